What follows belongs to an exercise in optimizing a design on an open flow for small area, a short achievable clock period and few clock cycles; a production flow would make more cautious choices. At most, simulation tests tie the RTL to the original design; equivalence was not proved. The runs stand in the order in which they began. Some may have run side by side, so a run need not build on the results above it, and the first need not be the original design. Not every run is shown, and edits may drop behaviour that the tests do not exercise. No functional check of the RTL was part of runs 2 to 4. Power and IR drop assume default switching activity.

`flow/config.mk`:
```
export PLATFORM = sky130hd
export DESIGN_NAME = muldiv_sched
export DESIGN_NICKNAME = muldiv_sched
export VERILOG_FILES = /design/flow/design.v
export SDC_FILE = /design/flow/constraint.sdc
export NUM_CORES = 4
export LEC_CHECK = 0
export CAP_MARGIN = 20
export CORE_MARGIN = 2
export CORE_UTILIZATION = 40
export SLEW_MARGIN = 20
```
`flow/design.v`:
```
module muldiv_sched #(
    parameter int MULT_LAT = 4
) (
    input  logic        clk,
    input  logic        rst_n,
    input  logic        ex_mult,
    input  logic        ex_div,
    input  logic        ex_signed,
    input  logic        ex_mthi,
    input  logic        ex_mtlo,
    input  logic [31:0] ex_rs,
    input  logic [31:0] ex_rt,
    input  logic        id_hilo_use,
    output logic [31:0] hi,
    output logic [31:0] lo,
    output logic        busy,
    output logic        stall
);
    typedef enum logic [1:0] {S_IDLE, S_MUL, S_DIV, S_FIX} state_t;
    state_t      state_q, state_d;
    logic [4:0]  cnt_q, cnt_d;
    logic [63:0] a_q, a_d;
    logic [63:0] acc_q, acc_d;
    logic [31:0] b_q, b_d;
    logic [31:0] hi_q, hi_d, lo_q, lo_d;
    logic        neg_q, neg_d, rs_neg_q, rs_neg_d;
    logic        rs_neg, rt_neg;
    logic [31:0] rs_mag, rt_mag;
    logic [63:0] mul_mag, mul_res;
    logic [32:0] part, diff;
    logic        div_ge;
    assign rs_neg = ex_signed & ex_rs[31];
    assign rt_neg = ex_signed & ex_rt[31];
    assign rs_mag = rs_neg ? (~ex_rs + 32'd1) : ex_rs;
    assign rt_mag = rt_neg ? (~ex_rt + 32'd1) : ex_rt;
    localparam int BPC = (32 + MULT_LAT - 1) / MULT_LAT;
    logic [63:0] pp [BPC];
    logic [63:0] step_sum;
    generate
        for (genvar gi = 0; gi < BPC; gi++) begin : g_pp
            assign pp[gi] = b_q[gi] ? (a_q << gi) : 64'd0;
        end
    endgenerate
    always_comb begin
        step_sum = '0;
        for (int i = 0; i < BPC; i++) step_sum = step_sum + pp[i];
    end
    assign mul_mag = acc_q + step_sum;
    assign mul_res = neg_q ? (~mul_mag + 64'd1) : mul_mag;
    assign part   = {acc_q[31:0], a_q[31]};
    assign diff   = part - {1'b0, b_q};
    assign div_ge = ~diff[32];
    always_ff @(posedge clk) begin
        if (!rst_n) begin
            state_q  <= S_IDLE;
            cnt_q    <= '0;
            a_q      <= '0;
            acc_q    <= '0;
            b_q      <= '0;
            hi_q     <= '0;
            lo_q     <= '0;
            neg_q    <= 1'b0;
            rs_neg_q <= 1'b0;
        end else begin
            state_q  <= state_d;
            cnt_q    <= cnt_d;
            a_q      <= a_d;
            acc_q    <= acc_d;
            b_q      <= b_d;
            hi_q     <= hi_d;
            lo_q     <= lo_d;
            neg_q    <= neg_d;
            rs_neg_q <= rs_neg_d;
        end
    end
    always_comb begin
        state_d = state_q;
        case (state_q)
            S_IDLE: begin
                if (ex_mult)                       state_d = S_MUL;
                else if (ex_div && ex_rt != 32'd0) state_d = S_DIV;
            end
            S_MUL:  if (cnt_q == 5'd0) state_d = S_IDLE;
            S_DIV:  if (cnt_q == 5'd0) state_d = S_FIX;
            S_FIX:  state_d = S_IDLE;
            default: state_d = S_IDLE;
        endcase
    end
    always_comb begin
        cnt_d    = cnt_q;
        a_d      = a_q;
        acc_d    = acc_q;
        b_d      = b_q;
        hi_d     = hi_q;
        lo_d     = lo_q;
        neg_d    = neg_q;
        rs_neg_d = rs_neg_q;
        case (state_q)
            S_IDLE: begin
                if (ex_mult || (ex_div && ex_rt != 32'd0)) begin
                    a_d      = {32'd0, rs_mag};
                    b_d      = rt_mag;
                    acc_d    = '0;
                    neg_d    = rs_neg ^ rt_neg;
                    rs_neg_d = rs_neg;
                    cnt_d    = ex_mult ? 5'(MULT_LAT - 1) : 5'd31;
                end else if (ex_div) begin
                    lo_d = 32'hFFFF_FFFF;
                    hi_d = ex_rs;
                end else begin
                    if (ex_mthi) hi_d = ex_rs;
                    if (ex_mtlo) lo_d = ex_rs;
                end
            end
            S_MUL: begin
                acc_d = mul_mag;
                a_d   = a_q << BPC;
                b_d   = b_q >> BPC;
                cnt_d = cnt_q - 5'd1;
                if (cnt_q == 5'd0) {hi_d, lo_d} = mul_res;
            end
            S_DIV: begin
                a_d   = {a_q[63:32], a_q[30:0], div_ge};
                acc_d = {acc_q[63:32], div_ge ? diff[31:0] : part[31:0]};
                cnt_d = cnt_q - 5'd1;
            end
            S_FIX: begin
                lo_d = neg_q    ? (~a_q[31:0] + 32'd1)   : a_q[31:0];
                hi_d = rs_neg_q ? (~acc_q[31:0] + 32'd1) : acc_q[31:0];
            end
            default: ;
        endcase
    end
    always_comb begin
        busy  = (state_q != S_IDLE);
        stall = busy & id_hilo_use;
        hi    = hi_q;
        lo    = lo_q;
    end
endmodule
```
`flow/constraint.sdc`:
```
create_clock -name core_clock -period 10.0 [get_ports {clk}]
set_input_delay 2.0000 -clock core_clock [delete_from_list [all_inputs] [get_ports {clk}]]
set_output_delay 2.0000 -clock core_clock [all_outputs]
set_load 0.01 [all_outputs]
```
`flow/run.sh`:
```
#!/bin/bash
# synth_recipe.tcl (not shown) runs the flow's synth.tcl, then flattens the netlist and writes it again
# the make line also repeats each setting of config.mk as NAME=value (left out here)
make -C /OpenROAD-flow-scripts/flow DESIGN_CONFIG=/design/flow/config.mk WORK_HOME=/design/flow/orfs CLKGATE_MAP_FILE= SYNTH_SCRIPT=/design/flow/synth_recipe.tcl finish
```
==> metrics.log, run 1 <==
INFO  metric result_of_the_run = timing/DRC/antenna clean
INFO  metric grt_setup_unrepaired = false
INFO  metric final-hold-violation-count = 0
INFO  metric ys.flop_type = dfxtp_1
INFO  metric hold_buffers = 0
INFO  metric grt_pass1_wl = 205,000 µm
INFO  metric synthesis.area_per_instance = 7.60 µm²
INFO  metric final_antenna_net_count = 0
INFO  metric tritoncts = done
INFO  metric initial_core_util = 40.5%
INFO  metric clock_sink_count = 233
INFO  metric drtPass1Iterations = 7
INFO  metric part_of_the_cycle_the_worst_path_needs = 87.2%
INFO  metric grt_antenna_before_repair = 5
INFO  metric tritoncts.num_buffers = 34
INFO  metric holdCritPathClass = register to register
INFO  metric die-area = 87,400 µm²
INFO  metric fp.dieW = 296 µm
INFO  metric fmax = 115 MHz
INFO  metric worst_slew_margin_rel = 20.2%
INFO  metric ir_drop = 0.182 mV
INFO  metric crit_start = b_q[2]
INFO  metric post_cts_clock_slew_at_the_launch_and_capture_registers_of_the_worst_setup_and_hold_paths = 0.06 ns
INFO  metric power = 10,100 µW
INFO  metric cells_after_dpl = 5,491
INFO  metric timing.hold.worst.start = acc_q[47]
INFO  metric cts_htree_levels = 2
INFO  metric synth-edff-count = 0
INFO  metric wl_per_cell = 24.5 µm
INFO  metric std_cell_rows = 106
INFO  metric vias = 33,000
INFO  metric pin_count_of_the_biggest_net_entering_global_routing = 75
INFO  metric post_synth_inst_count = 4,474
INFO  metric post_route_cells_drive_above_1_share = 3.94%
INFO  metric worst-path-max-fanout = 37
INFO  metric place_congestion = 1.03
INFO  metric drt-initial-drc-count = 3,461
INFO  metric worst-endpoint-arrival = 9.19 ns
INFO  metric first_global_vias = 32,300
INFO  metric max-clock-path-buffers = 3
INFO  metric timing.setup.critical_path_class = register to register
INFO  metric max_capacitance_violation_count = 0
INFO  metric grt_overflow = 0
INFO  metric worst_slew_pin_slew = 1.20 ns
INFO  metric r2r_start = b_q[2]
INFO  metric routed_wirelength = 136,000 µm
INFO  metric netlist_top_cells_area = fa_1, dfxtp_1, inv_1
INFO  metric clock-root-buffer = clkbuf_16
INFO  metric yosysSeqAreaShare = 13.7%
INFO  metric num-fill-cells = 8,621
INFO  metric cp_data_required_time = 10.46 ns
INFO  metric areaGrowthSynthToFinish = 9.54%
INFO  metric cp-start-kind = register
INFO  metric multiInputGateArea = 25,800 µm²
INFO  metric synth_cell_type_count = 88
INFO  metric ys_seq_elements = 233
INFO  metric pin_count = 138
INFO  metric synth_fp_nets = 5,072
INFO  metric cellPowerDensity = 270 nW/µm²
INFO  metric async_flop_share = 0%
INFO  metric seq_area = 4680 µm²
INFO  metric non_filler_instances = 5,549
INFO  metric synth.cell_area = 34,000 µm²
INFO  metric placeableCoreArea = 84,000 µm²
INFO  metric remaining_drcs = 0
INFO  metric portBuffers = 137
INFO  metric track_usage = 31.0%
INFO  metric r2r_slack = 1.28 ns
INFO  metric power.leakage = 0.0162 µW
INFO  metric final.setup.tns = 0 ns
INFO  metric finalClockSkew = 0.0430 ns
INFO  metric final_nets = 4,992
INFO  metric cts_setup_buffers = 0
INFO  metric cts_resized = 0
INFO  metric setup_viol_count_final = 0
INFO  metric detail_route.vias_per_cell = 5.95
INFO  metric post-synth-top-area-cell = fa_1
INFO  metric final_period_minus_worst_setup_slack = 8.72 ns
INFO  metric place.detailed.hpwl = 104,000 µm
INFO  metric insertion_delay = 0.59 ns
INFO  metric post-synth-top-area-fraction = 24.3%
INFO  metric synth_top_cells_by_count = inv_1, nand2_1, fa_1
INFO  metric most_frequent_cell_after_synthesis = inv_1
INFO  metric yosysWarningCount = 2
INFO  metric critPathCaptureType = register
INFO  metric report.final.slew_viol_count = 0
INFO  metric die_h = 296 µm
-- layout by cell type, fill, tap and decap left out, drive strengths merged, types with 114 or more instances in the layout --
cell type,synthesis,layout
and2,208,208
dfxtp,233,233
o21ai,209,209
fa,412,412
nor2,221,221
nand2,611,611
inv,640,641
ha,114,114
clkdlybuf4s50,0,136
a21oi,301,301
xnor2,172,172
-- where the power goes --
part           switching, µW  total (µW)  internal (µW)
sequential               600        1750           1150
combinational           4700        7040           2340
clock                    526        1260            736
-- critical path: stages, from the launching register on --
cell,delay (ns)
dfxtp_2,0.96
inv_1,0.37
nor2_1,0.50
fa_1,0.50
fa_1,0.48
fa_1,0.55
inv_1,0.06
fa_1,0.56
inv_1,0.05
ha_1,0.44
a21oi_1,0.32
o21ai_0,0.21
a221oi_1,0.50
o21ai_0,0.23
a2111o_1,0.43
o211a_1,0.26
a31oi_1,0.44
nand4_1,0.33
nor4_1,0.70
nand4_1,0.25
mux2i_1,0.18
nor4b_1,0.28
-- layer usage --
layer,share of wire (%),vias up,routed length (µm),global-route usage (%)
met5,0.023,-,31,0
met4,4.8,6,6510,13.1
met3,9.9,351,13500,6.65
met2,44,1673,59900,48.2
met1,41,16300,56200,41.7
li1,-,14700,-,-
-- through the flow --
stage | hold WS, ns | instance area (µm²) | util (%) | setup slack [ns]
after CTS | 0.452 | 37200 | 44.4 | 1.50
after detailed placement | 0.444 | 36100 | 43.0 | 1.53
after global routing | 0.471 | 37200 | 44.4 | 0.904
after global placement | 0.440 | 36100 | 43.0 | 1.57
final | 0.452 | 37200 | 44.4 | 1.28
after floorplan | 0.432 | 34000 | - | 3.17
-- state kept, by name, indices dropped and copies added, names as in the netlist --
| register | count |
|---|---|
| lo_q | 32 |
| b_q | 32 |
| a_q | 64 |
| acc_q | 64 |
| hi_q | 32 |
| cnt_q | 5 |
| state_q | 2 |
| neg_q | 1 |
| rs_neg_q | 1 |
-- logic make-up after synthesis --
| group | count (synthesis) | synth area share [%] |
|---|---|---|
| buffers and inverters | 955 | 10.6 |
| DFF | 233 | 13.7 |
| AOI/OAI and AO/OA | 1023 | 19.5 |
| xor gates and xnor gates | 231 | 5.95 |
| and+or+nand+nor | 1466 | 20.6 |
| adders and majority gates | 526 | 28.5 |
| muxes | 40 | 1.20 |
-- worst paths after layout --
check,cells after the start,to
max,21,hi_q[24]
min,2,acc_q[47]
max reg2reg,21,hi_q[24]
min reg2reg,2,acc_q[47]
-- final cells by class --
type	instances	share of cell area, %
tap	1134	3.81
multi-input combinational	3286	69.3
clock buffer	47	2.63
clock inverter	9	0.326
sequential	233	12.6
antenna	1	0.00672
inverter	643	6.49
timing repair buffer	196	4.85
Testbench counts, summed over its fixed seeds: cycles 20,113.
==> run 2: changes to the inputs <==
==> flow/design.v (replaced) <==
module muldiv_sched (
    input  logic        clk,
    input  logic        rst_n,
    input  logic        ex_mult,
    input  logic        ex_div,
    input  logic        ex_signed,
    input  logic        ex_mthi,
    input  logic        ex_mtlo,
    input  logic [31:0] ex_rs,
    input  logic [31:0] ex_rt,
    input  logic        id_hilo_use,
    output logic [31:0] hi,
    output logic [31:0] lo,
    output logic        busy,
    output logic        stall
);
    typedef enum logic [2:0] {S_IDLE, S_MUL, S_MCOR, S_DNORM, S_DIV} state_t;
    state_t      state_q, state_d;
    logic [4:0]  cnt_q, cnt_d;
    logic [31:0] hi_q, hi_d, lo_q, lo_d;
    logic        hx_q, hx_d;           
    logic [32:0] b_q, b_d;             
    logic        mp_q, mp_d;           
    logic        cor_q, cor_d;         
    logic        negq_q, negq_d, negr_q, negr_d;
    logic        rs_neg, rt_neg;
    logic [31:0] rs_mag, rt_mag;
    assign rs_neg = ex_signed & ex_rs[31];
    assign rt_neg = ex_signed & ex_rt[31];
    assign rs_mag = rs_neg ? (~ex_rs + 32'd1) : ex_rs;
    assign rt_mag = rt_neg ? (~ex_rt + 32'd1) : ex_rt;
    localparam int TW = 41;
    logic [33:0] bx;                   
    logic [8:0]  mbits;                
    logic [TW-1:0] row [4];
    logic [TW-1:0] krow, acc;
    logic [TW-1:0] s1, c1, s2, c2, s3, c3, s4, c4;
    logic [TW-1:0] tsum;
    assign bx    = {b_q[32], b_q};
    assign mbits = {lo_q[7:0], mp_q};
    function automatic logic [TW-1:0] maj(input logic [TW-1:0] a, input logic [TW-1:0] b,
                                          input logic [TW-1:0] c);
        maj = (a & b) | (a & c) | (b & c);
    endfunction
    logic [3:0] bneg;
    always_comb begin
        for (int m = 0; m < 4; m++) begin
            logic [2:0]  d3;
            logic        one, two, ng;
            logic [33:0] sel;
            d3  = mbits[2*m +: 3];
            one = d3[0] ^ d3[1];
            two = (d3 == 3'b011) | (d3 == 3'b100);
            ng  = d3[2];
            for (int j = 0; j < 34; j++)
                sel[j] = (one & bx[j]) | (two & ((j == 0) ? 1'b0 : bx[j-1]));
            sel = sel ^ {34{ng}};
            bneg[m] = ng;
            row[m] = TW'({~sel[33], sel[32:0]}) << (2 * m);
        end
        krow = TW'(41'h155_0000_0000) | TW'({bneg[3], 1'b0, bneg[2], 1'b0, bneg[1], 1'b0, bneg[0]});
        acc  = TW'({~hx_q, hi_q});
    end
    assign s1 = row[0] ^ row[1] ^ row[2];
    assign c1 = maj(row[0], row[1], row[2]) << 1;
    assign s2 = row[3] ^ krow ^ acc;
    assign c2 = maj(row[3], krow, acc) << 1;
    assign s3 = s1 ^ c1 ^ s2;
    assign c3 = maj(s1, c1, s2) << 1;
    assign s4 = s3 ^ c3 ^ c2;
    assign c4 = maj(s3, c3, c2) << 1;
    assign tsum = s4 + c4;
    logic [32:0] dsub;
    logic        dq;
    assign dsub = {1'b0, hi_q} - {1'b0, b_q[31:0]};
    assign dq   = ~dsub[32];
    logic [5:0] clz_a, clz_b;
    always_comb begin
        clz_a = 6'd32;
        for (int i = 0; i < 32; i++) if (hi_q[i]) clz_a = 6'(31 - i);
        clz_b = 6'd32;
        for (int i = 0; i < 32; i++) if (b_q[i]) clz_b = 6'(31 - i);
    end
    logic [5:0] jdiff;
    assign jdiff = clz_b - clz_a;
    logic [31:0] r_nx, q_nx;
    always_comb begin
        if (state_q == S_DIV) begin
            r_nx = dq ? dsub[31:0] : hi_q;
            q_nx = {lo_q[30:0], dq};
        end else begin
            r_nx = hi_q;
            q_nx = lo_q;
        end
    end
    always_comb begin
        state_d = state_q;
        cnt_d   = cnt_q;
        hi_d    = hi_q;
        lo_d    = lo_q;
        hx_d    = hx_q;
        b_d     = b_q;
        mp_d    = mp_q;
        cor_d   = cor_q;
        negq_d  = negq_q;
        negr_d  = negr_q;
        case (state_q)
            S_IDLE: begin
                if (ex_mult) begin
                    state_d = S_MUL;
                    cnt_d   = 5'd3;
                    hi_d    = '0;
                    hx_d    = 1'b0;
                    mp_d    = 1'b0;
                    if (!ex_signed && ex_rt[31] && !ex_rs[31]) begin
                        lo_d = ex_rs;
                        b_d  = {1'b0, ex_rt};
                    end else begin
                        lo_d = ex_rt;
                        b_d  = {ex_signed & ex_rs[31], ex_rs};
                    end
                    cor_d = !ex_signed && ex_rt[31] && ex_rs[31];
                end else if (ex_div && ex_rt != 32'd0) begin
                    state_d = S_DNORM;
                    hi_d    = rs_mag;
                    lo_d    = '0;
                    b_d     = {1'b0, rt_mag};
                    negq_d  = rs_neg ^ rt_neg;
                    negr_d  = rs_neg;
                end else if (ex_div) begin
                    lo_d = 32'hFFFF_FFFF;
                    hi_d = ex_rs;
                end else begin
                    if (ex_mthi) hi_d = ex_rs;
                    if (ex_mtlo) lo_d = ex_rs;
                end
            end
            S_MUL: begin
                {hx_d, hi_d} = tsum[40:8];
                lo_d  = {tsum[7:0], lo_q[31:8]};
                mp_d  = lo_q[7];
                cnt_d = cnt_q - 5'd1;
                if (cnt_q == 5'd0) begin if (cor_q) state_d = S_MCOR; else state_d = S_IDLE; end
            end
            S_MCOR: begin
                hi_d    = hi_q + b_q[31:0];
                state_d = S_IDLE;
            end
            S_DNORM: begin
                if (clz_a > clz_b) begin
                    state_d = S_IDLE;
                    hi_d    = negr_q ? (~r_nx + 32'd1) : r_nx;
                    lo_d    = '0;
                end else begin
                    state_d = S_DIV;
                    b_d     = {1'b0, b_q[31:0] << jdiff[4:0]};
                    cnt_d   = jdiff[4:0];
                end
            end
            S_DIV: begin
                b_d   = b_q >> 1;
                cnt_d = cnt_q - 5'd1;
                if (cnt_q == 5'd0) begin
                    state_d = S_IDLE;
                    hi_d    = negr_q ? (~r_nx + 32'd1) : r_nx;
                    lo_d    = negq_q ? (~q_nx + 32'd1) : q_nx;
                end else begin
                    hi_d = r_nx;
                    lo_d = q_nx;
                end
            end
            default: state_d = S_IDLE;
        endcase
    end
    always_ff @(posedge clk) begin
        if (!rst_n) begin
            state_q <= S_IDLE;
            hi_q    <= '0;
            lo_q    <= '0;
        end else begin
            state_q <= state_d;
            hi_q    <= hi_d;
            lo_q    <= lo_d;
        end
        cnt_q  <= cnt_d;
        hx_q   <= hx_d;
        b_q    <= b_d;
        mp_q   <= mp_d;
        cor_q  <= cor_d;
        negq_q <= negq_d;
        negr_q <= negr_d;
    end
    assign busy  = (state_q != S_IDLE);
    assign stall = busy & id_hilo_use;
    assign hi    = hi_q;
    assign lo    = lo_q;
endmodule
==> run 2 against run 1 <==
  * Still clean on timing, DRC and antenna
  * Global-route usage rose by 4.2 points
  * Clock skew shrank 0.023 ns
  * Hold slack better by 0.045 ns
  * Final area fell by 29%
  * Register-to-register slack gained 1.5 ns
  * Wire length shrank 19%
  * Critical path depth increased by 1
  * Area after synthesis down 30%
  * Maximum frequency is 21% higher
  * First-iteration DRC count fell by 3.1%
  * Count of clock-buffer cells in the layout is 38 lower
  * Critical path type unchanged
  * Critical endpoint is now hx_q
  * Largest cell class unchanged
  * Highest routed layer unchanged
==> metrics.log, run 2 <==
INFO  metric clock_sink_count = 110
INFO  metric cp_data_required_time = 10.31 ns
INFO  metric synthesis.area_per_instance = 7.44 µm²
INFO  metric final-hold-violation-count = 0
INFO  metric worst-endpoint-arrival = 7.50 ns
INFO  metric areaGrowthSynthToFinish = 10.3%
INFO  metric cts_resized = 0
INFO  metric vias = 26,100
INFO  metric placeableCoreArea = 58,900 µm²
INFO  metric most_frequent_cell_after_synthesis = inv_1
INFO  metric report.final.slew_viol_count = 0
INFO  metric yosysSeqAreaShare = 11.1%
INFO  metric globalRouteMet1Util = 46.6%
INFO  metric r2r_slack = 2.80 ns
INFO  metric final.setup.tns = 0 ns
INFO  metric drt-initial-drc-count = 3,352
INFO  metric ys.flop_type = dfxtp_1
INFO  metric final_antenna_net_count = 0
INFO  metric fmax = 139 MHz
INFO  metric pin_count_of_the_biggest_net_entering_global_routing = 63
INFO  metric grt_overflow = 0
INFO  metric die-area = 61,500 µm²
INFO  metric cpMostUsedCell = fa_1
INFO  metric mostFrequentLayoutCells = inv_1, a21oi_1, nor2_1
INFO  metric die_h = 248 µm
INFO  metric final_nets = 3,533
INFO  metric antenna-diode-count = 0
INFO  metric track_usage = 35.2%
INFO  metric synth.cell_area = 23,800 µm²
INFO  metric num-fill-cells = 5,991
INFO  metric worst-path-max-fanout = 37
INFO  metric first_global_vias = 24,600
INFO  metric critPathCaptureType = register
INFO  metric post_synth_fa_ha_maj_area_fraction = 17.2%
INFO  metric pin_count = 138
INFO  metric place_congestion = 0.976
INFO  metric max_capacitance_violation_count = 0
INFO  metric tritoncts = done
INFO  metric synth_top_cells_by_count = inv_1, a21oi_1, nor2_1
INFO  metric cts_htree_levels = 3
INFO  metric finalClockSkew = 0.0201 ns
INFO  metric final_period_minus_worst_setup_slack = 7.20 ns
INFO  metric timing.setup.critical_path_class = register to register
INFO  metric grt_antenna_before_repair = 5
INFO  metric post-synth-top-area-fraction = 8.83%
INFO  metric portBuffers = 137
INFO  metric remaining_drcs = 0
INFO  metric post_cts_clock_slew_at_the_launch_and_capture_registers_of_the_worst_setup_and_hold_paths = 0.11 ns
INFO  metric tritoncts.num_buffers = 9
INFO  metric biggestRegsByFlops = b_q: 33 flops, hi_q: 32 flops, lo_q: 32 flops
INFO  metric hold_buffers = 0
INFO  metric initial_core_util = 40.4%
INFO  metric grt_util_met2 = 54.6%
INFO  metric grt_busiest_layer = met2
INFO  metric cell_chain_of_the_critical_path = buf_4 -> ha_1 -> mux2_2 -> a22oi_1 -> xnor2_1 -> fa_1 -> inv_1 -> fa_1 -> fa_1 -> inv_1 -> ha_1 -> o21a_1 -> o21ai_0 -> a211oi_1 -> nor2_1 -> o22a_1 -> o41ai_1 -> o211ai_1 -> a21oi_1 -> nor3_1 -> or3_1 -> nand3_1
INFO  metric async_flop_share = 0%
INFO  metric max-clock-path-buffers = 2
INFO  metric detail_route.vias_per_cell = 6.57
INFO  metric critical-path-slowest-cell = o41ai_1
INFO  metric cts_setup_buffers = 0
INFO  metric result_of_the_run = timing/DRC/antenna clean
INFO  metric place.detailed.hpwl = 85,200 µm
INFO  metric synth_cell_type_count = 100
INFO  metric netlist_top_cells_area = ha_1, fa_1, xnor2_1
INFO  metric ys_seq_elements = 110
INFO  metric post-synth-top-area-cell = ha_1
INFO  metric met3_demand_to_capacity_share_in_global_routing = 6.26%
INFO  metric main_combinational_cell_family_by_area_after_synthesis = compound AO/OA/AOI/OAI gates
INFO  metric part_of_the_cycle_the_worst_path_needs = 72.0%
INFO  metric synth-edff-count = 43
INFO  metric drtPass1Iterations = 9
INFO  metric post_synthesis_xor_xnor_area_fraction = 11.3%
INFO  metric grt_setup_unrepaired = false
INFO  metric grt_pass1_wl = 161,000 µm
INFO  metric clock-root-buffer = clkbuf_16
INFO  metric synth-compound-area-share = 30.5%
INFO  metric synth-simple-area-share = 15.7%
INFO  metric mostFrequentLayoutCell = inv_1
INFO  metric insertion_delay = 0.43 ns
INFO  metric yosysWarningCount = 2
INFO  metric routed_wirelength = 110,000 µm
INFO  metric worst_slew_pin_slew = 1.22 ns
INFO  metric std_cell_rows = 89
INFO  metric synth_mux_area_share = 5.63%
INFO  metric fp.dieW = 248 µm
INFO  metric worst_path_largest_cell_delay = 0.67 ns
INFO  metric synth_fp_nets = 3,542
INFO  metric registers.top_by_ff_count = b_q
INFO  metric post_synth_inst_count = 3,202
INFO  metric setup_viol_count_final = 0
INFO  metric cp-start-kind = register
INFO  metric holdCritPathClass = register to register
INFO  metric largest_register_ff_count = 33
INFO  metric post_route_cells_drive_above_1_share = 6.04%
INFO  metric wl_per_cell = 27.8 µm
INFO  metric worst_slew_margin_rel = 18.4%
## run 2: final timing paths
path              depth (start not counted)     start        to
setup / recovery                         22   lo_q[3]      hx_q
hold / removal                            2  lo_q[31]  lo_q[31]
setup reg to reg                         22   lo_q[3]      hx_q
hold reg to reg                           2  lo_q[31]  lo_q[31]
## run 2: layer usage
| metal | up-vias | routed length (µm) |
|---|---|---|
| li1 | 11600 | - |
| met2 | 1569 | 48100 |
| met5 | - | 26 |
| met4 | 4 | 6420 |
| met3 | 265 | 11400 |
| met1 | 12700 | 44400 |
## run 2: cell families (layout without fill, tap and decap cells)
group | after synthesis | count (layout)
AOI/OAI and AO/OA | 1098 | 1098
and+or+nand+nor | 780 | 780
buffers and inverters | 535 | 531
xor gates and xnor gates | 307 | 307
adders and majority gates | 268 | 268
DFF | 110 | 110
muxes | 104 | 104
## run 2: layout make-up
type | count | area (µm²) | area share [%]
Timing Repair Buffer | 217 | 1960 | 7.47
Sequential cell | 110 | 2640 | 10.0
Clock inverter | 7 | 88.8 | 0.338
Multi-Input combinational cell | 2557 | 19300 | 73.3
Inverter | 298 | 1120 | 4.26
Clock buffer | 9 | 225 | 0.858
Tap cell | 773 | 967 | 3.68
## run 2: through the flow
step	hold slack (ns)	util [%]	setup slack, ns	area, µm²	cells
6_report	0.496	44.6	2.80	26300	3971
3_3_place_gp	0.486	44.0	2.97	25900	3955
4_1_cts	0.507	44.6	2.88	26300	3971
2_1_floorplan	0.464	-	3.75	23800	3202
3_5_place_dp	0.485	44.0	2.92	25900	3955
5_1_grt	0.542	44.6	2.43	26300	3971
## run 2: worst max-delay path: cells and delay by family (launching register included)
family                     cells  cell delay [ns]
muxes                          1             0.63
AOI/OAI and AO/OA              8             2.31
buffers and inverters          3             0.62
and+or+nand+nor                4             0.76
xor gates and xnor gates       1             0.20
adders and majority gates      5             2.18
DFF                            1             0.35
Power of run 2 is not shown: default switching activity piles up to over one toggle a cycle in this logic, so the estimate is an artifact.
==> run 3: changes to the inputs <==
--- a/flow/design.v
+++ b/flow/design.v
@@ -16,7 +16,9 @@
 );
-    typedef enum logic [2:0] {S_IDLE, S_MUL, S_MCOR, S_DNORM, S_DIV} state_t;
+    typedef enum logic [2:0] {S_IDLE, S_MUL, S_MCPA, S_MCOR, S_DNORM, S_DIV, S_FIX} state_t;
     state_t      state_q, state_d;
-    logic [4:0]  cnt_q, cnt_d;
+    logic [3:0]  cnt_q, cnt_d;
     logic [31:0] hi_q, hi_d, lo_q, lo_d;
-    logic        hx_q, hx_d;           
+    logic [1:0]  hx_q, hx_d;           
+    logic [33:0] hc_q, hc_d;           
+    logic        c8_q, c8_d;           
     logic [32:0] b_q, b_d;             
@@ -31,9 +33,10 @@
     assign rt_mag = rt_neg ? (~ex_rt + 32'd1) : ex_rt;
-    localparam int TW = 41;
-    logic [33:0] bx;                   
-    logic [8:0]  mbits;                
+    localparam int TW = 42;
+    logic [33:0] bx;
+    logic [8:0]  mbits;
     logic [TW-1:0] row [4];
-    logic [TW-1:0] krow, acc;
-    logic [TW-1:0] s1, c1, s2, c2, s3, c3, s4, c4;
-    logic [TW-1:0] tsum;
+    logic [TW-1:0] krow, accs, accc;
+    logic [TW-1:0] s1, c1, s2, c2, s3, c3, s4, c4, s5, c5;
+    logic [3:0]  bneg;
+    logic [8:0]  lowsum;
     assign bx    = {b_q[32], b_q};
@@ -44,3 +47,2 @@
     endfunction
-    logic [3:0] bneg;
     always_comb begin
@@ -60,4 +62,9 @@
         end
-        krow = TW'(41'h155_0000_0000) | TW'({bneg[3], 1'b0, bneg[2], 1'b0, bneg[1], 1'b0, bneg[0]});
-        acc  = TW'({~hx_q, hi_q});
+        row[1][0] = bneg[0];
+        row[2][2] = bneg[1];
+        row[2][0] = c8_q;
+        row[3][4] = bneg[2];
+        krow = TW'(42'h154_0000_0000) | TW'({bneg[3], 6'd0});
+        accs = TW'({hx_q, hi_q});
+        accc = TW'(hc_q);
     end
@@ -65,13 +72,30 @@
     assign c1 = maj(row[0], row[1], row[2]) << 1;
-    assign s2 = row[3] ^ krow ^ acc;
-    assign c2 = maj(row[3], krow, acc) << 1;
+    assign s2 = row[3] ^ krow ^ accs;
+    assign c2 = maj(row[3], krow, accs) << 1;
     assign s3 = s1 ^ c1 ^ s2;
     assign c3 = maj(s1, c1, s2) << 1;
-    assign s4 = s3 ^ c3 ^ c2;
-    assign c4 = maj(s3, c3, c2) << 1;
-    assign tsum = s4 + c4;
-    logic [32:0] dsub;
-    logic        dq;
-    assign dsub = {1'b0, hi_q} - {1'b0, b_q[31:0]};
-    assign dq   = ~dsub[32];
+    assign s4 = c2 ^ accc ^ s3;
+    assign c4 = maj(c2, accc, s3) << 1;
+    assign s5 = s4 ^ c4 ^ c3;
+    assign c5 = maj(s4, c4, c3) << 1;
+    assign lowsum = {1'b0, s5[7:0]} + {1'b0, c5[7:0]};
+    logic [33:0] a1;
+    logic        q1, q2;
+    logic [31:0] r1, r2;
+    logic [32:0] a2_y;
+    logic        a2_ci;
+    logic [33:0] a2;
+    assign a1 = {2'b0, hi_q} + ~{1'b0, b_q} + 34'd1;
+    assign q1 = ~a1[33] & (state_q == S_DIV);
+    assign r1 = q1 ? a1[31:0] : hi_q;
+    always_comb begin
+        case (state_q)
+            S_MCPA:  begin a2_y = hc_q[32:0];          a2_ci = c8_q; end
+            S_MCOR:  begin a2_y = {1'b0, b_q[31:0]};   a2_ci = 1'b0; end
+            default: begin a2_y = ~{1'b0, b_q[32:1]};  a2_ci = 1'b1; end
+        endcase
+    end
+    assign a2 = {2'b0, r1} + {1'b0, a2_y} + 34'(a2_ci);
+    assign q2 = ~a2[32];
+    assign r2 = q2 ? a2[31:0] : r1;
     logic [5:0] clz_a, clz_b;
@@ -85,12 +109,2 @@
     assign jdiff = clz_b - clz_a;
-    logic [31:0] r_nx, q_nx;
-    always_comb begin
-        if (state_q == S_DIV) begin
-            r_nx = dq ? dsub[31:0] : hi_q;
-            q_nx = {lo_q[30:0], dq};
-        end else begin
-            r_nx = hi_q;
-            q_nx = lo_q;
-        end
-    end
     always_comb begin
@@ -101,2 +115,4 @@
         hx_d    = hx_q;
+        hc_d    = hc_q;
+        c8_d    = c8_q;
         b_d     = b_q;
@@ -110,5 +126,7 @@
                     state_d = S_MUL;
-                    cnt_d   = 5'd3;
+                    cnt_d   = 4'd3;
                     hi_d    = '0;
-                    hx_d    = 1'b0;
+                    hx_d    = 2'b10;
+                    hc_d    = '0;
+                    c8_d    = 1'b0;
                     mp_d    = 1'b0;
@@ -138,10 +156,17 @@
             S_MUL: begin
-                {hx_d, hi_d} = tsum[40:8];
-                lo_d  = {tsum[7:0], lo_q[31:8]};
+                {hx_d, hi_d} = s5[41:8];
+                hc_d  = c5[41:8];
+                c8_d  = lowsum[8];
+                lo_d  = {lowsum[7:0], lo_q[31:8]};
                 mp_d  = lo_q[7];
-                cnt_d = cnt_q - 5'd1;
-                if (cnt_q == 5'd0) begin if (cor_q) state_d = S_MCOR; else state_d = S_IDLE; end
+                cnt_d = cnt_q - 4'd1;
+                if (cnt_q == 4'd0) state_d = S_MCPA;
+            end
+            S_MCPA: begin
+                hi_d = a2[31:0];
+                if (cor_q) state_d = S_MCOR;
+                else       state_d = S_IDLE;
             end
             S_MCOR: begin
-                hi_d    = hi_q + b_q[31:0];
+                hi_d    = a2[31:0];
                 state_d = S_IDLE;
@@ -150,9 +175,8 @@
                 if (clz_a > clz_b) begin
-                    state_d = S_IDLE;
-                    hi_d    = negr_q ? (~r_nx + 32'd1) : r_nx;
-                    lo_d    = '0;
+                    if (negr_q) state_d = S_FIX;
+                    else        state_d = S_IDLE;
                 end else begin
                     state_d = S_DIV;
-                    b_d     = {1'b0, b_q[31:0] << jdiff[4:0]};
-                    cnt_d   = jdiff[4:0];
+                    b_d     = {1'b0, b_q[31:0]} << (jdiff[4:0] | 5'd1);
+                    cnt_d   = jdiff[4:1];
                 end
@@ -160,12 +184,15 @@
             S_DIV: begin
-                b_d   = b_q >> 1;
-                cnt_d = cnt_q - 5'd1;
-                if (cnt_q == 5'd0) begin
-                    state_d = S_IDLE;
-                    hi_d    = negr_q ? (~r_nx + 32'd1) : r_nx;
-                    lo_d    = negq_q ? (~q_nx + 32'd1) : q_nx;
-                end else begin
-                    hi_d = r_nx;
-                    lo_d = q_nx;
+                hi_d  = r2;
+                lo_d  = {lo_q[29:0], q1, q2};
+                b_d   = b_q >> 2;
+                cnt_d = cnt_q - 4'd1;
+                if (cnt_q == 4'd0) begin
+                    if (negr_q || negq_q) state_d = S_FIX;
+                    else                  state_d = S_IDLE;
                 end
+            end
+            S_FIX: begin
+                if (negr_q) hi_d = ~hi_q + 32'd1;
+                if (negq_q) lo_d = ~lo_q + 32'd1;
+                state_d = S_IDLE;
             end
@@ -186,2 +213,4 @@
         hx_q   <= hx_d;
+        hc_q   <= hc_d;
+        c8_q   <= c8_d;
         b_q    <= b_d;
==> run 3 against run 2 <==
  * Sequential share of layout area increased by 3.7 points
  * Register-to-register slack got worse by 0.48 ns
  * Wire length increased by 9.9%
  * Hold slack improved by 0.078 ns
  * Synthesized cell count decreased by 0.47%
  * Final area increased by 1.6%
  * Count of clock-buffer cells in the layout increased by 11
  * Setup slack got worse by 0.48 ns
  * Via count decreased by 2.6%
  * First-iteration DRC count decreased by 2.4%
  * Critical path type unchanged
  * Highest routed layer is now met4
==> metrics.log, run 3 <==
INFO  metric clock_sink_count = 144
INFO  metric initial_core_util = 40.5%
INFO  metric mostFrequentLayoutCells = inv_1, nand2_1, nor2_1
INFO  metric drt-initial-drc-count = 3,271
INFO  metric place_congestion = 1.02
INFO  metric worst_slew_margin_rel = 13.1%
INFO  metric die-area = 63,100 µm²
INFO  metric post_route_cells_drive_above_1_share = 5.86%
INFO  metric r2r_start = b_q[2]
INFO  metric timing.setup.critical_path_class = register to register
INFO  metric cp-start-kind = register
INFO  metric worst-endpoint-arrival = 8.10 ns
INFO  metric antenna-diode-count = 0
INFO  metric whs_path_depth = 2
INFO  metric fp.dieW = 251 µm
INFO  metric vias = 25,400
INFO  metric pin_count = 138
INFO  metric cpMostUsedCell = buf_4
INFO  metric placeableCoreArea = 60,400 µm²
INFO  metric remaining_drcs = 0
INFO  metric result_of_the_run = timing/DRC/antenna clean
INFO  metric part_of_the_cycle_the_worst_path_needs = 76.8%
INFO  metric grt_pass1_wl = 175,000 µm
INFO  metric pin_count_of_the_biggest_net_entering_global_routing = 75
INFO  metric yosysWarningCount = 2
INFO  metric report.final.slew_viol_count = 0
INFO  metric final.setup.tns = 0 ns
INFO  metric tritoncts = done
INFO  metric cell_chain_of_the_critical_path = inv_1 -> ha_1 -> o21a_1 -> o31a_1 -> o22ai_1 -> buf_4 -> o211a_1 -> o21ai_1 -> o31ai_2 -> o21ai_4 -> buf_4 -> mux2_2 -> ha_1 -> nand2_1 -> a221oi_1 -> o21ai_1 -> a21oi_1 -> o2111ai_1 -> a21o_1 -> a22oi_2 -> buf_4 -> a22oi_1 -> a41oi_1
INFO  metric max-clock-path-buffers = 2
INFO  metric ys_seq_elements = 144
INFO  metric wl_per_cell = 31.0 µm
INFO  metric track_usage = 38.0%
INFO  metric synth_cell_type_count = 94
INFO  metric final_period_minus_worst_setup_slack = 7.68 ns
INFO  metric cts_setup_buffers = 0
INFO  metric worstPathBufferInverterCount = 4
INFO  metric mostFrequentLayoutCell = inv_1
INFO  metric critPathCaptureType = register
INFO  metric grt_overflow = 0
INFO  metric synth.cell_area = 24,500 µm²
INFO  metric hold_buffers = 0
INFO  metric grt_setup_unrepaired = false
INFO  metric grt_antenna_before_repair = 2
INFO  metric synth_top_cells_by_count = inv_1, nand2_1, nor2_1
INFO  metric fmax = 130 MHz
INFO  metric std_cell_rows = 90
INFO  metric final-hold-violation-count = 0
INFO  metric holdCritPathClass = register to register
INFO  metric synthesis.area_per_instance = 7.67 µm²
INFO  metric r2r_slack = 2.32 ns
INFO  metric post-synth-top-area-cell = fa_1
INFO  metric post-synth-top-area-fraction = 11.0%
INFO  metric tritoncts.num_buffers = 17
INFO  metric final_antenna_net_count = 0
INFO  metric cts_resized = 0
INFO  metric first_global_vias = 24,400
INFO  metric ys.flop_type = edfxtp_1
INFO  metric r2r-end = hi_q[3]
INFO  metric yosysSeqAreaShare = 14.9%
INFO  metric max_capacitance_violation_count = 0
INFO  metric place.detailed.hpwl = 94,500 µm
INFO  metric post_synth_inst_count = 3,187
INFO  metric r2r_cells = 23
INFO  metric insertion_delay = 0.51 ns
INFO  metric portBuffers = 137
INFO  metric whs_endpoint = lo_q[30]
INFO  metric cts_htree_levels = 4
INFO  metric post_cts_clock_slew_at_the_launch_and_capture_registers_of_the_worst_setup_and_hold_paths = 0.07 ns
INFO  metric areaGrowthSynthToFinish = 9.11%
INFO  metric worst-path-max-fanout = 23
INFO  metric netlist_top_cells_area = fa_1, edfxtp_1, xnor2_1
INFO  metric clock-root-buffer = clkbuf_16
INFO  metric routed_wirelength = 121,000 µm
INFO  metric finalClockSkew = 0.0154 ns
INFO  metric synth-edff-count = 77
INFO  metric cp_data_required_time = 10.42 ns
INFO  metric final_nets = 3,459
INFO  metric drtPass1Iterations = 6
INFO  metric synth_fp_nets = 3,534
INFO  metric most_frequent_cell_after_synthesis = inv_1
INFO  metric worst_slew_pin_slew = 1.29 ns
INFO  metric critical-path-slowest-cell = edfxtp_1
INFO  metric setup_viol_count_final = 0
INFO  metric path_delay_family = compound AO/OA/AOI/OAI gates
INFO  metric timing.hold.worst.start = lo_q[30]
INFO  metric async_flop_share = 0%
INFO  metric detail_route.vias_per_cell = 6.51
INFO  metric biggestRegsByFlops = b_q: 33 flops, hc_q: 33 flops
INFO  metric die_h = 251 µm
INFO  metric worst_path_largest_cell_delay = 0.70 ns
## run 3: final cells by class
| type | instances | area, µm² |
|---|---|---|
| Fill cell | 6207 | 33700 |
| Tap cell | 782 | 978 |
| Clock inverter | 12 | 95.1 |
| Timing Repair Buffer | 196 | 1810 |
| Clock buffer | 20 | 458 |
| Inverter | 264 | 991 |
| Multi-Input combinational cell | 2489 | 18700 |
| Sequential cell | 144 | 3660 |
## run 3: metrics by stage
stage	utilization (%)	std cells	hold slack [ns]	cell area (µm²)	setup slack [ns]
2_1_floorplan	-	3187	0.525	24500	3.62
3_5_place_dp	43.3	3875	0.561	26100	2.48
5_1_grt	44.2	3907	0.607	26700	1.93
3_3_place_gp	43.3	3874	0.558	26100	2.62
6_report	44.2	3907	0.575	26700	2.32
4_1_cts	44.2	3907	0.575	26700	2.43
## run 3: how the worst max path moves through the flow
| stage | end | slack [ns] | startpoint | depth (start not counted) |
|---|---|---|---|---|
| global placement | hi_q[3] | 2.62 | b_q[2] | 23 |
| floorplan | b_q[0] | 3.62 | hi_q[1] | 22 |
| detailed placement | hi_q[3] | 2.48 | b_q[2] | 23 |
| global route | hi_q[19] | 1.93 | b_q[2] | 23 |
| CTS | hi_q[3] | 2.43 | b_q[2] | 23 |
| finish | hi_q[3] | 2.32 | b_q[2] | 23 |
## run 3: worst reg2reg max path, delay by kind of cell (launching register included)
kind / cells / cell delay (ns)
adder cells (fa/ha/maj): 2 / 0.79
AO/OA/AOI/OAI: 15 / 4.19
AND/OR/NAND/NOR: 1 / 0.17
flip-flops: 1 / 0.70
buffers and inverters: 4 / 1.31
multiplexers: 1 / 0.43
## run 3: metal layers
metal	global-route usage [%]	up-vias	share of wire, %
met2	59.9	1571	45
met4	26.0	0	8.1
met3	6.53	326	8.5
li1	-	11100	-
met1	47.5	12400	39
met5	0	-	0
## run 3: logic make-up after synthesis
kind of cell               Yosys count  share of synthesized area [%]
AOI/OAI and AO/OA                  980                           26.2
xor gates and xnor gates           291                           10.4
adders and majority gates          275                           18.2
buffers and inverters              554                           9.17
DFF                                144                           14.9
muxes                              113                           4.89
and+or+nand+nor                    830                           16.2
Power of run 3 is left out for the same reason.
==> run 4: changes to the inputs <==
--- a/flow/config.mk
+++ b/flow/config.mk
@@ -10,2 +10,3 @@
 export CORE_UTILIZATION = 40
+export SETUP_SLACK_MARGIN = 4.0
 export SLEW_MARGIN = 20
==> run 4 against run 3 <==
  * Sequential share of layout area down 0.34 points
  * Global-route usage fell by 1.1 points
  * First-iteration DRC count shrank 4.6%
  * Count of clock-buffer cells in the layout down 3
  * Critical path type unchanged
  * Critical path depth is 3 higher
  * Maximum frequency rose by 31%
  * Synthesized cell count did not move
  * Setup slack better by 1.8 ns
  * Clock skew barely moved
==> metrics.log, run 4 <==
INFO  metric result_of_the_run = timing/DRC/antenna clean
INFO  metric report.final.slew_viol_count = 0
INFO  metric remaining_drcs = 0
INFO  metric tritoncts.num_buffers = 17
INFO  metric final.setup.tns = 0 ns
INFO  metric post_route_cells_drive_above_1_share = 9.70%
INFO  metric critPathCaptureType = register
INFO  metric grt_overflow = 0
INFO  metric vias = 25,800
INFO  metric whs_endpoint = lo_q[0]
INFO  metric max_capacitance_violation_count = 0
INFO  metric routed_wirelength = 118,000 µm
INFO  metric synth_fp_nets = 3,534
INFO  metric synthesis.area_per_instance = 7.67 µm²
INFO  metric grt_setup_unrepaired = true
INFO  metric drt-initial-drc-count = 3,122
INFO  metric worst_slew_margin_rel = 20.4%
INFO  metric cp_data_required_time = 10.44 ns
INFO  metric wl_per_cell = 29.8 µm
INFO  metric std_cell_rows = 90
INFO  metric tritoncts = done
INFO  metric drtPass1Iterations = 6
INFO  metric max-clock-path-buffers = 2
INFO  metric post-synth-top-area-cell = fa_1
INFO  metric die_h = 251 µm
INFO  metric place_congestion = 1.03
INFO  metric synth.cell_area = 24,500 µm²
INFO  metric synth_top_cells_by_count = inv_1, nand2_1, nor2_1
INFO  metric timing.hold.worst.start = lo_q[0]
INFO  metric r2r-end = hi_q[30]
INFO  metric biggestRegsByFlops = b_q: 33 flops, hc_q: 33 flops
INFO  metric r2r_cells = 26
INFO  metric track_usage = 36.9%
INFO  metric whs_path_depth = 2
INFO  metric grt_busiest_layer = met2
INFO  metric fmax = 171 MHz
INFO  metric antenna-diode-count = 0
INFO  metric pin_count_of_the_biggest_net_entering_global_routing = 87
INFO  metric timing.setup.critical_path_class = register to register
INFO  metric mostFrequentLayoutCells = inv_1, nand2_1, nor2_1
INFO  metric detail_route.vias_per_cell = 6.49
INFO  metric place.detailed.hpwl = 90,000 µm
INFO  metric met3_demand_to_capacity_share_in_global_routing = 6.62%
INFO  metric die-area = 63,100 µm²
INFO  metric initial_core_util = 40.5%
INFO  metric worst-path-max-fanout = 20
INFO  metric r2r_slack = 4.16 ns
INFO  metric worst_slew_pin_slew = 1.19 ns
INFO  metric cts_htree_levels = 4
INFO  metric mostFrequentLayoutCell = inv_1
INFO  metric ys_seq_elements = 144
INFO  metric yosysSeqAreaShare = 14.9%
INFO  metric final_nets = 3,521
INFO  metric synth-edff-count = 77
INFO  metric setup_viol_count_final = 0
INFO  metric finalClockSkew = 0.0150 ns
INFO  metric post_synth_inst_count = 3,187
INFO  metric post_cts_clock_slew_at_the_launch_and_capture_registers_of_the_worst_setup_and_hold_paths = 0.09 ns
INFO  metric post-synth-top-area-fraction = 11.0%
INFO  metric synth_cell_type_count = 94
INFO  metric final_period_minus_worst_setup_slack = 5.84 ns
INFO  metric part_of_the_cycle_the_worst_path_needs = 58.4%
INFO  metric pin_count = 138
INFO  metric r2r_start = hi_q[9]
INFO  metric clock_sink_count = 144
INFO  metric num-fill-cells = 6,067
INFO  metric worst-endpoint-arrival = 6.29 ns
INFO  metric cp-start-kind = register
INFO  metric first_global_vias = 24,600
INFO  metric grt_antenna_before_repair = 1
INFO  metric grt_pass1_wl = 171,000 µm
INFO  metric holdCritPathClass = register to register
INFO  metric portBuffers = 137
INFO  metric fp.dieW = 251 µm
INFO  metric placeableCoreArea = 60,400 µm²
INFO  metric insertion_delay = 0.51 ns
INFO  metric final-hold-violation-count = 0
INFO  metric yosysWarningCount = 2
INFO  metric areaGrowthSynthToFinish = 12.7%
INFO  metric final_antenna_net_count = 0
INFO  metric grt_util_met2 = 58.6%
INFO  metric globalRouteMet1Util = 46.5%
INFO  metric hold_buffers = 0
INFO  metric netlist_top_cells_area = fa_1, edfxtp_1, xnor2_1
INFO  metric ys.flop_type = edfxtp_1
INFO  metric clock-root-buffer = clkbuf_16
INFO  metric async_flop_share = 0%
INFO  metric most_frequent_cell_after_synthesis = inv_1
run 4: cell counts after synthesis:
No cell type changed its count.
run 4: worst max path at each step:
stage                     startpoint  cells past startpoint  endpoint  slack, ns
after floorplan              lo_q[1]                     23  lo_q[31]       4.22
after global placement        b_q[2]                     23  hi_q[25]       2.38
after detailed placement      b_q[2]                     23  hi_q[30]       2.20
after CTS                    hi_q[0]                     21  hi_q[30]       3.96
after global routing          b_q[1]                     25  hi_q[30]       3.93
final                        hi_q[9]                     26  hi_q[30]       4.16
run 4: stage by stage:
step	util, %	worst slack, ns	hold slack (ns)	cell area (µm²)	std cells
after floorplan	-	4.22	0.525	24500	3187
after global placement	43.3	2.38	0.544	26200	3881
after detailed placement	43.3	2.20	0.546	26200	3881
after CTS	45.0	3.96	0.561	27100	3950
after global routing	45.7	3.93	0.600	27600	3969
final	45.7	4.16	0.548	27600	3969
run 4: layout make-up:
cell class,instances,area (µm²),share of cell area [%]
timing repair buffer,258,2380,8.62
clock buffer,17,425,1.54
multi-input combinational,2489,18900,68.6
tap,782,978,3.55
sequential,144,3680,13.4
inverter,264,1000,3.63
clock inverter,15,179,0.649
run 4: timing repair:
item                                    4_1_cts  5_1_grt
cloned                                        1        2
setup buffers                                36       17
pin swaps                                     4       13
resized for setup                            37       64
endpoints found under the setup margin       48       77
run 4: critical path: stages (launching register included):
cell       delay, ns
dfxtp_1         0.30
buf_4           0.19
ha_1            0.39
nand3_1         0.16
nor2_4          0.18
nand2_1         0.11
o211a_4         0.30
o21ai_4         0.24
o31ai_4         0.10
buf_4           0.17
o21ai_4         0.25
buf_12          0.16
mux2i_1         0.27
fa_2            0.27
inv_1           0.07
fa_1            0.46
nor2b_1         0.17
o31a_1          0.26
o21ai_4         0.13
a21oi_2         0.23
o2111ai_2       0.18
a21o_1          0.22
a22oi_2         0.24
buf_8           0.24
o31a_1          0.19
a211oi_1        0.08
o22ai_1         0.19
run 4: logic make-up (layout without fill, tap and decap cells):
family,count (synthesis),in the layout,synth area share (%)
buffers and inverters,554,554,9.17
and+or+nand+nor,830,830,16.2
xor gates and xnor gates,291,291,10.4
adders and majority gates,275,275,18.2
AOI/OAI and AO/OA,980,980,26.2
DFF,144,144,14.9
muxes,113,113,4.89
run 4: routing by layer:
metal	routed length (µm)	vias to the layer above
met5	0	-
met4	9100	0
met3	11300	323
met2	52600	1665
met1	45400	12500
li1	-	11200
Power of run 4 is left out for the same reason.
==> run 5: changes to the inputs <==
--- a/flow/design.v
+++ b/flow/design.v
@@ -26,2 +26,3 @@
     logic        cor_q, cor_d;         
+    logic [1:0]  nb_q, nb_d;           
     logic        negq_q, negq_d, negr_q, negr_d;
@@ -33,2 +34,24 @@
     assign rt_mag = rt_neg ? (~ex_rt + 32'd1) : ex_rt;
+    function automatic logic [1:0] sbytes(input logic [31:0] x);
+        if (x[31:7] == {25{x[31]}})        sbytes = 2'd0;
+        else if (x[31:15] == {17{x[31]}})  sbytes = 2'd1;
+        else if (x[31:23] == {9{x[31]}})   sbytes = 2'd2;
+        else                               sbytes = 2'd3;
+    endfunction
+    logic [1:0] nb_rs, nb_rt;
+    logic [3:0] fit_rs, fit_rt;        
+    logic       use_rs;
+    assign nb_rs = sbytes(ex_rs);
+    assign nb_rt = sbytes(ex_rt);
+    function automatic logic [3:0] fits(input logic [31:0] x, input logic extra);
+        logic [3:0] f;
+        f[0] = x[31:7]  == {25{x[31]}};
+        f[1] = x[31:15] == {17{x[31]}};
+        f[2] = x[31:23] == {9{x[31]}};
+        f[3] = 1'b1;
+        fits = extra ? {f[2:0], 1'b0} : f;
+    endfunction
+    assign fit_rs = fits(ex_rs, !ex_signed && ex_rs[31]);
+    assign fit_rt = fits(ex_rt, !ex_signed && ex_rt[31]);
+    assign use_rs = |(fit_rs & ~fit_rt);
     localparam int TW = 42;
@@ -97,3 +120,3 @@
     end
-    assign a2 = {2'b0, r1} + {1'b0, a2_y} + 34'(a2_ci);
+    assign a2 = {1'b0, hx_q[0] & (state_q == S_MCPA), r1} + {1'b0, a2_y} + 34'(a2_ci);
     assign q2 = ~a2[32];
@@ -120,2 +143,3 @@
         cor_d   = cor_q;
+        nb_d    = nb_q;
         negq_d  = negq_q;
@@ -126,3 +150,4 @@
                     state_d = S_MUL;
-                    cnt_d   = 4'd3;
+                    cnt_d   = {2'b0, use_rs ? nb_rs : nb_rt};
+                    nb_d    = use_rs ? nb_rs : nb_rt;
                     hi_d    = '0;
@@ -132,10 +157,11 @@
                     mp_d    = 1'b0;
-                    if (!ex_signed && ex_rt[31] && !ex_rs[31]) begin
-                        lo_d = ex_rs;
-                        b_d  = {1'b0, ex_rt};
+                    if (use_rs) begin
+                        lo_d  = ex_rs;
+                        b_d   = {ex_signed & ex_rt[31], ex_rt};
+                        cor_d = !ex_signed && ex_rs[31];
                     end else begin
-                        lo_d = ex_rt;
-                        b_d  = {ex_signed & ex_rs[31], ex_rs};
+                        lo_d  = ex_rt;
+                        b_d   = {ex_signed & ex_rs[31], ex_rs};
+                        cor_d = !ex_signed && ex_rt[31];
                     end
-                    cor_d = !ex_signed && ex_rt[31] && ex_rs[31];
                 end else if (ex_div && ex_rt != 32'd0) begin
@@ -165,3 +191,8 @@
             S_MCPA: begin
-                hi_d = a2[31:0];
+                case (nb_q)
+                    2'd0: begin hi_d = {{24{a2[32]}}, a2[31:24]}; lo_d = {a2[23:0], lo_q[31:24]}; end
+                    2'd1: begin hi_d = {{16{a2[32]}}, a2[31:16]}; lo_d = {a2[15:0], lo_q[31:16]}; end
+                    2'd2: begin hi_d = {{8{a2[32]}},  a2[31:8]};  lo_d = {a2[7:0],  lo_q[31:8]};  end
+                    default: hi_d = a2[31:0];
+                endcase
                 if (cor_q) state_d = S_MCOR;
@@ -218,2 +249,3 @@
         cor_q  <= cor_d;
+        nb_q   <= nb_d;
         negq_q <= negq_d;
--- a/flow/config.mk
+++ b/flow/config.mk
@@ -10,3 +10,3 @@
 export CORE_UTILIZATION = 40
-export SETUP_SLACK_MARGIN = 4.0
+export SETUP_SLACK_MARGIN = 5
 export SLEW_MARGIN = 20
==> run 5 against run 4 <==
  * Count of clock-buffer cells in the layout is 2 higher
  * Critical path depth is 4 lower
  * Core utilization is 6.3 points higher
  * Final cell count is 14% higher
  * Still clean on timing, DRC and antenna
  * Clock skew is 0.0061 ns higher
  * Area after synthesis is 8.4% higher
  * Global-route usage is 2.6 points higher
  * Setup slack better by 0.023 ns
  * First-iteration DRC count is 66% higher
==> metrics.log, run 5 <==
INFO  metric critical-path-slowest-cell = a2111o_1
INFO  metric yosysWarningCount = 2
INFO  metric grt_antenna_before_repair = 4
INFO  metric timing.setup.critical_path_class = register to register
INFO  metric wl_per_cell = 31.4 µm
INFO  metric worst_slew_pin_slew = 1.22 ns
INFO  metric async_flop_share = 0%
INFO  metric die-area = 68,400 µm²
INFO  metric mostFrequentLayoutCell = inv_1
INFO  metric final_nets = 3,992
INFO  metric place.detailed.hpwl = 97,800 µm
INFO  metric worst_path_largest_cell_delay = 0.46 ns
INFO  metric tritoncts.num_buffers = 17
INFO  metric seq_area = 3780 µm²
INFO  metric post-synth-top-area-cell = fa_1
INFO  metric post_synth_fa_ha_maj_area_fraction = 17.1%
INFO  metric pin_count_of_the_biggest_net_entering_global_routing = 82
INFO  metric grt_overflow = 0
INFO  metric worst_slew_margin_rel = 17.8%
INFO  metric synth_cell_type_count = 86
INFO  metric mostFrequentLayoutCells = inv_1, buf_4, nor2_1
INFO  metric result_of_the_run = timing/DRC/antenna clean
INFO  metric synth-edff-count = 79
INFO  metric finalClockSkew = 0.0211 ns
INFO  metric track_usage = 39.5%
INFO  metric detail_route.vias_per_cell = 6.82
INFO  metric max_capacitance_violation_count = 0
INFO  metric yosysSeqAreaShare = 14.0%
INFO  metric num-fill-cells = 6,135
INFO  metric synth_fp_nets = 3,840
INFO  metric grt_pass1_wl = 197,000 µm
INFO  metric biggestRegsByFlops = b_q: 33 flops, hc_q: 33 flops
INFO  metric synth-simple-area-share = 14.4%
INFO  metric final_period_minus_worst_setup_slack = 5.82 ns
INFO  metric most_frequent_cell_after_synthesis = a21oi_1
INFO  metric routed_wirelength = 142,000 µm
INFO  metric grt_setup_unrepaired = true
INFO  metric worst-path-max-fanout = 4
INFO  metric ys.flop_type = edfxtp_1
INFO  metric synth.cell_area = 26,500 µm²
INFO  metric insertion_delay = 0.53 ns
INFO  metric std_cell_rows = 94
INFO  metric synth-compound-area-share = 29.8%
INFO  metric holdCritPathClass = register to register
INFO  metric synth_top_cells_by_count = a21oi_1, inv_1, clkbuf_1
INFO  metric hold_buffers = 0
INFO  metric drtPass1Iterations = 7
INFO  metric multiInputGateArea = 23,200 µm²
INFO  metric max-clock-path-buffers = 2
INFO  metric cp-start-kind = register
INFO  metric setup_viol_count_final = 0
INFO  metric initial_core_util = 40.3%
INFO  metric die_h = 261 µm
INFO  metric post_cts_clock_slew_at_the_launch_and_capture_registers_of_the_worst_setup_and_hold_paths = 0.08 ns
INFO  metric pin_count = 138
INFO  metric drt-initial-drc-count = 5,177
INFO  metric synth_mux_area_share = 5.35%
INFO  metric main_combinational_cell_family_by_area_after_synthesis = compound AO/OA/AOI/OAI gates
INFO  metric cts_htree_levels = 4
INFO  metric netlist_top_cells_area = fa_1, edfxtp_1, xnor2_1
INFO  metric cell_chain_of_the_critical_path = inv_2 -> ha_1 -> a2111o_1 -> o21ai_4 -> o211ai_1 -> buf_4 -> and4bb_2 -> nor2_4 -> buf_12 -> mux2_4 -> fa_2 -> fa_2 -> nand2b_4 -> a21o_4 -> a31o_4 -> o211ai_1 -> xor2_4 -> a21o_1 -> a22o_1 -> a31oi_4 -> or3b_4 -> o211a_1
INFO  metric final.setup.tns = 0 ns
INFO  metric first_global_vias = 28,000
INFO  metric place_congestion = 1.05
INFO  metric tritoncts = done
INFO  metric final_antenna_net_count = 0
INFO  metric part_of_the_cycle_the_worst_path_needs = 58.2%
INFO  metric critPathCaptureType = register
INFO  metric post_synthesis_xor_xnor_area_fraction = 10.0%
INFO  metric clock-root-buffer = clkbuf_16
INFO  metric areaGrowthSynthToFinish = 28.9%
INFO  metric final-hold-violation-count = 0
INFO  metric post_route_cells_drive_above_1_share = 23.8%
INFO  metric worst-endpoint-arrival = 6.24 ns
INFO  metric fp.dieW = 261 µm
INFO  metric synthesis.area_per_instance = 7.60 µm²
INFO  metric vias = 30,800
INFO  metric portBuffers = 137
INFO  metric report.final.slew_viol_count = 0
INFO  metric fmax = 172 MHz
INFO  metric clock_sink_count = 146
INFO  metric cp_data_required_time = 10.42 ns
INFO  metric ys_seq_elements = 146
INFO  metric remaining_drcs = 0
INFO  metric post_synth_inst_count = 3,487
INFO  metric post-synth-top-area-fraction = 10.1%
INFO  metric placeableCoreArea = 65,700 µm²
==> run 5: per-layer routing <==
metal  up-vias  wire [µm]  GRT usage, %
met2      2512      57600          56.3
met4         4      14100          32.0
li1      12900          -             -
met3       642      18800          8.73
met1     14700      51200          51.2
met5         -         65             0
==> run 5: timing repair <==
action	4_1_cts	5_1_grt
cloned	10	6
pin swaps	158	116
gates resized for setup	461	224
endpoints found under the hold margin	0	0
setup buffers	166	64
endpoints found under the setup margin	144	137
==> run 5: cell type report <==
cell class	count	share of cell area [%]
clock buffers	19	1.36
diodes	4	0.0293
flip-flops and latches	146	11.1
inverters	281	3.31
multi-input cells	2731	67.9
well taps	864	3.16
repair inverters	2	0.0805
clock inverters	13	0.399
repair buffers	460	12.7
==> run 5: worst max-delay path, delay by kind of cell (launching register included) <==
kind                     cells  cell delay (ns)
AO/OA/AOI/OAI               10             2.39
XOR/XNOR                     1             0.13
adder cells (fa/ha/maj)      3             1.01
buffers and inverters        3             0.44
flip-flops                   1             0.43
multiplexers                 1             0.32
AND/OR/NAND/NOR              4             1.02
==> run 5: cell families after synthesis <==
kind of cell,count (synthesis)
AOI/OAI and AO/OA,1187
and+or+nand+nor,819
buffers and inverters,615
xor gates and xnor gates,304
adders and majority gates,281
DFF,146
muxes,135
==> run 5: path summary, 6_finish.rpt <==
| check | from | end | slack, ns | cells after the start |
|---|---|---|---|---|
| hold reg to reg | lo_q[0] | lo_q[0] | 0.54 | 1 |
| setup reg to reg | b_q[5] | hi_q[6] | 4.18 | 22 |
| setup / recovery | b_q[5] | hi_q[6] | 4.18 | 22 |
| hold / removal | lo_q[0] | lo_q[0] | 0.54 | 1 |
==> run 5: through the flow <==
step           area, µm²  worst slack [ns]  utilization, %  std cells  hold WS, ns
6_report           34200              4.18            52.0       4520        0.544
2_1_floorplan      27100              4.69               -       3487        0.545
3_5_place_dp       28700              2.79            43.6       4238        0.581
3_3_place_gp       28700              2.89            43.6       4238        0.582
4_1_cts            32700              4.31            49.7       4446        0.593
5_1_grt            34200              4.06            52.0       4517        0.556
Testbench counts for the RTL of run 5, summed over its fixed seeds: cycles 5,406.
Power of run 5 is left out for the same reason.
==> run 6: changes to the inputs <==
--- a/flow/config.mk
+++ b/flow/config.mk
@@ -10,3 +10,3 @@
 export CORE_UTILIZATION = 40
-export SETUP_SLACK_MARGIN = 5
+export SETUP_SLACK_MARGIN = 4
 export SLEW_MARGIN = 20
==> run 6 against run 5 <==
  * Still clean on timing, DRC and antenna
  * Wire length is 5.0% lower
  * Setup slack worse by 0.18 ns
  * Count of clock-buffer cells in the layout is 4 higher
  * First-iteration DRC count is 19% lower
  * Via count is 5.2% lower
  * Non-clock buffer count is 141 lower
  * Critical path type is now input port to register
  * Highest routed layer is now met4
==> metrics.log, run 6 <==
INFO  metric final_nets = 3,845
INFO  metric synth_cell_type_count = 86
INFO  metric clock_sink_count = 146
INFO  metric portBuffers = 137
INFO  metric post_route_cells_drive_above_1_share = 12.5%
INFO  metric wl_per_cell = 30.8 µm
INFO  metric path_delay_family = simple AND/OR/NAND/NOR gates
INFO  metric yosysWarningCount = 2
INFO  metric insertion_delay = 0.50 ns
INFO  metric worst-endpoint-arrival = 6.19 ns
INFO  metric ys_seq_elements = 146
INFO  metric setup_viol_count_final = 0
INFO  metric critical-path-slowest-cell = clkdlybuf4s50_1
INFO  metric track_usage = 38.4%
INFO  metric tritoncts.num_buffers = 17
INFO  metric die_h = 261 µm
INFO  metric biggestRegsByFlops = b_q: 33 flops, hc_q: 33 flops
INFO  metric timing.setup.critical_path_class = input port to register
INFO  metric remaining_drcs = 0
INFO  metric place_congestion = 1.02
INFO  metric final-hold-violation-count = 0
INFO  metric areaGrowthSynthToFinish = 15.5%
INFO  metric max-clock-path-buffers = 2
INFO  metric std_cell_rows = 94
INFO  metric max_capacitance_violation_count = 0
INFO  metric cts_htree_levels = 4
INFO  metric vias = 29,200
INFO  metric clock-root-buffer = clkbuf_16
INFO  metric grt_antenna_before_repair = 3
INFO  metric first_global_vias = 27,100
INFO  metric ys.flop_type = edfxtp_1
INFO  metric yosysSeqAreaShare = 14.0%
INFO  metric holdCritPathClass = register to register
INFO  metric post-synth-top-area-cell = fa_1
INFO  metric cp_data_required_time = 10.18 ns
INFO  metric mostFrequentLayoutCell = a21oi_1
INFO  metric finalClockSkew = 0.0135 ns
INFO  metric place_ws = 2.21 ns
INFO  metric worst_slew_pin_slew = 1.27 ns
INFO  metric final_antenna_net_count = 0
INFO  metric pin_count = 138
INFO  metric mostFrequentLayoutCells = a21oi_1, nor2_1, inv_1
INFO  metric cp-start-kind = input port
INFO  metric grt_setup_unrepaired = true
INFO  metric post-synth-top-area-fraction = 10.1%
INFO  metric die-area = 68,400 µm²
INFO  metric worst_slew_margin_rel = 15.1%
INFO  metric tritoncts = done
INFO  metric synth-edff-count = 79
INFO  metric placeableCoreArea = 65,700 µm²
INFO  metric antenna-diode-count = 0
INFO  metric final.setup.tns = 0 ns
INFO  metric netlist_top_cells_area = fa_1, edfxtp_1, xnor2_1
INFO  metric synth_fp_nets = 3,840
INFO  metric final_period_minus_worst_setup_slack = 6.00 ns
INFO  metric critPathCaptureType = register
INFO  metric synthesis.area_per_instance = 7.60 µm²
INFO  metric grt_pass1_wl = 192,000 µm
INFO  metric drtPass1Iterations = 8
INFO  metric initial_core_util = 40.3%
INFO  metric grt_overflow = 0
INFO  metric report.final.slew_viol_count = 0
INFO  metric place.detailed.hpwl = 98,000 µm
INFO  metric num-fill-cells = 6,593
INFO  metric cell_chain_of_the_critical_path = clkdlybuf4s50_1 -> or4_4 -> or4_4 -> o22ai_2 -> a311oi_1 -> a31oi_2 -> nor2b_4 -> buf_8 -> nand2_1 -> mux2i_1 -> o22ai_1
INFO  metric most_frequent_cell_after_synthesis = a21oi_1
INFO  metric fp.dieW = 261 µm
INFO  metric worst-path-max-fanout = 67
INFO  metric drt-initial-drc-count = 4,192
INFO  metric routed_wirelength = 135,000 µm
INFO  metric synth_top_cells_by_count = a21oi_1, inv_1, clkbuf_1
INFO  metric worst_path_largest_cell_delay = 0.66 ns
INFO  metric fmax = 167 MHz
INFO  metric worstPathBufferInverterCount = 2
INFO  metric async_flop_share = 0%
INFO  metric detail_route.vias_per_cell = 6.69
INFO  metric result_of_the_run = timing/DRC/antenna clean
INFO  metric synth.cell_area = 26,500 µm²
INFO  metric pin_count_of_the_biggest_net_entering_global_routing = 81
INFO  metric post_cts_clock_slew_at_the_launch_and_capture_registers_of_the_worst_setup_and_hold_paths = 0.07 ns
INFO  metric cpMostUsedCell = or4_4
INFO  metric layout_setup_ws = 4.00 ns
INFO  metric post_synth_inst_count = 3,487
INFO  metric part_of_the_cycle_the_worst_path_needs = 60.0%
## run 6: path summary, 6_finish.rpt
check	start	end	slack [ns]	cells past startpoint
min	lo_q[16]	lo_q[16]	0.60	2
max reg2reg	b_q[9]	hi_q[18]	4.04	25
min reg2reg	lo_q[16]	lo_q[16]	0.60	2
max	ex_rt[24]	b_q[0]	4.00	11
## run 6: cells by family (layout without fill, tap and decap cells)
family	after synthesis	after routing	synth area share, %
AO/OA/AOI/OAI	1187	1187	29.8
XOR/XNOR	304	304	10.0
adder cells (fa/ha/maj)	281	281	17.1
buffers and inverters	615	632	9.38
flip-flops	146	146	14.0
multiplexers	135	135	5.35
AND/OR/NAND/NOR	819	820	14.4
## run 6: routing by layer
| metal | share of wire (%) | GRT usage, % | vias up |
|---|---|---|---|
| met3 | 11 | 7.81 | 494 |
| li1 | - | - | 12600 |
| met2 | 42 | 55.7 | 2079 |
| met5 | 0 | 0 | - |
| met4 | 9.2 | 30.4 | 0 |
| met1 | 38 | 49.6 | 14000 |
## run 6: per-stage QoR
stage | utilization [%] | hold slack (ns) | area (µm²) | instances
after floorplan | - | 0.545 | 26500 | 3487
after global placement | 43.1 | 0.591 | 28300 | 4243
final | 46.6 | 0.600 | 30600 | 4369
after detailed placement | 43.1 | 0.598 | 28400 | 4244
after CTS | 45.3 | 0.602 | 29800 | 4317
after global routing | 46.6 | 0.647 | 30600 | 4369
## run 6: worst reg2reg max path, delay by kind of cell (launching register included)
family	cells	cell delay, ns
compound gates	16	3.78
fa+ha+maj	2	0.67
buf+inv	4	0.58
flops	1	0.46
simple gates	2	0.25
xor+xnor	1	0.12
## run 6: repair_timing
item	4_1_cts	5_1_grt
hold buffers	0	0
resized for setup	109	88
pin swaps	13	31
endpoints found under the setup margin	98	107
cloned	2	3
setup buffers	39	49
## run 6: layout make-up
| cell class | instances | area, µm² | share of cell area [%] |
|---|---|---|---|
| Clock buffer | 23 | 514 | 1.68 |
| Clock inverter | 9 | 87.6 | 0.286 |
| Inverter | 281 | 1070 | 3.48 |
| Multi-Input combinational cell | 2727 | 21200 | 69.2 |
| Sequential cell | 146 | 3750 | 12.2 |
| Tap cell | 864 | 1080 | 3.53 |
| Timing Repair Buffer | 319 | 2930 | 9.58 |
Power of run 6 is left out for the same reason.
==> run 7: changes to the inputs <==
--- a/flow/design.v
+++ b/flow/design.v
@@ -24,3 +24,2 @@
     logic [32:0] b_q, b_d;             
-    logic        mp_q, mp_d;           
     logic        cor_q, cor_d;         
@@ -28,2 +27,3 @@
     logic        negq_q, negq_d, negr_q, negr_d;
+    logic        mcpa_q, mcor_q;       
     logic        rs_neg, rt_neg;
@@ -58,10 +58,16 @@
     logic [33:0] bx;
-    logic [8:0]  mbits;
     logic [TW-1:0] row [4];
     logic [TW-1:0] krow, accs, accc;
-    logic [TW-1:0] s1, c1, s2, c2, s3, c3, s4, c4, s5, c5;
-    logic [3:0]  bneg;
+    logic [TW-1:0] sa, ca, s1, c1, s2, c2, s3, c3, s4, c4;
     logic [8:0]  lowsum;
-    assign bx    = {b_q[32], b_q};
-    assign mbits = {lo_q[7:0], mp_q};
+    logic [3:0]  one_q, one_d, two_q, two_d, neg_q, neg_d;
+    logic [8:0]  nmb;
+    logic [11:0] nenc;
+    assign nmb = (state_q == S_IDLE) ? {use_rs ? ex_rs[7:0] : ex_rt[7:0], 1'b0} : lo_q[15:7];
+    for (genvar m = 0; m < 4; m++) begin : g_enc
+        assign nenc[8 + m] = nmb[2*m] ^ nmb[2*m+1];
+        assign nenc[4 + m] = (nmb[2*m +: 3] == 3'b011) | (nmb[2*m +: 3] == 3'b100);
+        assign nenc[m]     = nmb[2*m+2];
+    end
+    assign bx = {b_q[32], b_q};
     function automatic logic [TW-1:0] maj(input logic [TW-1:0] a, input logic [TW-1:0] b,
@@ -72,20 +78,12 @@
         for (int m = 0; m < 4; m++) begin
-            logic [2:0]  d3;
-            logic        one, two, ng;
             logic [33:0] sel;
-            d3  = mbits[2*m +: 3];
-            one = d3[0] ^ d3[1];
-            two = (d3 == 3'b011) | (d3 == 3'b100);
-            ng  = d3[2];
             for (int j = 0; j < 34; j++)
-                sel[j] = (one & bx[j]) | (two & ((j == 0) ? 1'b0 : bx[j-1]));
-            sel = sel ^ {34{ng}};
-            bneg[m] = ng;
+                sel[j] = (one_q[m] & bx[j]) | (two_q[m] & ((j == 0) ? 1'b0 : bx[j-1]));
+            sel = sel ^ {34{neg_q[m]}};
             row[m] = TW'({~sel[33], sel[32:0]}) << (2 * m);
         end
-        row[1][0] = bneg[0];
-        row[2][2] = bneg[1];
-        row[2][0] = c8_q;
-        row[3][4] = bneg[2];
-        krow = TW'(42'h154_0000_0000) | TW'({bneg[3], 6'd0});
+        row[1][0] = neg_q[0];
+        row[2][2] = neg_q[1];
+        row[3][4] = neg_q[2];
+        krow = TW'(42'h154_0000_0000) | TW'({neg_q[3], 5'd0, c8_q});
         accs = TW'({hx_q, hi_q});
@@ -93,16 +91,17 @@
     end
+    assign sa = accs ^ accc ^ krow;
+    assign ca = maj(accs, accc, krow) << 1;
     assign s1 = row[0] ^ row[1] ^ row[2];
     assign c1 = maj(row[0], row[1], row[2]) << 1;
-    assign s2 = row[3] ^ krow ^ accs;
-    assign c2 = maj(row[3], krow, accs) << 1;
+    assign s2 = row[3] ^ sa ^ ca;
+    assign c2 = maj(row[3], sa, ca) << 1;
     assign s3 = s1 ^ c1 ^ s2;
     assign c3 = maj(s1, c1, s2) << 1;
-    assign s4 = c2 ^ accc ^ s3;
-    assign c4 = maj(c2, accc, s3) << 1;
-    assign s5 = s4 ^ c4 ^ c3;
-    assign c5 = maj(s4, c4, c3) << 1;
-    assign lowsum = {1'b0, s5[7:0]} + {1'b0, c5[7:0]};
-    logic [33:0] a1;
-    logic        q1, q2;
-    logic [31:0] r1, r2;
+    assign s4 = s3 ^ c3 ^ c2;
+    assign c4 = maj(s3, c3, c2) << 1;
+    assign lowsum = {1'b0, s4[7:0]} + {1'b0, c4[7:0]};
+    logic [34:0] a1, a3;
+    logic [34:0] m3s, m3c;
+    logic        q1, q2, ge1, ge2, ge3;
+    logic [31:0] r2;
     logic [32:0] a2_y;
@@ -110,15 +109,26 @@
     logic [33:0] a2;
-    assign a1 = {2'b0, hi_q} + ~{1'b0, b_q} + 34'd1;
-    assign q1 = ~a1[33] & (state_q == S_DIV);
-    assign r1 = q1 ? a1[31:0] : hi_q;
-    always_comb begin
-        case (state_q)
-            S_MCPA:  begin a2_y = hc_q[32:0];          a2_ci = c8_q; end
-            S_MCOR:  begin a2_y = {1'b0, b_q[31:0]};   a2_ci = 1'b0; end
-            default: begin a2_y = ~{1'b0, b_q[32:1]};  a2_ci = 1'b1; end
+    assign a1  = {3'b0, hi_q} + ~{2'b0, b_q} + 35'd1;
+    assign m3s = {3'b0, hi_q} ^ ~{2'b0, b_q} ^ ~{3'b0, b_q[32:1]};
+    assign m3c = {(({2'b0, hi_q} & ~{1'b0, b_q}) | ({2'b0, hi_q} & ~{2'b0, b_q[32:1]})
+                  | (~{1'b0, b_q} & ~{2'b0, b_q[32:1]})), 1'b0};
+    assign a3  = m3s + (m3c | 35'd1) + 35'd1;
+    always_comb begin
+        if (mcpa_q)      begin a2_y = hc_q[32:0];          a2_ci = c8_q; end
+        else if (mcor_q) begin a2_y = {1'b0, b_q[31:0]};   a2_ci = 1'b0; end
+        else             begin a2_y = ~{1'b0, b_q[32:1]};  a2_ci = 1'b1; end
+    end
+    assign a2  = {1'b0, hx_q[0] & mcpa_q, hi_q} + {1'b0, a2_y} + 34'(a2_ci);
+    assign ge1 = ~a1[34];                   
+    assign ge2 = ~a2[32];                   
+    assign ge3 = ~a3[34];                   
+    assign q1  = ge1;
+    assign q2  = ge1 ? ge3 : ge2;
+    always_comb begin
+        case ({ge1, q2})
+            2'b11:   r2 = a3[31:0];
+            2'b10:   r2 = a1[31:0];
+            2'b01:   r2 = a2[31:0];
+            default: r2 = hi_q;
         endcase
     end
-    assign a2 = {1'b0, hx_q[0] & (state_q == S_MCPA), r1} + {1'b0, a2_y} + 34'(a2_ci);
-    assign q2 = ~a2[32];
-    assign r2 = q2 ? a2[31:0] : r1;
     logic [5:0] clz_a, clz_b;
@@ -141,3 +151,5 @@
         b_d     = b_q;
-        mp_d    = mp_q;
+        one_d   = one_q;
+        two_d   = two_q;
+        neg_d   = neg_q;
         cor_d   = cor_q;
@@ -156,3 +168,3 @@
                     c8_d    = 1'b0;
-                    mp_d    = 1'b0;
+                    {one_d, two_d, neg_d} = nenc;
                     if (use_rs) begin
@@ -182,7 +194,7 @@
             S_MUL: begin
-                {hx_d, hi_d} = s5[41:8];
-                hc_d  = c5[41:8];
+                {hx_d, hi_d} = s4[41:8];
+                hc_d  = c4[41:8];
                 c8_d  = lowsum[8];
                 lo_d  = {lowsum[7:0], lo_q[31:8]};
-                mp_d  = lo_q[7];
+                {one_d, two_d, neg_d} = nenc;
                 cnt_d = cnt_q - 4'd1;
@@ -235,2 +247,4 @@
             state_q <= S_IDLE;
+            mcpa_q  <= 1'b0;
+            mcor_q  <= 1'b0;
             hi_q    <= '0;
@@ -239,2 +253,4 @@
             state_q <= state_d;
+            mcpa_q  <= state_d == S_MCPA;
+            mcor_q  <= state_d == S_MCOR;
             hi_q    <= hi_d;
@@ -247,3 +263,5 @@
         b_q    <= b_d;
-        mp_q   <= mp_d;
+        one_q  <= one_d;
+        two_q  <= two_d;
+        neg_q  <= neg_d;
         cor_q  <= cor_d;
--- a/flow/config.mk
+++ b/flow/config.mk
@@ -10,3 +10,3 @@
 export CORE_UTILIZATION = 40
-export SETUP_SLACK_MARGIN = 4
+export SETUP_SLACK_MARGIN = 4.0
 export SLEW_MARGIN = 20
==> run 7 against run 6 <==
  * Flip-flop and latch count up 13
  * Critical path type unchanged
  * Core utilization is 2.1 points lower
  * Area after synthesis grew 7.2%
  * Still clean
==> metrics.log, run 7 <==
INFO  metric seq_area = 4090 µm²
INFO  metric final.setup.tns = 0 ns
INFO  metric num-fill-cells = 7,123
INFO  metric fp.dieW = 271 µm
INFO  metric std_cell_rows = 97
INFO  metric vias = 30,700
INFO  metric synth-simple-area-share = 15.5%
INFO  metric mostFrequentLayoutCell = o21ai_0
INFO  metric grt_setup_unrepaired = false
INFO  metric clock-root-buffer = clkbuf_16
INFO  metric die-area = 73,200 µm²
INFO  metric biggestRegsByFlops = b_q: 33 flops, hc_q: 33 flops
INFO  metric final_nets = 3,930
INFO  metric met3_demand_to_capacity_share_in_global_routing = 9.00%
INFO  metric synth_mux_area_share = 4.78%
INFO  metric initial_core_util = 40.5%
INFO  metric worst_slew_margin_rel = 16.9%
INFO  metric worst_slew_pin_slew = 1.25 ns
INFO  metric synth-edff-count = 90
INFO  metric critPathCaptureType = register
INFO  metric crit_path_end = lo_q[31]
INFO  metric ys_seq_elements = 159
INFO  metric main_combinational_cell_family_by_area_after_synthesis = compound AO/OA/AOI/OAI gates
INFO  metric final_util = 44.5%
INFO  metric yosysSeqAreaShare = 14.4%
INFO  metric place_congestion = 1.02
INFO  metric wl_per_cell = 30.4 µm
INFO  metric worst_path_largest_cell_delay = 0.66 ns
INFO  metric grt_busiest_layer = met2
INFO  metric post_synthesis_xor_xnor_area_fraction = 9.22%
INFO  metric final_period_minus_worst_setup_slack = 5.94 ns
INFO  metric worst-path-max-fanout = 8
INFO  metric detail_route.vias_per_cell = 6.87
INFO  metric post-synth-top-area-fraction = 11.9%
INFO  metric routed_wirelength = 136,000 µm
INFO  metric cells_after_dpl = 4,417
INFO  metric track_usage = 36.1%
INFO  metric yosysWarningCount = 2
INFO  metric post_synth_fa_ha_maj_area_fraction = 19.7%
INFO  metric tritoncts = done
INFO  metric post_cts_clock_slew_at_the_launch_and_capture_registers_of_the_worst_setup_and_hold_paths = 0.09 ns
INFO  metric placeableCoreArea = 70,100 µm²
INFO  metric areaGrowthSynthToFinish = 9.85%
INFO  metric setup_viol_count_final = 0
INFO  metric grt_antenna_before_repair = 6
INFO  metric non_filler_instances = 4,469
INFO  metric grt_pass1_wl = 197,000 µm
INFO  metric layout_setup_ws = 4.06 ns
INFO  metric post-synth-top-area-cell = fa_1
INFO  metric critical-path-slowest-cell = clkdlybuf4s50_1
INFO  metric grt_overflow = 0
INFO  metric place.detailed.hpwl = 103,000 µm
INFO  metric post_synth_inst_count = 3,578
INFO  metric r2r_start = b_q[4]
INFO  metric mostFrequentLayoutCells = o21ai_0, a21oi_1, nand2_1
INFO  metric part_of_the_cycle_the_worst_path_needs = 59.4%
INFO  metric most_frequent_cell_after_synthesis = o21ai_0
INFO  metric portBuffers = 137
INFO  metric globalRouteMet1Util = 48.0%
INFO  metric synth_top_cells_by_count = o21ai_0, a21oi_1, clkbuf_1
INFO  metric tritoncts.num_buffers = 17
INFO  metric remaining_drcs = 0
INFO  metric cts_htree_levels = 4
INFO  metric result_of_the_run = timing/DRC/antenna clean
INFO  metric synthesis.area_per_instance = 7.94 µm²
INFO  metric drt-initial-drc-count = 4,864
INFO  metric max_capacitance_violation_count = 0
INFO  metric final_antenna_net_count = 0
INFO  metric pin_count_of_the_biggest_net_entering_global_routing = 82
INFO  metric pin_count = 138
INFO  metric first_global_vias = 28,700
INFO  metric r2r_slack = 4.22 ns
INFO  metric crit_start = ex_rs[24]
INFO  metric final-hold-violation-count = 0
INFO  metric synth_fp_nets = 3,996
INFO  metric r2r-end = b_q[28]
INFO  metric drtPass1Iterations = 6
INFO  metric cp-start-kind = input port
INFO  metric max-clock-path-buffers = 2
INFO  metric synth-compound-area-share = 29.2%
INFO  metric synth_cell_type_count = 104
INFO  metric worst-endpoint-arrival = 6.37 ns
INFO  metric fmax = 168 MHz
INFO  metric post_route_cells_drive_above_1_share = 7.57%
INFO  metric finalClockSkew = 0.0292 ns
INFO  metric async_flop_share = 0%
INFO  metric place_ws = 3.36 ns
INFO  metric cp_data_required_time = 10.43 ns
INFO  metric die_h = 271 µm
INFO  metric synth.cell_area = 28,400 µm²
INFO  metric multiInputGateArea = 22,500 µm²
INFO  metric netlist_top_cells_area = fa_1, edfxtp_1, ha_1
INFO  metric cell_chain_of_the_critical_path = clkdlybuf4s50_1 -> or4_1 -> or3_1 -> nor3_1 -> a21oi_1 -> a211oi_4 -> o21ai_0 -> o221ai_1 -> o211ai_1 -> o21a_1 -> o221a_2
INFO  metric report.final.slew_viol_count = 0
INFO  metric holdCritPathClass = register to register
INFO  metric r2r_cells = 22
INFO  metric clock_sink_count = 159
INFO  metric timing.setup.critical_path_class = input port to register
INFO  metric ys.flop_type = edfxtp_1
INFO  metric grt_util_met2 = 53.3%
INFO  metric insertion_delay = 0.54 ns
run 7: cell types whose count changed after synthesis, moves of 26 or more:
cell / previous run / this run
a211oi_1: 67 / 38
a21oi_1: 312 / 264
a221oi_1: 79 / 53
and2_1: 13 / 43
and3_1: 41 / 15
fa_1: 134 / 169
ha_1: 147 / 177
inv_1: 274 / 166
nor3_1: 69 / 98
run 7: cell type report:
type,instances,area share [%]
clock inverter,14,0.593
timing repair buffer,242,7.01
tap,940,3.77
multi-input combinational,2924,72.0
clock buffer,18,1.44
timing repair inverter,1,0.0241
antenna,4,0.0321
sequential,159,13.1
inverter,167,2.04
run 7: cells by family after synthesis:
logic type | Yosys count
AO/OA/AOI/OAI | 1231
XOR/XNOR | 299
adder cells (fa/ha/maj) | 346
buffers and inverters | 497
flip-flops | 159
multiplexers | 128
AND/OR/NAND/NOR | 918
run 7: metrics by stage:
stage / hold slack, ns / instance area, µm²
2_1_floorplan: 0.550 / 28400
3_3_place_gp: 0.577 / 30300
3_5_place_dp: 0.574 / 30400
4_1_cts: 0.588 / 31000
5_1_grt: 0.616 / 31200
6_report: 0.592 / 31200
run 7: worst min-delay path by stage:
stage	from	end	slack, ns	cells past startpoint
floorplan	lo_q[21]	lo_q[21]	0.55	2
global route	lo_q[21]	lo_q[21]	0.62	2
detailed placement	lo_q[21]	lo_q[21]	0.57	2
global placement	lo_q[21]	lo_q[21]	0.58	2
CTS	lo_q[21]	lo_q[21]	0.59	2
finish	lo_q[21]	lo_q[21]	0.59	2
run 7: repair_timing:
item | 4_1_cts | 5_1_grt
pin swaps | 2 | 4
setup endpoints to repair | 44 | 88
hold buffers | 0 | 0
resized for setup | 5 | 14
cloned | 1 | 2
setup buffers | 3 | 8
run 7: routing by layer:
layer	wire (µm)	up-vias	share of wire, %
met4	9050	6	6.6
met2	56800	2283	42
li1	-	13100	-
met1	53100	14800	39
met5	41	-	0.030
met3	17100	475	13
run 7: worst max-delay path, delay by kind of cell:
family,cells,cell delay (ns)
compound gates,7,2.36
simple gates,3,1.33
buf+inv,1,0.66
Testbench counts for the RTL of run 7, summed over its fixed seeds: cycles 5,406.
Power of run 7 is left out for the same reason.
==> run 8: changes to the inputs <==
--- a/flow/config.mk
+++ b/flow/config.mk
@@ -10,3 +10,3 @@
 export CORE_UTILIZATION = 40
-export SETUP_SLACK_MARGIN = 4.0
+export SETUP_SLACK_MARGIN = 4.5
 export SLEW_MARGIN = 20
==> run 8 against run 7 <==
  * Still clean on timing, DRC and antenna
  * Wire length up 0.45%
  * Hold slack got worse by 0.0072 ns
  * Clock skew shrank 0.0020 ns
  * Setup slack better by 0.41 ns
  * Maximum frequency increased by 7.5%
  * Die area unchanged
  * Synthesized cell count unchanged
  * Core utilization grew 0.36 points
  * First-iteration DRC count rose by 6.4%
  * Via count about the same
  * Global-route usage barely moved
  * Critical endpoint is now hi_q[14]
==> metrics.log, run 8 <==
INFO  metric final_nets = 3,945
INFO  metric worst_slew_pin_slew = 1.25 ns
INFO  metric finalClockSkew = 0.0271 ns
INFO  metric crit_start = ex_rt[11]
INFO  metric num-fill-cells = 7,164
INFO  metric biggestRegsByFlops = b_q: 33 flops, hc_q: 33 flops
INFO  metric r2r_slack = 4.48 ns
INFO  metric mostFrequentLayoutCells = o21ai_0, a21oi_1, nand2_1
INFO  metric pin_count = 138
INFO  metric synth_fp_nets = 3,996
INFO  metric place_ws = 3.45 ns
INFO  metric cp_data_required_time = 10.40 ns
INFO  metric final_period_minus_worst_setup_slack = 5.53 ns
INFO  metric non_filler_instances = 4,485
INFO  metric finalInstanceArea = 31,500 µm²
INFO  metric cell_chain_of_the_critical_path = clkdlybuf4s50_1 -> or4_1 -> or3_1 -> o41ai_4 -> buf_4 -> nor2_4 -> o41ai_1 -> xnor2_1 -> a222oi_1 -> o311ai_0 -> a21oi_1 -> a31oi_1
INFO  metric part_of_the_cycle_the_worst_path_needs = 55.3%
INFO  metric die-area = 73,200 µm²
INFO  metric async_flop_share = 0%
INFO  metric critPathCaptureType = register
INFO  metric pin_count_of_the_biggest_net_entering_global_routing = 58
INFO  metric grt_setup_unrepaired = true
INFO  metric final.setup.tns = 0 ns
INFO  metric tritoncts = done
INFO  metric grt_overflow = 0
INFO  metric synthesis.area_per_instance = 7.94 µm²
INFO  metric result_of_the_run = timing/DRC/antenna clean
INFO  metric hold_buffers = 0
INFO  metric whs_endpoint = lo_q[21]
INFO  metric post-synth-top-area-fraction = 11.9%
INFO  metric drtPass1Iterations = 12
INFO  metric r2r-end = hi_q[29]
INFO  metric tritoncts.num_buffers = 17
INFO  metric max-clock-path-buffers = 2
INFO  metric fp.dieW = 271 µm
INFO  metric fmax = 181 MHz
INFO  metric most_frequent_cell_after_synthesis = o21ai_0
INFO  metric seq_area = 4100 µm²
INFO  metric worst_slew_margin_rel = 16.6%
INFO  metric initial_core_util = 40.5%
INFO  metric report.final.slew_viol_count = 0
INFO  metric track_usage = 36.1%
INFO  metric max_capacitance_violation_count = 0
INFO  metric final-hold-violation-count = 0
INFO  metric post_cts_clock_slew_at_the_launch_and_capture_registers_of_the_worst_setup_and_hold_paths = 0.08 ns
INFO  metric ys_seq_elements = 159
INFO  metric insertion_delay = 0.53 ns
INFO  metric cp-start-kind = input port
INFO  metric clock-root-buffer = clkbuf_16
INFO  metric first_global_vias = 28,500
INFO  metric post-synth-top-area-cell = fa_1
INFO  metric grt_pass1_wl = 197,000 µm
INFO  metric yosysWarningCount = 2
INFO  metric place.detailed.hpwl = 102,000 µm
INFO  metric clock_sink_count = 159
INFO  metric holdCritPathClass = register to register
INFO  metric cts_htree_levels = 4
INFO  metric cells_after_dpl = 4,407
INFO  metric netlist_top_cells_area = fa_1, edfxtp_1, ha_1
INFO  metric place_congestion = 1.01
INFO  metric grt_antenna_before_repair = 8
INFO  metric setup_viol_count_final = 0
INFO  metric synth-edff-count = 90
INFO  metric layout_setup_ws = 4.47 ns
INFO  metric post_synth_inst_count = 3,578
INFO  metric portBuffers = 137
INFO  metric detail_route.vias_per_cell = 6.85
INFO  metric timing.hold.worst.start = lo_q[21]
INFO  metric dpl_cell_area = 30,200 µm²
INFO  metric mostFrequentLayoutCell = o21ai_0
INFO  metric yosysSeqAreaShare = 14.4%
INFO  metric post_route_cells_drive_above_1_share = 8.62%
INFO  metric remaining_drcs = 0
INFO  metric ys.flop_type = edfxtp_1
INFO  metric placeableCoreArea = 70,100 µm²
INFO  metric whs_path_depth = 2
INFO  metric die_h = 271 µm
INFO  metric critical-path-slowest-cell = or4_1
INFO  metric synth.cell_area = 28,400 µm²
INFO  metric worst-endpoint-arrival = 5.93 ns
INFO  metric r2r_start = b_q[2]
INFO  metric final_antenna_net_count = 0
INFO  metric areaGrowthSynthToFinish = 10.7%
INFO  metric drt-initial-drc-count = 5,176
INFO  metric synth_top_cells_by_count = o21ai_0, a21oi_1, clkbuf_1
INFO  metric wl_per_cell = 30.5 µm
INFO  metric std_cell_rows = 97
INFO  metric synth_cell_type_count = 104
INFO  metric timing.setup.critical_path_class = input port to register
INFO  metric multiInputGateArea = 22,600 µm²
INFO  metric worst-path-max-fanout = 25
INFO  metric routed_wirelength = 137,000 µm
INFO  metric vias = 30,700
INFO  metric worst_path_largest_cell_delay = 0.68 ns
INFO  metric r2r_cells = 13
run 8: area by class of cell:
cell class | instances | area share (%)
Multi-Input combinational cell | 2927 | 71.9
Sequential cell | 159 | 13.0
Timing Repair Buffer | 254 | 7.32
Tap cell | 940 | 3.74
Inverter | 167 | 2.06
Clock buffer | 20 | 1.52
Clock inverter | 12 | 0.394
Antenna cell | 5 | 0.0398
Timing Repair inverter | 1 | 0.0239
run 8: logic make-up after synthesis:
logic type      Yosys count  share of synthesized area (%)
xor+xnor                299                           9.22
simple gates            918                           15.5
mux                     128                           4.78
buf+inv                 497                           7.23
compound gates         1231                           29.2
flops                   159                           14.4
fa+ha+maj               346                           19.7
run 8: stage by stage:
stage | hold WS, ns | utilization, %
floorplan | 0.550 | -
global placement | 0.572 | 43.1
detailed placement | 0.560 | 43.1
CTS | 0.572 | 44.3
global route | 0.614 | 44.8
finish | 0.585 | 44.9
run 8: timing repair:
item,in CTS,in global routing
setup buffers,12,22
setup endpoints to repair,131,122
gates resized for setup,30,36
pin swaps,10,10
cloned,5,2
run 8: worst max path at each step:
stage | end | slack, ns | cells after the start
2_1_floorplan | two_q[2] | 4.71 | 13
3_3_place_gp | b_q[11] | 3.55 | 11
3_5_place_dp | b_q[7] | 3.45 | 12
4_1_cts | b_q[21] | 4.44 | 11
5_1_grt | b_q[21] | 4.38 | 11
6_report | hi_q[14] | 4.47 | 12
run 8: worst max-delay path, delay by kind of cell:
| family | cells | cell delay [ns] |
|---|---|---|
| buffers and inverters | 2 | 0.87 |
| XOR/XNOR | 1 | 0.27 |
| AND/OR/NAND/NOR | 3 | 1.19 |
| AO/OA/AOI/OAI | 6 | 1.58 |
run 8: per-layer routing:
layer	global-route usage [%]	share of wire [%]
met3	9.50	13
met5	0	0.029
met2	53.5	42
met4	19.5	6.4
met1	47.8	38
Power of run 8 is left out for the same reason.
==> run 9: changes to the inputs <==
--- a/flow/config.mk
+++ b/flow/config.mk
@@ -10,3 +10,3 @@
 export CORE_UTILIZATION = 40
-export SETUP_SLACK_MARGIN = 4.5
+export SETUP_SLACK_MARGIN = 5
 export SLEW_MARGIN = 20
==> run 9 against run 8 <==
  * Core utilization grew 2.2 points
  * Critical path type is now register to register
  * First-iteration DRC count decreased by 11%
  * Die area unchanged
  * Sequential share of layout area decreased by 0.61 points
  * Global-route usage increased by 1.1 points
  * Final cell count rose by 2.1%
  * Non-clock buffer count is 95 higher
  * Still clean
  * Flip-flop and latch count is the same
  * Maximum frequency grew 8.8%
  * Area after synthesis is the same
  * Wire length is 3.3% higher
  * Hold slack better by 0.012 ns
==> metrics.log, run 9 <==
INFO  metric hold_buffers = 0
INFO  metric die_h = 271 µm
INFO  metric synth_top_cells_by_count = o21ai_0, a21oi_1, clkbuf_1
INFO  metric clock-root-buffer = clkbuf_16
INFO  metric vias = 31,200
INFO  metric setup_viol_count_final = 0
INFO  metric synth_fp_nets = 3,996
INFO  metric max-clock-path-buffers = 2
INFO  metric place.detailed.hpwl = 104,000 µm
INFO  metric routed_wirelength = 141,000 µm
INFO  metric worst_slew_pin_slew = 1.27 ns
INFO  metric timing.setup.critical_path_class = register to register
INFO  metric result_of_the_run = timing/DRC/antenna clean
INFO  metric remaining_drcs = 0
INFO  metric grt_pass1_wl = 203,000 µm
INFO  metric drtPass1Iterations = 14
INFO  metric post-synth-top-area-fraction = 11.9%
INFO  metric post-synth-top-area-cell = fa_1
INFO  metric finalClockSkew = 0.0189 ns
INFO  metric grt_setup_unrepaired = true
INFO  metric post_route_cells_drive_above_1_share = 14.7%
INFO  metric worst-endpoint-arrival = 5.44 ns
INFO  metric finalInstanceArea = 33,000 µm²
INFO  metric detail_route.vias_per_cell = 6.82
INFO  metric worst-path-max-fanout = 18
INFO  metric drt-initial-drc-count = 4,612
INFO  metric pin_count_of_the_biggest_net_entering_global_routing = 79
INFO  metric post_cts_clock_slew_at_the_launch_and_capture_registers_of_the_worst_setup_and_hold_paths = 0.09 ns
INFO  metric final-hold-violation-count = 0
INFO  metric dpl_cell_area = 30,300 µm²
INFO  metric synth.cell_area = 28,400 µm²
INFO  metric first_global_vias = 29,400
INFO  metric report.final.slew_viol_count = 0
INFO  metric synthesis.area_per_instance = 7.94 µm²
INFO  metric cts_htree_levels = 4
INFO  metric final_nets = 4,042
INFO  metric grt_antenna_before_repair = 4
INFO  metric yosysSeqAreaShare = 14.4%
INFO  metric synth_cell_type_count = 104
INFO  metric final_period_minus_worst_setup_slack = 5.08 ns
INFO  metric initial_core_util = 40.5%
INFO  metric worst_slew_margin_rel = 15.4%
INFO  metric track_usage = 37.2%
INFO  metric worst_hold_slack = 0.597 ns
INFO  metric async_flop_share = 0%
INFO  metric fp.dieW = 271 µm
INFO  metric insertion_delay = 0.52 ns
INFO  metric tritoncts = done
INFO  metric num-fill-cells = 7,086
INFO  metric wl_per_cell = 30.8 µm
INFO  metric fmax = 197 MHz
INFO  metric post_synth_inst_count = 3,578
INFO  metric grt_overflow = 0
INFO  metric synth-edff-count = 90
INFO  metric netlist_top_cells_area = fa_1, edfxtp_1, ha_1
INFO  metric critPathCaptureType = register
INFO  metric biggestRegsByFlops = b_q: 33 flops, hc_q: 33 flops
INFO  metric cp-start-kind = register
INFO  metric place_congestion = 1.04
INFO  metric pin_count = 138
INFO  metric std_cell_rows = 97
INFO  metric portBuffers = 137
INFO  metric mostFrequentLayoutCells = nand2_1, o21ai_0, nor2_1
INFO  metric areaGrowthSynthToFinish = 16.3%
INFO  metric most_frequent_cell_after_synthesis = o21ai_0
INFO  metric max_capacitance_violation_count = 0
INFO  metric mostFrequentLayoutCell = nand2_1
INFO  metric cp_data_required_time = 10.36 ns
INFO  metric part_of_the_cycle_the_worst_path_needs = 50.8%
INFO  metric yosysWarningCount = 2
INFO  metric final.setup.tns = 0 ns
INFO  metric die-area = 73,200 µm²
INFO  metric tritoncts.num_buffers = 17
INFO  metric ys.flop_type = edfxtp_1
INFO  metric final_antenna_net_count = 0
INFO  metric ys_seq_elements = 159
INFO  metric clock_sink_count = 159
INFO  metric placeableCoreArea = 70,100 µm²
INFO  metric holdCritPathClass = register to register
[run 9: cell types whose count changed in the layout (fill, tap and decap cells not counted), sizes merged]
| cell | change |
|---|---|
| buf | +97 |
| clkbuf | +6 |
| clkdlybuf4s15 | +1 |
| clkdlybuf4s50 | -50 |
| clkinv | +3 |
| clkinvlp | +1 |
| diode | -2 |
| dlygate4sd2 | +19 |
| dlymetal6s2s | +19 |
| inv | -1 |
| nor2 | +2 |
[run 9: final timing paths]
kind / from / to / slack, ns / cells after the start
max: b_q[3] / hi_q[31] / 4.92 / 13
min: lo_q[0] / lo_q[0] / 0.60 / 2
max reg2reg: b_q[3] / hi_q[31] / 4.92 / 13
min reg2reg: lo_q[0] / lo_q[0] / 0.60 / 2
[run 9: critical path, cell delays in order (launching register included)]
cell and delay [ns]:
edfxtp_1 0.32, buf_4 0.30, inv_1 0.26, ha_1 0.40
o21ai_0 0.14, o21ai_1 0.29, or4bb_1 0.60, a21oi_1 0.37
o2111ai_1 0.38, nand2_2 0.45, o21ai_0 0.18, a21o_1 0.37
a311oi_1 0.63, a41oi_1 0.21
[run 9: timing repair]
item / in CTS / in global routing
pin swaps: 23 / 60
setup buffers: 60 / 56
cloned: 9 / 4
gates resized for setup: 155 / 196
setup endpoints to repair: 157 / 132
[run 9: metal layers]
metal / global-route usage [%] / part of all wire, % / vias up
li1: - / - / 13300
met1: 48.0 / 38 / 14900
met2: 54.9 / 42 / 2442
met3: 11.6 / 13 / 545
met4: 21.2 / 7.1 / 0
met5: 0 / 0 / -
[run 9: per-stage QoR]
| stage | worst slack, ns | util (%) | cells |
|---|---|---|---|
| after floorplan | 4.84 | - | 3578 |
| after global placement | 3.48 | 43.2 | 4415 |
| after global routing | 4.90 | 47.1 | 4577 |
| after CTS | 5.00 | 45.4 | 4516 |
| after detailed placement | 3.49 | 43.2 | 4415 |
| final | 4.92 | 47.1 | 4580 |
[run 9: cells by family after synthesis]
| kind of cell | Yosys count | synth area share (%) |
|---|---|---|
| adders and majority gates | 346 | 19.7 |
| DFF | 159 | 14.4 |
| muxes | 128 | 4.78 |
| AOI/OAI and AO/OA | 1231 | 29.2 |
| buffers and inverters | 497 | 7.23 |
| and+or+nand+nor | 918 | 15.5 |
| xor gates and xnor gates | 299 | 9.22 |
[run 9: final cells by class]
type	count	area (µm²)	share of cell area (%)
Antenna cell	3	7.51	0.0227
Multi-Input combinational cell	2929	23300	70.6
Inverter	167	661	2.00
Timing Repair Buffer	349	3180	9.64
Clock buffer	17	425	1.29
Clock inverter	15	163	0.492
Tap cell	940	1180	3.56
Sequential cell	159	4100	12.4
Timing Repair inverter	1	7.51	0.0227
Power of run 9 is left out for the same reason.
==> run 10: changes to the inputs <==
--- a/flow/design.v
+++ b/flow/design.v
@@ -28,2 +28,4 @@
     logic        mcpa_q, mcor_q;       
+    logic        sw_q, sw_d;           
+    logic        msx_q, msx_d;         
     logic        rs_neg, rt_neg;
@@ -65,3 +67,4 @@
     logic [11:0] nenc;
-    assign nmb = (state_q == S_IDLE) ? {use_rs ? ex_rs[7:0] : ex_rt[7:0], 1'b0} : lo_q[15:7];
+    assign nmb = (state_q == S_IDLE) ? {use_rs ? ex_rs[7:0] : ex_rt[7:0], 1'b0}
+               : sw_q ? b_q[15:7] : lo_q[15:7];
     for (genvar m = 0; m < 4; m++) begin : g_enc
@@ -71,3 +74,3 @@
     end
-    assign bx = {b_q[32], b_q};
+    assign bx = sw_q ? {msx_q, msx_q, lo_q} : {b_q[32], b_q};
     function automatic logic [TW-1:0] maj(input logic [TW-1:0] a, input logic [TW-1:0] b,
@@ -155,2 +158,4 @@
         cor_d   = cor_q;
+        sw_d    = sw_q;
+        msx_d   = msx_q;
         nb_d    = nb_q;
@@ -169,11 +174,7 @@
                     {one_d, two_d, neg_d} = nenc;
-                    if (use_rs) begin
-                        lo_d  = ex_rs;
-                        b_d   = {ex_signed & ex_rt[31], ex_rt};
-                        cor_d = !ex_signed && ex_rs[31];
-                    end else begin
-                        lo_d  = ex_rt;
-                        b_d   = {ex_signed & ex_rs[31], ex_rs};
-                        cor_d = !ex_signed && ex_rt[31];
-                    end
+                    lo_d  = ex_rt;
+                    b_d   = {ex_signed & ex_rs[31], ex_rs};
+                    msx_d = ex_signed & ex_rt[31];
+                    sw_d  = use_rs;
+                    cor_d = !ex_signed && (use_rs ? ex_rs[31] : ex_rt[31]);
                 end else if (ex_div && ex_rt != 32'd0) begin
@@ -197,3 +198,5 @@
                 c8_d  = lowsum[8];
-                lo_d  = {lowsum[7:0], lo_q[31:8]};
+                lo_d  = {lowsum[7:0], sw_q ? b_q[31:8] : lo_q[31:8]};
+                if (sw_q) b_d = {msx_q, lo_q};
+                sw_d  = 1'b0;
                 {one_d, two_d, neg_d} = nenc;
@@ -267,2 +270,4 @@
         cor_q  <= cor_d;
+        sw_q   <= sw_d;
+        msx_q  <= msx_d;
         nb_q   <= nb_d;
==> run 10 against run 9 <==
  * Still clean on timing, DRC and antenna
  * Non-clock buffer count rose by 21
  * Core utilization is essentially flat
  * Synthesized cell count grew 1.9%
  * Final area rose by 2.0%
  * Via count grew 5.9%
  * Clock skew down 0.0039 ns
  * Register-to-register slack hardly changed
  * Die area is 1.6% higher
  * Area after synthesis is 1.6% higher
  * Critical path type is now input port to register
  * Critical endpoint is now hi_q[6]
  * Largest cell class unchanged
  * Highest routed layer is now met5
==> metrics.log, run 10 <==
INFO  metric mostFrequentLayoutCell = nand2_1
INFO  metric areaGrowthSynthToFinish = 16.7%
INFO  metric cts_htree_levels = 4
INFO  metric placeableCoreArea = 71,500 µm²
INFO  metric post-synth-top-area-cell = fa_1
INFO  metric final-hold-violation-count = 0
INFO  metric max_capacitance_violation_count = 0
INFO  metric synth_cell_type_count = 95
INFO  metric final_util = 47.1%
INFO  metric routed_wirelength = 164,000 µm
INFO  metric dpl_cell_area = 31,100 µm²
INFO  metric tritoncts.num_buffers = 17
INFO  metric final_nets = 4,133
INFO  metric finalInstanceArea = 33,700 µm²
INFO  metric netlist_top_cells_area = fa_1, edfxtp_1, ha_1
INFO  metric track_usage = 42.5%
INFO  metric remaining_drcs = 0
INFO  metric fmax = 194 MHz
INFO  metric drt-initial-drc-count = 6,029
INFO  metric result_of_the_run = timing/DRC/antenna clean
INFO  metric std_cell_rows = 98
INFO  metric yosysWarningCount = 2
INFO  metric place.detailed.hpwl = 119,000 µm
INFO  metric clock-root-buffer = clkbuf_16
INFO  metric critPathCaptureType = register
INFO  metric portBuffers = 137
INFO  metric die-area = 74,400 µm²
INFO  metric worst-endpoint-arrival = 5.56 ns
INFO  metric first_global_vias = 30,000
INFO  metric synth.cell_area = 28,900 µm²
INFO  metric post-synth-top-area-fraction = 11.7%
INFO  metric fp.dieW = 273 µm
INFO  metric pin_count_of_the_biggest_net_entering_global_routing = 69
INFO  metric synth_top_cells_by_count = nand2_1, o21ai_0, a21oi_1
INFO  metric setup_viol_count_final = 0
INFO  metric drtPass1Iterations = 10
INFO  metric timing.setup.critical_path_class = input port to register
INFO  metric post_synth_inst_count = 3,645
INFO  metric die_h = 273 µm
INFO  metric critical-path-slowest-cell = a222oi_1
INFO  metric wl_per_cell = 35.0 µm
INFO  metric worst_slew_margin_rel = 15.7%
INFO  metric pin_count = 138
INFO  metric place_congestion = 1.09
INFO  metric grt_overflow = 0
INFO  metric mostFrequentLayoutCells = nand2_1, a21oi_1, o21ai_0
INFO  metric cell_chain_of_the_critical_path = clkdlybuf4s15_1 -> inv_2 -> ha_1 -> nor3b_2 -> nand4_1 -> o41ai_4 -> nor2_1 -> buf_6 -> o41ai_1 -> xnor2_1 -> a222oi_1 -> o21ai_1 -> nor3_1 -> a31oi_1
INFO  metric holdCritPathClass = register to register
INFO  metric synth_fp_nets = 4,063
INFO  metric post_cts_clock_slew_at_the_launch_and_capture_registers_of_the_worst_setup_and_hold_paths = 0.07 ns
INFO  metric final.setup.tns = 0 ns
INFO  metric grt_antenna_before_repair = 14
INFO  metric cp-start-kind = input port
INFO  metric most_frequent_cell_after_synthesis = nand2_1
INFO  metric clock_sink_count = 161
INFO  metric synth-edff-count = 92
INFO  metric synthesis.area_per_instance = 7.92 µm²
INFO  metric worst_path_largest_cell_delay = 0.80 ns
INFO  metric grt_setup_unrepaired = true
INFO  metric path_delay_family = compound AO/OA/AOI/OAI gates
INFO  metric grt_pass1_wl = 226,000 µm
INFO  metric ys.flop_type = edfxtp_1
INFO  metric post_route_cells_drive_above_1_share = 13.8%
INFO  metric hold_buffers = 0
INFO  metric report.final.slew_viol_count = 0
INFO  metric worst-path-max-fanout = 18
INFO  metric cp_data_required_time = 10.40 ns
INFO  metric part_of_the_cycle_the_worst_path_needs = 51.6%
INFO  metric detail_route.vias_per_cell = 7.07
INFO  metric biggestRegsByFlops = b_q: 33 flops, hc_q: 33 flops
INFO  metric yosysSeqAreaShare = 14.3%
INFO  metric max-clock-path-buffers = 2
INFO  metric finalClockSkew = 0.0151 ns
INFO  metric initial_core_util = 40.4%
INFO  metric final_period_minus_worst_setup_slack = 5.16 ns
INFO  metric tritoncts = done
INFO  metric async_flop_share = 0%
INFO  metric insertion_delay = 0.53 ns
INFO  metric vias = 33,100
INFO  metric ys_seq_elements = 161
INFO  metric worstPathBufferInverterCount = 3
INFO  metric worst_slew_pin_slew = 1.26 ns
INFO  metric final_antenna_net_count = 0
run 10: repair_timing:
action / CTS / global route
pin swaps: 12 / 28
setup endpoints to repair: 148 / 128
setup buffers: 38 / 72
gates resized for setup: 129 / 147
cloned: 3 / 1
run 10: final cells by class:
cell class | count | area [µm²]
clock inverter | 14 | 194
tap | 950 | 1190
antenna | 5 | 12.5
inverter | 160 | 688
multi-input combinational | 3005 | 23700
clock buffer | 18 | 439
fill | 7125 | 37800
timing repair buffer | 370 | 3300
sequential | 161 | 4160
run 10: logic make-up (layout without fill, tap and decap cells):
logic type / after synthesis / in the layout / share of synthesized area, %
buffers and inverters: 481 / 562 / 6.92
muxes: 149 / 149 / 5.45
xor gates and xnor gates: 320 / 320 / 9.70
other: 0 / 5 / 0
adders and majority gates: 346 / 346 / 19.4
AOI/OAI and AO/OA: 1262 / 1262 / 29.0
and+or+nand+nor: 926 / 928 / 15.2
DFF: 161 / 161 / 14.3
run 10: tightest hold or removal path, cell delays in order, from the launching register on:
cell and delay [ns]:
dfxtp_1 0.31, inv_1 0.12, a221oi_1 0.10
run 10: path summary, 6_finish.rpt:
kind,start,end,slack [ns],cells after the start
setup / recovery,ex_rt[31],hi_q[6],4.84,14
hold / removal,hi_q[8],hi_q[8],0.59,2
setup reg to reg,b_q[21],lo_q[0],4.92,11
hold reg to reg,hi_q[8],hi_q[8],0.59,2
run 10: metrics by stage:
| step | hold slack, ns | cells | worst slack, ns |
|---|---|---|---|
| CTS | 0.565 | 4605 | 4.95 |
| global placement | 0.579 | 4532 | 3.73 |
| floorplan | 0.552 | 3645 | 4.86 |
| global route | 0.598 | 4678 | 4.78 |
| detailed placement | 0.555 | 4532 | 3.65 |
| finish | 0.592 | 4683 | 4.84 |
run 10: per-layer routing:
layer / GRT usage [%] / vias to the layer above / part of all wire [%]
li1: - / 13600 / -
met1: 52.7 / 15800 / 36
met2: 60.1 / 2899 / 40
met3: 17.1 / 781 / 15
met4: 28.8 / 14 / 9.1
met5: 0 / - / 0.055
Testbench counts for the RTL of run 10, summed over its fixed seeds: cycles 5,406.
Power of run 10 is left out for the same reason.
==> run 11: changes to the inputs <==
--- a/flow/design.v
+++ b/flow/design.v
@@ -28,4 +28,2 @@
     logic        mcpa_q, mcor_q;       
-    logic        sw_q, sw_d;           
-    logic        msx_q, msx_d;         
     logic        rs_neg, rt_neg;
@@ -67,4 +65,3 @@
     logic [11:0] nenc;
-    assign nmb = (state_q == S_IDLE) ? {use_rs ? ex_rs[7:0] : ex_rt[7:0], 1'b0}
-               : sw_q ? b_q[15:7] : lo_q[15:7];
+    assign nmb = (state_q == S_IDLE) ? {use_rs ? ex_rs[7:0] : ex_rt[7:0], 1'b0} : lo_q[15:7];
     for (genvar m = 0; m < 4; m++) begin : g_enc
@@ -74,3 +71,3 @@
     end
-    assign bx = sw_q ? {msx_q, msx_q, lo_q} : {b_q[32], b_q};
+    assign bx = {b_q[32], b_q};
     function automatic logic [TW-1:0] maj(input logic [TW-1:0] a, input logic [TW-1:0] b,
@@ -158,4 +155,2 @@
         cor_d   = cor_q;
-        sw_d    = sw_q;
-        msx_d   = msx_q;
         nb_d    = nb_q;
@@ -174,7 +169,11 @@
                     {one_d, two_d, neg_d} = nenc;
-                    lo_d  = ex_rt;
-                    b_d   = {ex_signed & ex_rs[31], ex_rs};
-                    msx_d = ex_signed & ex_rt[31];
-                    sw_d  = use_rs;
-                    cor_d = !ex_signed && (use_rs ? ex_rs[31] : ex_rt[31]);
+                    if (use_rs) begin
+                        lo_d  = ex_rs;
+                        b_d   = {ex_signed & ex_rt[31], ex_rt};
+                        cor_d = !ex_signed && ex_rs[31];
+                    end else begin
+                        lo_d  = ex_rt;
+                        b_d   = {ex_signed & ex_rs[31], ex_rs};
+                        cor_d = !ex_signed && ex_rt[31];
+                    end
                 end else if (ex_div && ex_rt != 32'd0) begin
@@ -198,5 +197,3 @@
                 c8_d  = lowsum[8];
-                lo_d  = {lowsum[7:0], sw_q ? b_q[31:8] : lo_q[31:8]};
-                if (sw_q) b_d = {msx_q, lo_q};
-                sw_d  = 1'b0;
+                lo_d  = {lowsum[7:0], lo_q[31:8]};
                 {one_d, two_d, neg_d} = nenc;
@@ -270,4 +267,2 @@
         cor_q  <= cor_d;
-        sw_q   <= sw_d;
-        msx_q  <= msx_d;
         nb_q   <= nb_d;
--- a/flow/config.mk
+++ b/flow/config.mk
@@ -12 +12,2 @@
 export SLEW_MARGIN = 20
+export TNS_END_PERCENT = 5
==> run 11 against run 10 <==
  * Still clean
  * Hold slack improved by 0.00081 ns
  * Clock skew increased by 0.0077 ns
  * Register-to-register slack got worse by 0.13 ns
  * Final cell count decreased by 2.3%
  * Largest cell class unchanged
==> metrics.log, run 11 <==
INFO  metric insertion_delay = 0.53 ns
INFO  metric post_synth_inst_count = 3,578
INFO  metric cts_htree_levels = 4
INFO  metric whs_path_depth = 2
INFO  metric worst_path_largest_cell_delay = 0.56 ns
INFO  metric num-fill-cells = 6,918
INFO  metric worst-endpoint-arrival = 5.55 ns
INFO  metric r2r_slack = 4.79 ns
INFO  metric final_antenna_net_count = 0
INFO  metric r2r_cells = 21
INFO  metric multiInputGateArea = 23,300 µm²
INFO  metric critPathCaptureType = register
INFO  metric post_synth_fa_ha_maj_area_fraction = 19.7%
INFO  metric routed_wirelength = 140,000 µm
INFO  metric whs_endpoint = lo_q[21]
INFO  metric first_global_vias = 29,200
INFO  metric worst-path-max-fanout = 6
INFO  metric holdCritPathClass = register to register
INFO  metric async_flop_share = 0%
INFO  metric initial_core_util = 40.5%
INFO  metric final.setup.tns = 0 ns
INFO  metric ys_seq_elements = 159
INFO  metric synth.cell_area = 28,400 µm²
INFO  metric std_cell_rows = 97
INFO  metric synth-compound-area-share = 29.2%
INFO  metric cp_data_required_time = 10.34 ns
INFO  metric biggestRegsByFlops = b_q: 33 flops, hc_q: 33 flops
INFO  metric synthesis.area_per_instance = 7.94 µm²
INFO  metric finalClockSkew = 0.0227 ns
INFO  metric most_frequent_cell_after_synthesis = o21ai_0
INFO  metric areaGrowthSynthToFinish = 16.4%
INFO  metric timing.setup.critical_path_class = register to register
INFO  metric drtPass1Iterations = 7
INFO  metric grt_pass1_wl = 200,000 µm
INFO  metric max_capacitance_violation_count = 0
INFO  metric worst_slew_pin_slew = 1.25 ns
INFO  metric synth-edff-count = 90
INFO  metric portBuffers = 137
INFO  metric placeableCoreArea = 70,100 µm²
INFO  metric post_cts_clock_slew_at_the_launch_and_capture_registers_of_the_worst_setup_and_hold_paths = 0.09 ns
INFO  metric remaining_drcs = 0
INFO  metric mostFrequentLayoutCells = o21ai_0, nand2_1, nor2_1
INFO  metric part_of_the_cycle_the_worst_path_needs = 52.1%
INFO  metric post-synth-top-area-fraction = 11.9%
INFO  metric cell_chain_of_the_critical_path = buf_6 -> nor2_4 -> o311ai_4 -> a311oi_2 -> o31ai_2 -> a211oi_2 -> o311ai_2 -> a311oi_1 -> nor3_1 -> o31ai_2 -> inv_1 -> fa_2 -> xor2_4 -> buf_12 -> buf_12 -> nor2_4 -> a21oi_4 -> mux2i_1 -> mux2i_1 -> buf_4 -> o221ai_1
INFO  metric fmax = 192 MHz
INFO  metric clock-root-buffer = clkbuf_16
INFO  metric final_nets = 4,036
INFO  metric vias = 31,600
INFO  metric ys.flop_type = edfxtp_1
INFO  metric wl_per_cell = 30.7 µm
INFO  metric tritoncts = done
INFO  metric clock_sink_count = 159
INFO  metric mostFrequentLayoutCell = o21ai_0
INFO  metric critical-path-slowest-cell = mux2i_1
INFO  metric main_combinational_cell_family_by_area_after_synthesis = compound AO/OA/AOI/OAI gates
INFO  metric place_congestion = 1.02
INFO  metric post_synthesis_xor_xnor_area_fraction = 9.22%
INFO  metric synth-simple-area-share = 15.5%
INFO  metric max-clock-path-buffers = 2
INFO  metric grt_setup_unrepaired = true
INFO  metric track_usage = 36.7%
INFO  metric post-synth-top-area-cell = fa_1
INFO  metric drt-initial-drc-count = 5,107
INFO  metric r2r-end = b_q[16]
INFO  metric result_of_the_run = timing/DRC/antenna clean
INFO  metric tritoncts.num_buffers = 17
INFO  metric yosysWarningCount = 2
INFO  metric netlist_top_cells_area = fa_1, edfxtp_1, ha_1
INFO  metric grt_overflow = 0
INFO  metric synth_cell_type_count = 104
INFO  metric final_period_minus_worst_setup_slack = 5.21 ns
INFO  metric report.final.slew_viol_count = 0
INFO  metric final-hold-violation-count = 0
INFO  metric r2r_start = b_q[1]
INFO  metric seq_area = 4100 µm²
INFO  metric synth_fp_nets = 3,996
INFO  metric setup_viol_count_final = 0
INFO  metric die_h = 271 µm
INFO  metric pin_count_of_the_biggest_net_entering_global_routing = 82
INFO  metric post_route_cells_drive_above_1_share = 13.8%
INFO  metric detail_route.vias_per_cell = 6.91
INFO  metric grt_antenna_before_repair = 8
INFO  metric synth_mux_area_share = 4.78%
INFO  metric pin_count = 138
INFO  metric yosysSeqAreaShare = 14.4%
INFO  metric synth_top_cells_by_count = o21ai_0, a21oi_1, clkbuf_1
INFO  metric cp-start-kind = register
INFO  metric worst_slew_margin_rel = 16.6%
INFO  metric place.detailed.hpwl = 103,000 µm
INFO  metric timing.hold.worst.start = lo_q[21]
INFO  metric die-area = 73,200 µm²
INFO  metric fp.dieW = 271 µm
[run 11: final cells by class]
cell class | instances | area share [%]
timing repair buffer | 342 | 9.69
antenna | 6 | 0.0454
clock buffer | 18 | 1.36
sequential | 159 | 12.4
timing repair inverter | 1 | 0.0227
clock inverter | 14 | 0.560
multi-input combinational | 2930 | 70.4
inverter | 167 | 1.99
tap | 940 | 3.56
[run 11: repair_timing]
action / in CTS / in global routing
gates resized for setup: 84 / 189
setup buffers: 31 / 77
hold buffers: 0 / 0
pin swaps: 15 / 48
setup endpoints to repair: 158 / 146
cloned: 8 / 5
[run 11: how the worst max path moves through the flow]
stage / start / end / cells past startpoint
5_1_grt: b_q[1] / b_q[27] / 21
6_report: b_q[1] / b_q[16] / 21
4_1_cts: ex_rt[7] / hi_q[10] / 12
3_5_place_dp: b_q[4] / b_q[26] / 19
3_3_place_gp: b_q[4] / b_q[26] / 19
2_1_floorplan: hi_q[1] / b_q[0] / 23
[run 11: logic make-up (layout without fill, tap and decap cells)]
kind of cell | count (synthesis) | in the layout
buffers and inverters | 497 | 542
AO/OA/AOI/OAI | 1231 | 1233
AND/OR/NAND/NOR | 918 | 924
XOR/XNOR | 299 | 299
flip-flops | 159 | 159
other | 0 | 6
multiplexers | 128 | 128
adder cells (fa/ha/maj) | 346 | 346
[run 11: through the flow]
step / cell area, µm² / hold slack [ns] / utilization (%) / instances / worst slack [ns]
after detailed placement: 30400 / 0.574 / 43.3 / 4417 / 3.36
final: 33100 / 0.593 / 47.1 / 4577 / 4.79
after global routing: 33100 / 0.616 / 47.1 / 4571 / 4.71
after global placement: 30300 / 0.577 / 43.2 / 4416 / 3.13
after CTS: 31700 / 0.588 / 45.1 / 4488 / 4.81
after floorplan: 28400 / 0.550 / - / 3578 / 4.14
[run 11: routing by layer]
| layer | up-vias | track usage (%) | part of all wire [%] |
|---|---|---|---|
| li1 | 13300 | - | - |
| met1 | 15200 | 48.1 | 38 |
| met2 | 2515 | 54.0 | 42 |
| met3 | 606 | 9.99 | 13 |
| met4 | 6 | 21.3 | 7.2 |
| met5 | - | 0 | 0.022 |
[run 11: critical path, delay by kind of cell, from the launching register on]
kind	cells	cell delay (ns)
compound gates	9	2.04
flops	1	0.45
simple gates	3	0.36
xor+xnor	1	0.20
buf+inv	5	0.78
fa+ha+maj	1	0.42
mux	2	0.79
Testbench counts for the RTL of run 11, summed over its fixed seeds: cycles 5,406.
Power of run 11 is left out for the same reason.
==> run 12: changes to the inputs <==
--- a/flow/design.v
+++ b/flow/design.v
@@ -28,2 +28,4 @@
     logic        mcpa_q, mcor_q;       
+    logic        sw_q, sw_d;           
+    logic        msx_q, msx_d;         
     logic        rs_neg, rt_neg;
@@ -65,3 +67,4 @@
     logic [11:0] nenc;
-    assign nmb = (state_q == S_IDLE) ? {use_rs ? ex_rs[7:0] : ex_rt[7:0], 1'b0} : lo_q[15:7];
+    assign nmb = (state_q == S_IDLE) ? {use_rs ? ex_rs[7:0] : ex_rt[7:0], 1'b0}
+               : sw_q ? b_q[15:7] : lo_q[15:7];
     for (genvar m = 0; m < 4; m++) begin : g_enc
@@ -71,3 +74,3 @@
     end
-    assign bx = {b_q[32], b_q};
+    assign bx = sw_q ? {msx_q, msx_q, lo_q} : {b_q[32], b_q};
     function automatic logic [TW-1:0] maj(input logic [TW-1:0] a, input logic [TW-1:0] b,
@@ -155,2 +158,4 @@
         cor_d   = cor_q;
+        sw_d    = sw_q;
+        msx_d   = msx_q;
         nb_d    = nb_q;
@@ -169,11 +174,7 @@
                     {one_d, two_d, neg_d} = nenc;
-                    if (use_rs) begin
-                        lo_d  = ex_rs;
-                        b_d   = {ex_signed & ex_rt[31], ex_rt};
-                        cor_d = !ex_signed && ex_rs[31];
-                    end else begin
-                        lo_d  = ex_rt;
-                        b_d   = {ex_signed & ex_rs[31], ex_rs};
-                        cor_d = !ex_signed && ex_rt[31];
-                    end
+                    lo_d  = ex_rt;
+                    b_d   = {ex_signed & ex_rs[31], ex_rs};
+                    msx_d = ex_signed & ex_rt[31];
+                    sw_d  = use_rs;
+                    cor_d = !ex_signed && (use_rs ? ex_rs[31] : ex_rt[31]);
                 end else if (ex_div && ex_rt != 32'd0) begin
@@ -197,3 +198,5 @@
                 c8_d  = lowsum[8];
-                lo_d  = {lowsum[7:0], lo_q[31:8]};
+                lo_d  = {lowsum[7:0], sw_q ? b_q[31:8] : lo_q[31:8]};
+                if (sw_q) b_d = {msx_q, lo_q};
+                sw_d  = 1'b0;
                 {one_d, two_d, neg_d} = nenc;
@@ -267,2 +270,4 @@
         cor_q  <= cor_d;
+        sw_q   <= sw_d;
+        msx_q  <= msx_d;
         nb_q   <= nb_d;
==> run 12 against run 11 <==
  * Flip-flop and latch count is 2 higher
  * Still clean on timing, DRC and antenna
  * Hold slack better by 0.090 ns
  * First-iteration DRC count is 20% higher
  * Register-to-register slack better by 0.17 ns
  * Global-route usage is 4.4 points higher
  * Clock skew is 0.0020 ns lower
  * Die area is 1.6% higher
  * Count of clock-buffer cells in the layout is 7 higher
==> metrics.log, run 12 <==
INFO  metric report.final.slew_viol_count = 0
INFO  metric grt_pass1_wl = 220,000 µm
INFO  metric fp.dieW = 273 µm
INFO  metric post_cts_clock_slew_at_the_launch_and_capture_registers_of_the_worst_setup_and_hold_paths = 0.07 ns
INFO  metric clock_sink_count = 161
INFO  metric post-synth-top-area-fraction = 11.7%
INFO  metric setup_viol_count_final = 0
INFO  metric final-hold-violation-count = 0
INFO  metric non_filler_instances = 4,705
INFO  metric post_route_cells_drive_above_1_share = 13.5%
INFO  metric final.setup.tns = 0 ns
INFO  metric timing.hold.worst.start = msx_q
INFO  metric path_delay_family = adder cells
INFO  metric cpMostUsedCell = fa_1
INFO  metric initial_core_util = 40.4%
INFO  metric areaGrowthSynthToFinish = 16.2%
INFO  metric tritoncts = done
INFO  metric finalClockSkew = 0.0208 ns
INFO  metric most_frequent_cell_after_synthesis = nand2_1
INFO  metric cp-start-kind = register
INFO  metric worst_path_largest_cell_delay = 0.88 ns
INFO  metric pin_count_of_the_biggest_net_entering_global_routing = 79
INFO  metric holdCritPathClass = register to register
INFO  metric synth-edff-count = 92
INFO  metric critical-path-slowest-cell = edfxtp_1
INFO  metric max_capacitance_violation_count = 0
INFO  metric netlist_top_cells_area = fa_1, edfxtp_1, ha_1
INFO  metric place.detailed.hpwl = 114,000 µm
INFO  metric synthesis.area_per_instance = 7.92 µm²
INFO  metric drtPass1Iterations = 10
INFO  metric final_antenna_net_count = 0
INFO  metric final_nets = 4,149
INFO  metric first_global_vias = 29,800
INFO  metric worst_slew_pin_slew = 1.26 ns
INFO  metric portBuffers = 137
INFO  metric grt_antenna_before_repair = 14
INFO  metric worst_slew_margin_rel = 15.4%
INFO  metric worst-endpoint-arrival = 5.43 ns
INFO  metric placeableCoreArea = 71,500 µm²
INFO  metric biggestRegsByFlops = b_q: 33 flops, hc_q: 33 flops
INFO  metric die_h = 273 µm
INFO  metric ys.flop_type = edfxtp_1
INFO  metric yosysWarningCount = 2
INFO  metric ys_seq_elements = 161
INFO  metric track_usage = 41.1%
INFO  metric clock-root-buffer = clkbuf_16
INFO  metric r2r_start = b_q[28]
INFO  metric cts_htree_levels = 4
INFO  metric async_flop_share = 0%
INFO  metric synth_fp_nets = 4,063
INFO  metric synth_top_cells_by_count = nand2_1, o21ai_0, a21oi_1
INFO  metric critPathCaptureType = register
INFO  metric max-clock-path-buffers = 2
INFO  metric part_of_the_cycle_the_worst_path_needs = 50.3%
INFO  metric mostFrequentLayoutCells = nand2_1, a21oi_1, o21ai_0
INFO  metric r2r-end = hi_q[21]
INFO  metric whs_endpoint = b_q[32]
INFO  metric result_of_the_run = timing/DRC/antenna clean
INFO  metric r2r_slack = 4.97 ns
INFO  metric wl_per_cell = 33.5 µm
INFO  metric worstPathBufferInverterCount = 2
INFO  metric std_cell_rows = 98
INFO  metric num-fill-cells = 7,046
INFO  metric final_period_minus_worst_setup_slack = 5.03 ns
INFO  metric final_util = 47.0%
INFO  metric hold_buffers = 0
INFO  metric timing.setup.critical_path_class = register to register
INFO  metric routed_wirelength = 158,000 µm
INFO  metric fmax = 199 MHz
INFO  metric grt_overflow = 0
INFO  metric pin_count = 138
INFO  metric post-synth-top-area-cell = fa_1
INFO  metric cells_after_dpl = 4,524
INFO  metric synth_cell_type_count = 95
INFO  metric vias = 33,000
INFO  metric post_synth_inst_count = 3,645
INFO  metric worst-path-max-fanout = 8
INFO  metric r2r_cells = 12
INFO  metric place_congestion = 1.12
INFO  metric die-area = 74,400 µm²
INFO  metric cp_data_required_time = 10.40 ns
INFO  metric tritoncts.num_buffers = 17
INFO  metric grt_setup_unrepaired = true
INFO  metric detail_route.vias_per_cell = 7.01
INFO  metric synth.cell_area = 28,900 µm²
INFO  metric yosysSeqAreaShare = 14.3%
INFO  metric cell_chain_of_the_critical_path = clkinvlp_4 -> buf_4 -> o21ai_2 -> a22oi_1 -> xnor2_1 -> fa_1 -> fa_1 -> fa_1 -> a222oi_1 -> o211ai_1 -> a21oi_1 -> a31oi_1
INFO  metric insertion_delay = 0.53 ns
INFO  metric whs_path_depth = 1
INFO  metric mostFrequentLayoutCell = nand2_1
INFO  metric remaining_drcs = 0
INFO  metric drt-initial-drc-count = 6,117
==> run 12: cell types whose count changed after synthesis, moves of 18 or more <==
cell / change
mux2_2: -32
nor3_1: -26
o221ai_1: +29
mux2i_1: +48
and3_1: +36
and2_1: -30
nand2_1: +39
o21ai_1: +26
a22oi_1: +18
buf_1: +19
clkbuf_1: -28
==> run 12: timing repair <==
action                                 CTS  global route
gates cloned                             4             3
endpoints found under the hold margin    0             0
setup buffers                           66            65
pin swaps                               11            23
gates resized for setup                 99           147
setup endpoints to repair              142           135
==> run 12: kinds of logic after synthesis <==
group / synth area share (%)
AOI/OAI and AO/OA: 29.0
xor gates and xnor gates: 9.70
buffers and inverters: 6.92
muxes: 5.45
DFF: 14.3
and+or+nand+nor: 15.2
adders and majority gates: 19.4
==> run 12: metrics by stage <==
step                      hold WS (ns)  setup slack, ns  instance area, µm²
after floorplan                  0.552             4.84               28900
after global placement           0.647             3.69               31000
after detailed placement         0.637             3.57               31000
after CTS                        0.652             4.91               32400
after global routing             0.675             4.93               33500
final                            0.684             4.97               33600
==> run 12: area by class of cell <==
class / count / area (µm²) / share of cell area, %
Antenna cell: 11 / 27.5 / 0.0820
Clock buffer: 25 / 497 / 1.48
Clock inverter: 7 / 50.0 / 0.149
Inverter: 160 / 688 / 2.05
Multi-Input combinational cell: 3007 / 23600 / 70.2
Sequential cell: 161 / 4160 / 12.4
Tap cell: 950 / 1190 / 3.54
Timing Repair Buffer: 384 / 3400 / 10.1
==> run 12: worst max-delay path by stage <==
stage | start | to | slack [ns] | depth (start not counted)
after floorplan | ex_rt[25] | two_q[2] | 4.84 | 15
after global placement | ex_rs[25] | two_q[2] | 3.69 | 13
after detailed placement | ex_rs[25] | two_q[2] | 3.57 | 13
after CTS | mcor_q | hi_q[24] | 4.91 | 15
after global routing | ex_rt[1] | hi_q[17] | 4.93 | 14
final | b_q[28] | hi_q[21] | 4.97 | 12
==> run 12: layer usage <==
metal | part of all wire [%] | vias to the layer above | GRT usage [%]
li1 | - | 13700 | -
met1 | 36 | 15600 | 51.5
met2 | 40 | 2940 | 57.2
met3 | 15 | 732 | 17.0
met4 | 8.6 | 6 | 27.7
met5 | 0.058 | - | 0
==> run 12: worst reg2reg max path: stages, from the launching register on <==
cell        delay (ns)
edfxtp_1          0.88
clkinvlp_4        0.18
buf_4             0.24
o21ai_2           0.38
a22oi_1           0.15
xnor2_1           0.30
fa_1              0.48
fa_1              0.52
fa_1              0.73
a222oi_1          0.62
o211ai_1          0.17
a21oi_1           0.17
a31oi_1           0.09
Testbench counts for the RTL of run 12, summed over its fixed seeds: cycles 5,406.
Power of run 12 is left out for the same reason.

port drivers added, routing unchanged:
In the flow no input, the clock included, has a driving cell. The finished layouts below were timed again as built, in two steps. Step 1 (the two cells are an assumption about what drives the block):
set clk [get_ports {clk}]
set_driving_cell -lib_cell sky130_fd_sc_hd__clkbuf_16 $clk
set_driving_cell -lib_cell sky130_fd_sc_hd__buf_2 [delete_from_list [all_inputs] $clk]
Step 2 adds t to the input delays and takes it off the output delays; t is the mean of the earliest and latest rising clock arrival at the registers after step 1. Input paths then give back, and output paths get back, about the clock's delay inside the block. Three values: no drivers, after step 1, after step 2; two values: the first two.
run | t, ns | setup slack, ns | worst setup path at the end
run 1 | 0.638 | 1.276 / 1.276 / 1.276 | register to register
run 2 | 0.478 | 2.803 / 2.803 / 2.803 | register to register
run 3 | 0.566 | 2.325 / 2.325 / 2.325 | register to register
run 4 | 0.569 | 4.156 / 4.156 / 3.827 | input to register
run 5 | 0.583 | 4.179 / 4.179 / 3.854 | input to register
run 6 | 0.561 | 3.999 / 4.033 / 3.472 | input to register
run 7 | 0.591 | 4.060 / 4.096 / 3.504 | input to register
run 8 | 0.583 | 4.473 / 4.483 / 3.929 | input to register
run 9 | 0.583 | 4.919 / 4.919 / 4.405 | input to register
run 10 | 0.585 | 4.836 / 4.877 / 4.292 | input to register
run 11 | 0.587 | 4.793 / 4.793 / 4.319 | input to register
run 12 | 0.587 | 4.967 / 4.903 / 4.445 | input to register
After both steps setup and hold are still met in every run listed. For run 7, which loses most, drivers alone change the setup slack by +0.036 ns; drivers and shift together by -0.556 ns.
